From an optimization exercise on the open Yosys and OpenROAD flow, aimed at small area; shortcuts taken in it are not production practice.
Function was checked by simulation only, so behaviour that the tests miss may differ from the original.
Runs are listed by start time; runs that overlapped did not see each other's results, and the first one shown may already differ from the original design.
Some runs may be left out. An edit can pass the tests and still lose a function that they never use.

==> flow/design.v <==
package farrow_pkg;
    localparam int FARROW_COEF_W    = 16;
    localparam int FARROW_COEF_FRAC = 14;
    localparam logic signed [FARROW_COEF_W-1:0] K6 = 16'sd2731;
    localparam logic signed [FARROW_COEF_W-1:0] K3 = 16'sd5461;
    localparam logic signed [FARROW_COEF_W-1:0] K2 = 16'sd8192;
    localparam logic signed [FARROW_COEF_W-1:0] K1 = 16'sd16384;
    typedef enum logic {FARROW_CUBIC = 1'b0, FARROW_LINEAR = 1'b1} farrow_mode_e;
    function automatic integer acc_width(input integer data_w, input integer coef_w);
        acc_width = data_w + coef_w + 2;
    endfunction
endpackage
module farrow_horner_stage #(
    parameter int ACC_W = 34,
    parameter int MU_W  = 16,
    parameter int SEL   = 0       
) (
    input  logic                    clk,
    input  logic                    rst,
    input  logic                    en,
    input  logic                    flush,
    input  logic                    vld_in,
    input  logic signed [ACC_W-1:0] h_in,
    input  logic        [MU_W-1:0]  mu_in,
    input  logic      [3*ACC_W-1:0] coef_in,
    output logic                    vld_out,
    output logic signed [ACC_W-1:0] h_out,
    output logic        [MU_W-1:0]  mu_out,
    output logic      [3*ACC_W-1:0] coef_out
);
    localparam int P_W = ACC_W + MU_W + 1;
    localparam logic signed [P_W-1:0] RND = P_W'(1) << (MU_W - 1);
    logic signed [P_W-1:0]   prod;
    logic signed [P_W-1:0]   rnd;
    logic signed [ACC_W-1:0] c_sel;
    logic signed [ACC_W-1:0] h_nxt;
    always_comb begin
        prod  = P_W'(h_in) * P_W'($signed({1'b0, mu_in}));
        rnd   = prod + RND;
        c_sel = coef_in[SEL*ACC_W +: ACC_W];
        h_nxt = ACC_W'(rnd >>> MU_W) + c_sel;
    end
    always_ff @(posedge clk or negedge rst) begin
        if (!rst) begin
            vld_out  <= 1'b0;
            h_out    <= '0;
            mu_out   <= '0;
            coef_out <= '0;
        end else begin
            if (en) begin
                vld_out  <= vld_in;
                h_out    <= h_nxt;
                mu_out   <= mu_in;
                coef_out <= coef_in;
            end
            if (flush) vld_out <= 1'b0;
        end
    end
endmodule
module farrow_interp #(
    parameter int DATA_W    = 16,
    parameter int MU_W      = 16,
    parameter int COEF_W    = farrow_pkg::FARROW_COEF_W,
    parameter int COEF_FRAC = farrow_pkg::FARROW_COEF_FRAC
) (
    input  logic                     clk,
    input  logic                     rst,
    input  logic                     flush,
    input  logic                     in_valid,
    output logic                     in_ready,
    input  logic signed [DATA_W-1:0] data_in,
    input  logic        [MU_W-1:0]   mu_in,
    input  logic                     mode_in,
    output logic                     out_valid,
    input  logic                     out_ready,
    output logic signed [DATA_W-1:0] data_out,
    output logic                     sat_out
);
    localparam int ACC_W = farrow_pkg::acc_width(DATA_W, COEF_W);
    localparam logic signed [ACC_W-1:0] OUT_RND = ACC_W'(1) << (COEF_FRAC - 1);
    localparam int HI_W = ACC_W - COEF_FRAC - DATA_W + 1;
    logic ready_en, adv, take;
    logic out_valid_q, sat_q;
    logic signed [DATA_W-1:0] data_q;
    logic signed [DATA_W-1:0] xm1, x0, x1, x2;
    logic [1:0]               prime;
    logic                     s0_vld;
    logic [MU_W-1:0]          s0_mu;
    farrow_pkg::farrow_mode_e             s0_mode;
    logic                     s1_vld;
    logic [MU_W-1:0]          s1_mu;
    logic signed [ACC_W-1:0]  s1_c3;
    logic [3*ACC_W-1:0]       s1_coef;
    logic signed [ACC_W-1:0]  em1, e0, e1, e2, c0_n, c1_n, c2_n, c3_n;
    logic                     s2_vld, s3_vld, s4_vld;
    logic signed [ACC_W-1:0]  s2_h, s3_h, s4_h;
    logic [MU_W-1:0]          s2_mu, s3_mu;
    logic [3*ACC_W-1:0]       s2_coef, s3_coef;
    logic signed [ACC_W-1:0]  y_rnd;
    logic                     y_ovf;
    logic signed [DATA_W-1:0] y_sat;
    assign adv          = !out_valid_q || out_ready;
    assign in_ready = ready_en && adv;
    assign take         = in_valid && in_ready && !flush;
    assign out_valid = out_valid_q;
    assign data_out  = data_q;
    assign sat_out   = sat_q;
    always_ff @(posedge clk or negedge rst) begin
        if (!rst) ready_en <= 1'b0;
        else      ready_en <= 1'b1;
    end
    always_ff @(posedge clk or negedge rst) begin
        if (!rst) begin
            {xm1, x0, x1, x2} <= '0;
            prime   <= '0;
            s0_vld  <= 1'b0;
            s0_mu   <= '0;
            s0_mode <= farrow_pkg::FARROW_CUBIC;
        end else if (flush) begin
            {xm1, x0, x1, x2} <= '0;
            prime   <= '0;
            s0_vld  <= 1'b0;
        end else begin
            if (adv) s0_vld <= take && (prime == 2'd3);
            if (take) begin
                xm1     <= x0;
                x0      <= x1;
                x1      <= x2;
                x2      <= data_in;
                s0_mu   <= mu_in;
                s0_mode <= farrow_pkg::farrow_mode_e'(mode_in);
                if (prime != 2'd3) prime <= prime + 2'd1;
            end
        end
    end
    always_comb begin
        em1  = ACC_W'(xm1);
        e0   = ACC_W'(x0);
        e1   = ACC_W'(x1);
        e2   = ACC_W'(x2);
        c0_n = e0 <<< COEF_FRAC;
        if (s0_mode == farrow_pkg::FARROW_LINEAR) begin
            c3_n = '0;
            c2_n = '0;
            c1_n = ACC_W'(farrow_pkg::K1) * (e1 - e0);
        end else begin
            c1_n = -(ACC_W'(farrow_pkg::K3) * em1) - ACC_W'(farrow_pkg::K2) * e0 + ACC_W'(farrow_pkg::K1) * e1 - ACC_W'(farrow_pkg::K6) * e2;
            c2_n =   ACC_W'(farrow_pkg::K2) * em1  - ACC_W'(farrow_pkg::K1) * e0 + ACC_W'(farrow_pkg::K2) * e1;
            c3_n = -(ACC_W'(farrow_pkg::K6) * em1) + ACC_W'(farrow_pkg::K2) * e0 - ACC_W'(farrow_pkg::K2) * e1 + ACC_W'(farrow_pkg::K6) * e2;
        end
    end
    always_ff @(posedge clk or negedge rst) begin
        if (!rst) begin
            s1_vld  <= 1'b0;
            s1_mu   <= '0;
            s1_c3   <= '0;
            s1_coef <= '0;
        end else begin
            if (adv) begin
                s1_vld  <= s0_vld;
                s1_mu   <= s0_mu;
                s1_c3   <= c3_n;
                s1_coef <= {c2_n, c1_n, c0_n};
            end
            if (flush) s1_vld <= 1'b0;
        end
    end
    farrow_horner_stage #(.ACC_W(ACC_W), .MU_W(MU_W), .SEL(2)) u_s2 (
        .clk(clk), .rst(rst), .en(adv), .flush(flush),
        .vld_in(s1_vld), .h_in(s1_c3), .mu_in(s1_mu), .coef_in(s1_coef),
        .vld_out(s2_vld), .h_out(s2_h), .mu_out(s2_mu), .coef_out(s2_coef)
    );
    farrow_horner_stage #(.ACC_W(ACC_W), .MU_W(MU_W), .SEL(1)) u_s3 (
        .clk(clk), .rst(rst), .en(adv), .flush(flush),
        .vld_in(s2_vld), .h_in(s2_h), .mu_in(s2_mu), .coef_in(s2_coef),
        .vld_out(s3_vld), .h_out(s3_h), .mu_out(s3_mu), .coef_out(s3_coef)
    );
    farrow_horner_stage #(.ACC_W(ACC_W), .MU_W(MU_W), .SEL(0)) u_s4 (
        .clk(clk), .rst(rst), .en(adv), .flush(flush),
        .vld_in(s3_vld), .h_in(s3_h), .mu_in(s3_mu), .coef_in(s3_coef),
        .vld_out(s4_vld), .h_out(s4_h), .mu_out(), .coef_out()
    );
    always_comb begin
        y_rnd = s4_h + OUT_RND;
        y_ovf = (y_rnd[ACC_W-1 -: HI_W] != {HI_W{y_rnd[ACC_W-1]}});
        if (y_ovf) y_sat = y_rnd[ACC_W-1] ? {1'b1, {(DATA_W-1){1'b0}}} : {1'b0, {(DATA_W-1){1'b1}}};
        else       y_sat = y_rnd[COEF_FRAC +: DATA_W];
    end
    always_ff @(posedge clk or negedge rst) begin
        if (!rst) begin
            out_valid_q <= 1'b0;
            data_q      <= '0;
            sat_q       <= 1'b0;
        end else begin
            if (adv) begin
                out_valid_q <= s4_vld;
                if (s4_vld) begin
                    data_q <= y_sat;
                    sat_q  <= y_ovf;
                end
            end
            if (flush) out_valid_q <= 1'b0;
        end
    end
endmodule
==> flow/run.sh <==
#!/bin/bash
# synth_recipe.tcl (not shown) runs the flow's synth.tcl, then flattens the netlist and writes it again
# the make line also repeats each setting of config.mk as NAME=value (left out here)
make -C /OpenROAD-flow-scripts/flow DESIGN_CONFIG=/design/flow/config.mk WORK_HOME=/design/flow/orfs CLKGATE_MAP_FILE= SYNTH_SCRIPT=/design/flow/synth_recipe.tcl finish
==> flow/config.mk <==
export PLATFORM = sky130hd
export DESIGN_NAME = farrow_interp
export DESIGN_NICKNAME = farrow_interp
export VERILOG_FILES = /design/flow/design.v
export SDC_FILE = /design/flow/constraint.sdc
export NUM_CORES = 4
export LEC_CHECK = 0
export CAP_MARGIN = 20
export CORE_MARGIN = 2
export CORE_UTILIZATION = 40
export SLEW_MARGIN = 20
==> flow/constraint.sdc <==
create_clock -name core_clock -period 12.0 [get_ports {clk}]
set_input_delay 2.4000 -clock core_clock [delete_from_list [all_inputs] [get_ports {clk}]]
set_output_delay 2.4000 -clock core_clock [all_outputs]
set_load 0.01 [all_outputs]
==> results.sh, run 1 <==
export IMPL_drtAntennaViolNets=0
export IMPL_slew_viol_final=0
export IMPL_setup_viol=0
export IMPL_seqCellArea_mm2=0.0104
export IMPL_synthFlopType="dfrtp_1"
export IMPL_clockBufferDepth=3
export IMPL_drt_vias_per_instance=5.14
export IMPL_vias=66942
export IMPL_start_kind="flip-flop"
export IMPL_grt_pass1_vias=72848
export IMPL_clkLatencyLatePin_ns=0.68
export IMPL_grt_first_pass_wirelength_mm=418
export IMPL_synthesis_area_mm2=0.0930
export IMPL_antenna_found_initial=8
export IMPL_crit_required_ns=12.53
export IMPL_synth_top_area_share_pct=41.1
export IMPL_grt_overflow=0
export IMPL_remaining_drc_errors=0
export IMPL_die_area_mm2=0.236
export IMPL_globalplace_congestion=0.902
export IMPL_num_antenna_cells=0
export IMPL_wl_per_cell_um=19.9
export IMPL_drive_above_1_share_pct=2.67
export IMPL_dr_pass1_iters=6
export IMPL_grt_util_all_layers_pct=22.6
export IMPL_skew_ns=0.0298
export IMPL_rows=177
export IMPL_cts_sinks=413
export IMPL_area_growth_pct=6.07
export IMPL_start_util_pct=40.1
export IMPL_finalCritPeriodShare_pct=90.2
export IMPL_crit_start="x2[15]"
export IMPL_crit_fanout=18
export IMPL_hold_class="flip-flop to flip-flop"
export IMPL_clk_pin_slew_worst_paths_ns=0.06
export IMPL_cp_common_cell="fa_1"
export IMPL_cts_hold_buf=0
export IMPL_hp_start="s0_mu[1]"
export IMPL_fmax_mhz=92.4
export IMPL_grt_max_degree=203
export IMPL_fin_crit_ns=10.82
export IMPL_tightest_slew_ns=1.19
export IMPL_die_y_um=486
export IMPL_final_cell_mix="inv_1 (2236), fa_1 (1910), nand2_1 (1602), ha_1 (932), and2_1 (803)"
export IMPL_core_area_mm2=0.232
export IMPL_syn_area_per_cell_um2=9.20
export IMPL_drt_total_wl_mm=260
export IMPL_worstReg2RegStart="x2[15]"
export IMPL_synth_top_area_cell="fa_1"
export IMPL_first_iter_violations=4077
export IMPL_critPathMaxStageDelay_ns=0.78
export IMPL_fin_nets=12823
export IMPL_cts_buffers=52
export IMPL_synth_cell_types=89
export IMPL_place_hpwl_mm=209
export IMPL_maxCapViolations=0
export IMPL_hold_viol=0
export IMPL_n_fill_cell=22699
export IMPL_ys_seq_area_share_pct=11.1
export IMPL_cts_tree="done"
export IMPL_fin_setup_tns_ns=0
export IMPL_syn_inst=10112
export IMPL_multi_input_area_mm2=0.0729
export IMPL_die_width_um=486
export IMPL_ys_ff_latch=413
export IMPL_rsz0062_at_grt="false"
export IMPL_status="no timing/DRC/antenna violations"
export IMPL_yosys_warnings=4
export IMPL_async_flop_share_pct=100
export IMPL_synth_edff_count=0
export IMPL_h_tree_depth=2
export IMPL_numPortBuffers=56
export IMPL_worstPathArrival_ns=11.35
export IMPL_yosys_top_cells_area="fa_1 (41%), ha_1 (13%), dfrtp_1 (11%)"
export IMPL_crit_path_end_kind="flip-flop"
export IMPL_ctsResizeCount=0
export IMPL_crit_type="flip-flop to flip-flop"
export IMPL_root_buffer="clkbuf_16"
export IMPL_critPathSlowestCell="dfrtp_1"
export IMPL_final_common_cell="inv_1"
export IMPL_cts_setup_buffers=0
export IMPL_ios=57
export IMPL_fin_util_pct=42.5
export IMPL_slew_headroom_pct=20.3
export IMPL_whs_ns=0.469
[stage by stage]
step	std cells	worst slack (ns)	instance area [um2]
6_report	13030	1.18	98700
5_1_grt	13030	0.381	98700
4_1_cts	13030	1.16	98600
3_5_place_dp	12932	1.23	96800
3_3_place_gp	12931	1.24	96800
2_1_floorplan	10112	2.52	93000
[final timing paths]
path	depth (start not counted)	slack (ns)	to
min	2	0.47	s1_mu[1]
min in group asynchronous	1	1.70	x2[0]
max in group asynchronous	3	8.02	u_s3.mu_out[3]
max	39	1.18	s1_coef[67]
min reg2reg	2	0.47	s1_mu[1]
max reg2reg	39	1.18	s1_coef[67]
[worst max-delay path, delay by kind of cell, from the launching register on]
kind	cells	cell delay, ns
simple gates	8	1.31
flops	1	0.78
fa+ha+maj	12	5.39
compound gates	10	2.23
xor+xnor	2	0.37
buf+inv	7	0.58
[per-layer routing]
| layer | wire, um | vias to the layer above | track usage (%) |
|---|---|---|---|
| met5 | 32 | - | 0 |
| met3 | 12800 | 401 | 2.26 |
| met2 | 128000 | 1678 | 39.0 |
| li1 | - | 30017 | - |
| met1 | 110000 | 34842 | 30.0 |
| met4 | 8320 | 4 | 6.51 |
[synthesized netlist by cell type, drive strengths merged, types with 25 or more instances]
cell and count:
a21o 102, a211oi 34, fa 1910, nor2 218, a21oi 318, o21a 46
xnor2 209, nand2 1603, xor2 115, and2 803, inv 2237, and3 26
nand2b 42, o21ai 239, o31ai 25, ha 932, o21bai 33, nand3 59
dfrtp 413, nor3 47, clkbuf 374, nor2b 30
[layout make-up]
type,count,share of cell area (%)
Inverter,2237,8.51
Clock inverter,30,0.403
Sequential cell,413,10.5
Multi-Input combinational cell,7079,73.9
Clock buffer,68,1.46
Tap cell,3043,3.86
Timing Repair Buffer,160,1.41
[flip-flops by register name, indices dropped and copies added, names as in the netlist, 2 cells and up]
signal / flops
x0: 16
s1_coef: 69
data_q: 16
s1_mu: 16
s1_c3: 34
x1: 16
u_s2.coef_out: 50
prime: 2
u_s3.mu_out: 16
u_s3.coef_out: 16
x2: 16
xm1: 16
u_s2.h_out: 34
u_s2.mu_out: 16
u_s4.h_out: 21
u_s3.h_out: 34
s0_mu: 16
[logic make-up (layout without fill, tap and decap cells)]
kind of cell    count (synthesis)  after routing  share of synthesized area (%)
other cells                     2              2                        0.00807
compound gates                956            956                           6.49
fa+ha+maj                    2842           2842                           53.6
simple gates                 2919           2919                           14.7
flops                         413            413                           11.1
xor+xnor                      325            325                           3.08
mux                            35             35                          0.406
buf+inv                      2620           2495                           10.6
Power of run 1 is left out: the tool's default activity adds up to more than one toggle a clock period on the data nets, which glitch-free logic cannot reach.
==> run 2: too many edits to list; what changed since run 1 <==
flow/design.v: 205 -> 4825 lines; modules unchanged: 0
  farrow_fa: new, 4 lines
  farrow_ha: new, 4 lines
  farrow_hai: new, 4 lines
  farrow_pp4: new, 4 lines
  farrow_bpp: new, 4 lines
  farrow_interp: edited, 146 -> 4793 lines, shown in part
  removed: farrow_horner_stage
==> module farrow_fa as of run 2 <==
module farrow_fa (input logic a, input logic b, input logic c, output logic s, output logic co);
    assign s  = a ^ b ^ c;
    assign co = (a & b) | (a & c) | (b & c);
endmodule
==> module farrow_ha as of run 2 <==
module farrow_ha (input logic a, input logic b, output logic s, output logic co);
    assign s  = a ^ b;
    assign co = a & b;
endmodule
==> module farrow_hai as of run 2 <==
module farrow_hai (input logic a, input logic b, output logic s, output logic co);
    assign s  = ~(a ^ b);
    assign co = a | b;
endmodule
==> module farrow_pp4 as of run 2 <==
module farrow_pp4 (input logic x1, input logic x2, input logic x3,
                   input logic d1, input logic d2, input logic d3, output logic pn);
    assign pn = ~((d1 & x1) | (d2 & x2) | (d3 & x3));
endmodule
==> module farrow_bpp as of run 2 <==
module farrow_bpp (input logic x, input logic xm, input logic one, input logic two,
                   input logic neg, output logic p);
    assign p = ((one & x) | (two & xm)) ^ neg;
endmodule
==> module farrow_interp, changes in run 2, first 43 of 4918 lines <==
@@ -1,50 +1,32 @@
-module farrow_interp #(
-    parameter int DATA_W    = 16,
-    parameter int MU_W      = 16,
-    parameter int COEF_W    = farrow_pkg::FARROW_COEF_W,
-    parameter int COEF_FRAC = farrow_pkg::FARROW_COEF_FRAC
-) (
-    input  logic                     clk,
-    input  logic                     rst,
-    input  logic                     flush,
-    input  logic                     in_valid,
-    output logic                     in_ready,
-    input  logic signed [DATA_W-1:0] data_in,
-    input  logic        [MU_W-1:0]   mu_in,
-    input  logic                     mode_in,
-    output logic                     out_valid,
-    input  logic                     out_ready,
-    output logic signed [DATA_W-1:0] data_out,
-    output logic                     sat_out
+module farrow_interp (
+    input  logic               clk,
+    input  logic               rst,
+    input  logic               flush,
+    input  logic               in_valid,
+    output logic               in_ready,
+    input  logic signed [15:0] data_in,
+    input  logic        [15:0] mu_in,
+    input  logic               mode_in,
+    output logic               out_valid,
+    input  logic               out_ready,
+    output logic signed [15:0] data_out,
+    output logic               sat_out
 );
-    localparam int ACC_W = farrow_pkg::acc_width(DATA_W, COEF_W);
-    localparam logic signed [ACC_W-1:0] OUT_RND = ACC_W'(1) << (COEF_FRAC - 1);
-    localparam int HI_W = ACC_W - COEF_FRAC - DATA_W + 1;
     logic ready_en, adv, take;
-    logic out_valid_q, sat_q;
-    logic signed [DATA_W-1:0] data_q;
-    logic signed [DATA_W-1:0] xm1, x0, x1, x2;
-    logic [1:0]               prime;
-    logic                     s0_vld;
-    logic [MU_W-1:0]          s0_mu;
--- a/flow/config.mk
+++ b/flow/config.mk
@@ -10,2 +10,3 @@
 export CORE_UTILIZATION = 40
 export SLEW_MARGIN = 20
+export SYNTH_HIERARCHICAL = 1
==> run 2 against run 1 <==
Core utilization increased by 2.2 points; sequential share of layout area increased by 3.7 points; setup slack got worse by 0.14 ns; non-clock buffer count increased by 60; via count decreased by 34%; sequential cell count decreased by 149.
==> results.sh, run 2 <==
export IMPL_crit_fanout=16
export IMPL_instances_no_fill=6461
export IMPL_fmax_mhz=91.2
export IMPL_grt_max_degree=159
export IMPL_setup_viol=0
export IMPL_core_area_mm2=0.124
export IMPL_dr_pass1_iters=23
export IMPL_finalCritPeriodShare_pct=91.4
export IMPL_cts_buffers=35
export IMPL_clk_pin_slew_worst_paths_ns=0.06
export IMPL_wl_per_cell_um=26.4
export IMPL_final_common_cell="fa_1"
export IMPL_die_area_mm2=0.128
export IMPL_yosys_warnings=7
export IMPL_die_y_um=358
export IMPL_numPortBuffers=56
export IMPL_grt_util_all_layers_pct=26.2
export IMPL_fin_crit_ns=10.96
export IMPL_crit_type="flip-flop to flip-flop"
export IMPL_grt_pass1_vias=44643
export IMPL_grt_first_pass_wirelength_mm=264
export IMPL_fin_setup_tns_ns=0
export IMPL_yosys_cell_count_top_type="fa_1"
export IMPL_cts_tree="done"
export IMPL_synth_top_area_cell="fa_1"
export IMPL_cts_sinks=264
export IMPL_cts_hold_buf=0
export IMPL_h_tree_depth=2
export IMPL_rsz0062_at_grt="false"
export IMPL_fin_nets=6073
export IMPL_rows=129
export IMPL_num_antenna_cells=0
export IMPL_synthFlopType="edfxtp_1"
export IMPL_remaining_drc_errors=0
export IMPL_syn_area_per_cell_um2=11.0
export IMPL_vias=43935
export IMPL_grt_overflow=0
export IMPL_clkLatencyLatePin_ns=0.60
export IMPL_n_fill_cell=11708
export IMPL_ys_seq_area_share_pct=15.7
export IMPL_ctsResizeCount=0
export IMPL_cts_setup_buffers=0
export IMPL_cp_common_cell="fa_1"
export IMPL_status="no timing/DRC/antenna violations"
export IMPL_drt_vias_per_instance=6.80
export IMPL_area_growth_pct=10.6
export IMPL_yosys_top_cells_area="fa_1 (33%), a222oi_1 (16%), edfxtp_1 (15%)"
export IMPL_clockBufferDepth=3
export IMPL_slew_headroom_pct=18.9
export IMPL_root_buffer="clkbuf_16"
export IMPL_seqCellArea_mm2=0.00789
export IMPL_largest_reg_flops=32
export IMPL_hold_class="flip-flop to flip-flop"
export IMPL_drive_above_1_share_pct=6.59
export IMPL_drtAntennaViolNets=0
export IMPL_antenna_found_initial=2
export IMPL_crit_required_ns=12.33
export IMPL_worstPathArrival_ns=11.30
export IMPL_tightest_slew_ns=1.21
export IMPL_critPathMaxStageDelay_ns=0.57
export IMPL_start_util_pct=40.4
export IMPL_maxCapViolations=0
export IMPL_dp_cells=6400
export IMPL_yosys_top_cells_count="fa_1 (820), a222oi_1 (794), inv_1 (645)"
export IMPL_start_kind="flip-flop"
export IMPL_place_hpwl_mm=127
export IMPL_skew_ns=0.0390
export IMPL_multi_input_area_mm2=0.0401
export IMPL_crit_path_end_kind="flip-flop"
export IMPL_slew_viol_final=0
export IMPL_syn_inst=4550
export IMPL_ios=57
export IMPL_critPathSlowestCell="a222oi_1"
export IMPL_ys_ff_latch=264
export IMPL_synth_cell_types=99
export IMPL_async_flop_share_pct=2.65
export IMPL_die_width_um=358
export IMPL_synth_edff_count=257
export IMPL_hold_viol=0
export IMPL_reg_top3="h2 x32, c1 x31, h1 x31"
export IMPL_regMostFlops="h2"
export IMPL_globalplace_congestion=0.931
export IMPL_final_cell_mix="fa_1 (820), a222oi_1 (794), inv_1 (645), ha_1 (415), edfxtp_1 (257)"
export IMPL_synth_top_area_share_pct=32.7
export IMPL_synthesis_area_mm2=0.0501
export IMPL_first_iter_violations=9632
export IMPL_drt_total_wl_mm=171
## run 2: changes by cell type after synthesis, moves of 354 or more
cell	previous run	this run
a222oi_1	0	794
and2_1	803	26
clkbuf_1	374	20
inv_1	2236	645
fa_1	1910	820
nand2_1	1603	90
ha_1	932	415
dfrtp_1	413	7
## run 2: stage by stage
| stage | cell area [um2] | worst slack [ns] | hold slack [ns] | util [%] |
|---|---|---|---|---|
| after floorplan | 50200 | 1.93 | 0.400 | - |
| after global placement | 54200 | 1.24 | 0.403 | 43.7 |
| after detailed placement | 54200 | 1.10 | 0.405 | 43.8 |
| after CTS | 55400 | 1.08 | 0.406 | 44.7 |
| after global routing | 55400 | 0.469 | 0.418 | 44.7 |
| final | 55400 | 1.04 | 0.402 | 44.7 |
## run 2: area by class of cell
cell class	instances	area share, %
clock inverters	22	0.490
inverters	645	4.37
flip-flops and latches	264	14.2
multi-input cells	3634	72.3
clock buffers	39	1.61
repair buffers	220	3.33
well taps	1637	3.70
## run 2: worst paths after layout
kind	startpoint	end	slack, ns	cells after the start
worst max-delay path	u[13]	h1[29]	1.04	35
worst min-delay path	x0_1[8]	x0_2[8]	0.40	0
max in group asynchronous	rst	v1	9.68	1
min in group asynchronous	rst	v0	2.08	1
worst max register to register	u[13]	h1[29]	1.04	35
worst min register to register	x0_1[8]	x0_2[8]	0.40	0
## run 2: routing by layer
layer  up-vias  wire length, um  GRT usage, %  share of wire, %
met5         -              122         0.593             0.072
met4         5             6520          8.33               3.8
met3       587            20700          6.28                12
met2      3173            76100          41.5                45
met1     21597            67100          35.5                39
li1      18573                -             -                 -
## run 2: critical path: cells and delay by family, from the launching register on
| kind | cells | cell delay [ns] |
|---|---|---|
| and+or+nand+nor | 7 | 1.22 |
| adders and majority gates | 11 | 4.95 |
| DFF | 1 | 0.32 |
| AOI/OAI and AO/OA | 11 | 2.86 |
| xor gates and xnor gates | 2 | 0.38 |
| buffers and inverters | 4 | 0.94 |
## run 2: modules after synthesis, one instance, submodules excluded
module         copies in the design  flops+latches  area [um2]  cells
farrow_ha                        13              0        12.5      1
farrow_pp4                      794              0        10.0      1
farrow_interp                     1            264       25200   2690
farrow_fa                       758              0        20.0      1
farrow_hai                       59              0        27.5      5
## run 2: cell families (layout without fill, tap and decap cells)
| group | after synthesis | in the layout | synth area share [%] |
|---|---|---|---|
| compound gates | 1472 | 1472 | 24.7 |
| flops | 264 | 264 | 15.7 |
| xor+xnor | 251 | 251 | 4.43 |
| buf+inv | 672 | 926 | 5.05 |
| simple gates | 649 | 649 | 6.89 |
| fa+ha+maj | 1235 | 1235 | 43.1 |
| mux | 5 | 5 | 0.0998 |
| other cells | 2 | 22 | 0.0150 |
Power of run 2 is left out for the same reason.
==> run 3: too many edits to list; what changed since run 2 <==
flow/design.v: 4825 -> 5123 lines; modules unchanged: 4
  farrow_xnor: new, 3 lines
  farrow_or: new, 3 lines
  farrow_interp: edited, 4793 -> 5089 lines, shown in part
  removed: farrow_hai
==> module farrow_xnor as of run 3 <==
module farrow_xnor (input logic a, input logic b, output logic y);
    assign y = ~(a ^ b);
endmodule
==> module farrow_or as of run 3 <==
module farrow_or (input logic a, input logic b, output logic y);
    assign y = a | b;
endmodule
==> module farrow_interp, changes in run 3, first 81 of 8689 lines <==
@@ -17,5 +17,6 @@
     logic v0, v1, v2;
     logic signed [15:0] x0, x1, x2;
-    logic signed [16:0] u;
+    logic signed [30:0] c3;
+    logic signed [17:0] wq;
     logic        [15:0] mu0;
     logic               md0;
@@ -51,21 +52,6 @@
         end
     end
-    always_ff @(posedge clk) begin
-        if (take) begin
-            u   <= 17'(data_in) - 17'(x0);
-            x0  <= x1;
-            x1  <= x2;
-            x2  <= data_in;
-            mu0 <= mu_in;
-            md0 <= mode_in;
-        end
-    end
-    logic signed [16:0] e;
-    logic signed [17:0] wq, wg;
-    logic signed [31:0] c1c;
-    logic signed [30:0] c1_d;
-    assign e   = 17'(x0) - 17'(x1);
-    assign wq  = 18'(x2) - 18'(u) + 18'(x1) - (18'(x0) <<< 1);
-    assign wg  = md0 ? 18'sd0 : wq;
+    logic signed [16:0] un;
+    assign un = 17'(data_in) - 17'(x0);
     logic ks1;
     logic kc2;
@@ -325,530 +311,693 @@
     logic [30:0] kra363;
     logic [30:0] krb364;
-    logic [30:0] c3;
-    logic js365;
-    logic jc366;
-    logic js368;
-    logic jc369;
-    logic js370;
-    logic jc371;
-    logic js373;
-    logic jc374;
-    logic js376;
-    logic jc377;
-    logic ji379;
-    logic js380;
-    logic jc381;
-    logic js383;
-    logic jc384;
-    logic ji386;
-    logic js387;
-    logic jc388;
-    logic js390;
-    logic jc391;
-    logic js393;
-    logic jc394;
-    logic js396;
-    logic jc397;
-    logic js399;
-    logic jc400;
-    logic js402;
-    logic jc403;
-    logic js405;
-    logic jc406;
-    logic js408;
-    logic jc409;
-    logic js411;
-    logic jc412;
-    logic js414;
-    logic jc415;
-    logic js417;
-    logic jc418;
-    logic js420;
-    logic jc421;
-    logic js423;
-    logic jc424;
-    logic js426;
-    logic jc427;
-    logic js429;
--- a/flow/config.mk
+++ b/flow/config.mk
@@ -8,5 +8,5 @@
 export CAP_MARGIN = 20
 export CORE_MARGIN = 2
-export CORE_UTILIZATION = 40
+export CORE_UTILIZATION = 55
 export SLEW_MARGIN = 20
 export SYNTH_HIERARCHICAL = 1
==> run 3 against run 2 <==
Core utilization grew 16 points; setup slack gained 0.41 ns; count of clock-buffer cells in the layout grew 5; sequential cell count grew 32; cell count shrank 13%; non-clock buffer count shrank 35; global-route usage grew 9.2 points; register-to-register slack gained 0.41 ns; critical path depth grew 5; worst hold slack gained 0.018 ns; critical endpoint is now data_q[3].
==> results.sh, run 3 <==
export IMPL_status="no timing/DRC/antenna violations"
export IMPL_final_cell_mix="fa_1 (807), a222oi_1 (776), inv_1 (451), ha_1 (296), edfxtp_1 (289)"
export IMPL_cts_buffers=40
export IMPL_crit_type="flip-flop to flip-flop"
export IMPL_rsz0062_at_grt="false"
export IMPL_final_common_cell="fa_1"
export IMPL_start_kind="flip-flop"
export IMPL_synthFlopType="edfxtp_1"
export IMPL_async_flop_share_pct=2.36
export IMPL_grt_first_pass_wirelength_mm=249
export IMPL_num_antenna_cells=0
export IMPL_root_buffer="clkbuf_16"
export IMPL_drt_total_wl_mm=160
export IMPL_rows=108
export IMPL_seqCellArea_mm2=0.00885
export IMPL_wl_per_cell_um=28.4
export IMPL_multi_input_area_mm2=0.0376
export IMPL_critPathSlowestCell="a221oi_1"
export IMPL_cts_hold_buf=0
export IMPL_first_iter_violations=10084
export IMPL_yosys_top_cells_area="fa_1 (34%), edfxtp_1 (18%), a222oi_1 (16%)"
export IMPL_grt_util_all_layers_pct=35.5
export IMPL_slew_headroom_pct=32.9
export IMPL_core_area_mm2=0.0865
export IMPL_grt_pass1_vias=42344
export IMPL_crit_path_end_kind="flip-flop"
export IMPL_cts_sinks=296
export IMPL_clk_pin_slew_worst_paths_ns=0.06
export IMPL_start_util_pct=55.4
export IMPL_fmax_mhz=94.7
export IMPL_cp_common_cell="ha_1"
export IMPL_endpoint="data_q[3]"
export IMPL_remaining_drc_errors=0
export IMPL_n_fill_cell=7351
export IMPL_clkLatencyLatePin_ns=0.62
export IMPL_slew_viol_final=0
export IMPL_yosys_cell_count_top_type="fa_1"
export IMPL_maxCapViolations=0
export IMPL_die_area_mm2=0.0895
export IMPL_ctsResizeCount=0
export IMPL_area_growth_pct=9.56
export IMPL_yosys_top_cells_count="fa_1 (807), a222oi_1 (776), inv_1 (451)"
export IMPL_grt_overflow=0
export IMPL_drt_vias_per_instance=7.39
export IMPL_finalCritPeriodShare_pct=88.0
export IMPL_dp_cells=5576
export IMPL_vias=41722
export IMPL_whs_path_depth=0
export IMPL_synthesis_area_mm2=0.0479
export IMPL_rr_worst_depth=40
export IMPL_reg2reg_slack_ns=1.45
export IMPL_synth_edff_count=289
export IMPL_worstReg2RegStart="mu2[1]"
export IMPL_hold_class="flip-flop to flip-flop"
export IMPL_synth_cell_types=78
export IMPL_cts_tree="done"
export IMPL_grt_max_degree=72
export IMPL_yosys_warnings=7
export IMPL_cts_setup_buffers=0
export IMPL_fin_setup_tns_ns=0
export IMPL_crit_required_ns=12.46
export IMPL_critPathMaxStageDelay_ns=0.66
export IMPL_antenna_found_initial=0
export IMPL_largest_reg_flops=32
export IMPL_drive_above_1_share_pct=6.16
export IMPL_ios=57
export IMPL_hold_viol=0
export IMPL_synth_top_area_cell="fa_1"
export IMPL_crit_fanout=33
export IMPL_instances_no_fill=5649
export IMPL_h_tree_depth=2
export IMPL_ys_seq_area_share_pct=18.5
export IMPL_synth_top_area_share_pct=33.7
export IMPL_syn_area_per_cell_um2=11.3
export IMPL_globalplace_congestion=0.920
export IMPL_skew_ns=0.0303
export IMPL_place_hpwl_mm=114
export IMPL_clockBufferDepth=3
export IMPL_fin_nets=5604
export IMPL_syn_inst=4254
export IMPL_fin_crit_ns=10.55
export IMPL_regMostFlops="h2"
export IMPL_die_y_um=299
export IMPL_dr_pass1_iters=22
export IMPL_crit_start="mu2[1]"
export IMPL_setup_viol=0
export IMPL_die_width_um=299
export IMPL_ys_ff_latch=296
export IMPL_worst_r2r_endpoint="data_q[3]"
export IMPL_worstPathArrival_ns=11.01
export IMPL_drtAntennaViolNets=0
export IMPL_numPortBuffers=56
export IMPL_tightest_slew_ns=1.01
-- run 3: changes by cell type after synthesis, moves of 28 or more --
cell,delta
ha_1,-119
inv_1,-194
nand2_1,+155
or2_1,+56
xor2_1,-28
edfxtp_1,+32
-- run 3: logic make-up (layout without fill, tap and decap cells) --
logic type      count (synthesis)  after routing  share of synthesized area, %
compound gates               1379           1379                          24.3
fa+ha+maj                    1103           1103                          41.4
simple gates                  755            755                          7.74
buf+inv                       492            709                          3.86
flops                         296            296                          18.5
xor+xnor                      223            223                          4.08
mux                             4              4                        0.0836
other cells                     2             25                        0.0157
-- run 3: stage by stage --
| stage | cell area (um2) | setup slack, ns | hold WS, ns | utilization, % |
|---|---|---|---|---|
| final | 52500 | 1.45 | 0.420 | 60.7 |
| after global routing | 52500 | 0.553 | 0.432 | 60.7 |
| after CTS | 52500 | 1.45 | 0.421 | 60.7 |
| after detailed placement | 51100 | 1.51 | 0.405 | 59.1 |
| after global placement | 51100 | 1.62 | 0.404 | 59.0 |
| after floorplan | 48000 | 1.36 | 0.400 | - |
-- run 3: layout make-up --
cell class	count	area share [%]
clock buffer	44	1.98
clock inverter	29	0.717
inverter	451	3.23
multi-input combinational	3489	71.5
sequential	296	16.9
tap	1155	2.75
timing repair buffer	185	2.91
-- run 3: worst max-delay path: cells and delay by family (launching register included) --
family | cells | cell delay (ns)
and+or+nand+nor | 12 | 1.97
buffers and inverters | 2 | 0.29
DFF | 1 | 0.38
adders and majority gates | 14 | 4.13
AOI/OAI and AO/OA | 12 | 3.61
-- run 3: per-layer routing --
layer	GRT usage, %	vias up	wire length, um
met2	56.2	3274	73000
met1	48.7	20412	61500
met5	0	-	0
met4	11.6	0	6190
li1	-	17485	-
met3	7.81	551	19600
-- run 3: worst min path at each step --
| stage | start | to | slack (ns) |
|---|---|---|---|
| after CTS | x0_1[2] | x0_2[2] | 0.42 |
| after floorplan | x0_1[0] | x0_2[0] | 0.40 |
| after global routing | x0_1[11] | x0_2[11] | 0.43 |
| after detailed placement | x0_1[2] | x0_2[2] | 0.41 |
| after global placement | x0_1[0] | x0_2[0] | 0.40 |
| final | x0_1[2] | x0_2[2] | 0.42 |
-- run 3: per-module statistics from Yosys, one instance, submodules excluded --
module	cells inside	cell area (um2)	flip-flops and latches
farrow_xnor	1	8.76	0
farrow_or	1	6.26	0
farrow_pp4	1	10.0	0
farrow_fa	1	20.0	0
farrow_ha	1	12.5	0
farrow_interp	2574	23500	296
Power of run 3 is left out for the same reason.
## Run 4: large edit since run 3, in outline
flow/design.v: 5123 -> 5618 lines; modules unchanged: 6
  farrow_maj: new, 3 lines
  farrow_interp: edited, 5089 -> 5581 lines, shown in part
==> module farrow_maj as of run 4 <==
module farrow_maj (input logic a, input logic b, input logic c, output logic co);
    assign co = (a & b) | (a & c) | (b & c);
endmodule
==> module farrow_interp, changes in run 4, first 94 of 9394 lines <==
@@ -20,5 +20,4 @@
     logic signed [17:0] wq;
     logic        [15:0] mu0;
-    logic               md0;
     logic signed [30:0] h1, c1;
     logic signed [15:0] x0_1;
@@ -312,4 +311,113 @@
     logic [30:0] krb364;
     logic [30:0] c3_d;
+    logic ws365;
+    logic wc366;
+    logic ws368;
+    logic wc369;
+    logic ws371;
+    logic wc372;
+    logic ws374;
+    logic wc375;
+    logic ws377;
+    logic wc378;
+    logic ws380;
+    logic wc381;
+    logic ws383;
+    logic wc384;
+    logic ws386;
+    logic wc387;
+    logic ws389;
+    logic wc390;
+    logic ws392;
+    logic wc393;
+    logic ws395;
+    logic wc396;
+    logic ws398;
+    logic wc399;
+    logic ws401;
+    logic wc402;
+    logic ws404;
+    logic wc405;
+    logic ws408;
+    logic wc409;
+    logic wi412;
+    logic ws413;
+    logic wc414;
+    logic wi416;
+    logic ws417;
+    logic wc418;
+    logic wi420;
+    logic ws421;
+    logic wc422;
+    logic wi424;
+    logic ws425;
+    logic wc426;
+    logic wi428;
+    logic ws429;
+    logic wc430;
+    logic wi432;
+    logic ws433;
+    logic wc434;
+    logic wi436;
+    logic ws437;
+    logic wc438;
+    logic wi440;
+    logic ws441;
+    logic wc442;
+    logic wi444;
+    logic ws445;
+    logic wc446;
+    logic wi448;
+    logic ws449;
+    logic wc450;
+    logic wi452;
+    logic ws453;
+    logic wc454;
+    logic wi456;
+    logic ws457;
+    logic wc458;
+    logic wi460;
+    logic ws461;
+    logic wc462;
+    logic wi464;
+    logic ws465;
+    logic wc466;
+    logic wi468;
+    logic ws469;
+    logic wc470;
+    logic [17:0] wq_d;
+    logic wrc472;
+    logic wrc473;
+    logic wrs474;
+    logic wrc476;
+    logic wrs477;
+    logic wrc479;
+    logic wrs480;
+    logic wrc482;
+    logic wrs483;
--- a/flow/config.mk
+++ b/flow/config.mk
@@ -7,6 +7,8 @@
 export LEC_CHECK = 0
 export CAP_MARGIN = 20
+export CELL_PAD_IN_SITES_DETAIL_PLACEMENT = 1
+export CELL_PAD_IN_SITES_GLOBAL_PLACEMENT = 1
 export CORE_MARGIN = 2
-export CORE_UTILIZATION = 55
+export CORE_UTILIZATION = 35
 export SLEW_MARGIN = 20
 export SYNTH_HIERARCHICAL = 1
==> run 4 against run 3 <==
Global-route usage down 11 points; worst hold slack worse by 0.0053 ns; still clean; core utilization down 21 points; synthesized cell count down 8.5%; die area up 52%.
==> results.sh, run 4 <==
export IMPL_status="no timing/DRC/antenna violations"
export IMPL_post_synth_and_or_nand_nor_area_fraction_pct=6.54
export IMPL_final_common_cell="fa_1"
export IMPL_largest_reg_flops=32
export IMPL_skew_ns=0.0493
export IMPL_clockBufferDepth=3
export IMPL_root_buffer="clkbuf_16"
export IMPL_crit_required_ns=12.37
export IMPL_cp_common_cell="fa_1"
export IMPL_synthesis_area_mm2=0.0465
export IMPL_syn_inst=3893
export IMPL_whs_path_depth=0
export IMPL_regMostFlops="h2"
export IMPL_synthFlopType="edfxtp_1"
export IMPL_synth_edff_count=288
export IMPL_grt_overflow=0
export IMPL_worstReg2RegStart="c3[0]"
export IMPL_cts_setup_buffers=0
export IMPL_fmax_mhz=91.3
export IMPL_synthXorXnorAreaFrac_pct=3.39
export IMPL_fin_nets=5285
export IMPL_ctsResizeCount=0
export IMPL_drt_total_wl_mm=170
export IMPL_place_ws_ns=1.05
export IMPL_yosys_warnings=7
export IMPL_clkLatencyLatePin_ns=0.64
export IMPL_min_to="x0_2[8]"
export IMPL_fin_setup_tns_ns=0
export IMPL_fin_ws_ns=1.04
export IMPL_syn_area_per_cell_um2=11.9
export IMPL_yosys_cell_count_top_type="fa_1"
export IMPL_yosys_top_cells_count="fa_1 (869), a222oi_1 (776), inv_1 (460)"
export IMPL_maxCapViolations=0
export IMPL_path_buf_inv=1
export IMPL_hp_start="x0_1[8]"
export IMPL_die_width_um=369
export IMPL_rr_worst_depth=31
export IMPL_fin_crit_ns=10.96
export IMPL_remaining_drc_errors=0
export IMPL_whs_ns=0.415
export IMPL_n_fill_cell=14060
export IMPL_critPathMaxStageDelay_ns=0.75
export IMPL_synth_top_area_cell="fa_1"
export IMPL_rsz0062_at_grt="false"
export IMPL_multi_input_area_mm2=0.0362
export IMPL_start_kind="flip-flop"
export IMPL_async_flop_share_pct=2.37
export IMPL_cts_buffers=40
export IMPL_drt_vias_per_instance=6.62
export IMPL_slew_viol_final=0
export IMPL_area_growth_pct=11.6
export IMPL_num_antenna_cells=0
export IMPL_cts_tree="done"
export IMPL_tightest_slew_ns=1.16
export IMPL_synth_comb_area_leader="adder cells"
export IMPL_cts_sinks=295
export IMPL_grt_max_degree=76
export IMPL_drtAntennaViolNets=0
export IMPL_ys_ff_latch=295
export IMPL_hold_viol=0
export IMPL_place_hpwl_mm=122
export IMPL_synth_compound_area_share_pct=22.7
export IMPL_antenna_found_initial=0
export IMPL_crit_type="flip-flop to flip-flop"
export IMPL_crit_path_end_kind="flip-flop"
export IMPL_muxShareOfSynthArea_pct=0.137
export IMPL_vias=39116
export IMPL_wl_per_cell_um=28.8
export IMPL_dr_pass1_iters=20
export IMPL_synth_cell_types=79
export IMPL_ys_seq_area_share_pct=19.0
export IMPL_clk_pin_slew_worst_paths_ns=0.06
export IMPL_core_area_mm2=0.132
export IMPL_rows=133
export IMPL_reg2reg_slack_ns=1.04
export IMPL_grt_util_all_layers_pct=24.6
export IMPL_crit_fanout=19
export IMPL_grt_pass1_vias=42021
export IMPL_critPathSlowestCell="edfxtp_1"
export IMPL_start_util_pct=35.3
export IMPL_die_area_mm2=0.136
export IMPL_yosys_top_cells_area="fa_1 (37%), edfxtp_1 (19%), a222oi_1 (17%)"
export IMPL_worst_r2r_endpoint="c1[30]"
export IMPL_die_y_um=369
export IMPL_setup_viol=0
export IMPL_critPathTopFamily="adder cells"
export IMPL_hold_class="flip-flop to flip-flop"
export IMPL_final_cell_mix="fa_1 (869), a222oi_1 (776), inv_1 (460), edfxtp_1 (288), ha_1 (256)"
export IMPL_worstPathArrival_ns=11.33
export IMPL_globalplace_congestion=0.884
export IMPL_numPortBuffers=56
export IMPL_yosys_area_share_adder_pct=44.3
export IMPL_h_tree_depth=2
export IMPL_slew_headroom_pct=22.8
export IMPL_drive_above_1_share_pct=6.64
export IMPL_cts_hold_buf=0
export IMPL_synth_top_area_share_pct=37.4
export IMPL_ios=57
export IMPL_grt_first_pass_wirelength_mm=261
export IMPL_first_iter_violations=8730
export IMPL_finalCritPeriodShare_pct=91.3
export IMPL_seqCellArea_mm2=0.00882
run 4: worst max path at each step:
| stage | from | end | cells after the start |
|---|---|---|---|
| 2_1_floorplan | out_ready | c3[0] | 5 |
| 3_3_place_gp | c3[0] | c1[30] | 31 |
| 3_5_place_dp | c3[0] | c1[30] | 31 |
| 4_1_cts | c3[0] | c1[30] | 31 |
| 5_1_grt | c3[0] | c1[30] | 31 |
| 6_report | c3[0] | c1[30] | 31 |
run 4: cells by family after synthesis:
| kind of cell | after synthesis |
|---|---|
| compound gates | 1187 |
| fa+ha+maj | 1125 |
| simple gates | 611 |
| buf+inv | 487 |
| flops | 295 |
| xor+xnor | 180 |
| mux | 6 |
| other cells | 2 |
run 4: metal layers:
layer	vias up	wire length [um]	share of wire (%)	GRT usage, %
met1	19896	66600	39	32.5
met4	0	5580	3.3	8.00
li1	16083	-	-	-
met3	444	18400	11	4.96
met5	-	0	0	0
met2	2693	79800	47	40.6
run 4: cell type report:
cell class / count / area share (%)
sequential: 295 / 17.0
timing repair buffer: 190 / 3.01
clock inverter: 24 / 0.648
multi-input combinational: 3134 / 69.8
inverter: 461 / 3.33
tap: 1755 / 4.23
clock buffer: 50 / 2.00
run 4: Yosys stat by module (local to each module, per instance):
module,copies in the design,area [um2]
farrow_xnor,74,8.76
farrow_pp4,776,10.0
farrow_ha,25,12.5
farrow_or,74,6.26
farrow_interp,1,20100
farrow_fa,861,20.0
run 4: stage by stage:
step	utilization [%]	instance area (um2)	instances
after floorplan	-	46600	3916
after global placement	38.4	50500	5834
after detailed placement	38.4	50500	5835
after CTS	39.4	51900	5909
after global routing	39.4	51900	5909
final	39.4	51900	5909
Power of run 4 is left out for the same reason.
==> run 5: too many edits to list; what changed since run 4 <==
flow/design.v: 5618 -> 6863 lines; modules unchanged: 7
  farrow_gp: new, 5 lines
  farrow_g: new, 3 lines
  farrow_interp: edited, 5581 -> 6818 lines, shown in part
==> module farrow_gp as of run 5 <==
module farrow_gp (input logic gh, input logic ph, input logic gl, input logic pl,
                  output logic g, output logic p);
    assign g = gh | (ph & gl);
    assign p = ph & pl;
endmodule
==> module farrow_g as of run 5 <==
module farrow_g (input logic gh, input logic ph, input logic gl, output logic g);
    assign g = gh | (ph & gl);
endmodule
==> module farrow_interp as of run 5, first 60 of 6818 lines <==
module farrow_interp (
    input  logic               clk,
    input  logic               rst,
    input  logic               flush,
    input  logic               in_valid,
    output logic               in_ready,
    input  logic signed [15:0] data_in,
    input  logic        [15:0] mu_in,
    input  logic               mode_in,
    output logic               out_valid,
    input  logic               out_ready,
    output logic signed [15:0] data_out,
    output logic               sat_out
);
    logic ready_en, adv, take;
    logic [1:0] prime;
    logic v0, v1, v2;
    logic signed [15:0] x0, x1, x2;
    logic signed [30:0] c3;
    logic signed [17:0] wq;
    logic        [15:0] mu0;
    logic signed [30:0] h1, c1;
    logic signed [15:0] x0_1;
    logic        [15:0] mu1;
    logic signed [31:0] h2;
    logic signed [15:0] x0_2;
    logic        [15:0] mu2;
    assign adv      = !v3 || out_ready;
    assign in_ready = ready_en && adv;
    assign take     = in_valid && in_ready && !flush;
    always_ff @(posedge clk or negedge rst) begin
        if (!rst) ready_en <= 1'b0;
        else      ready_en <= 1'b1;
    end
    always_ff @(posedge clk or negedge rst) begin
        if (!rst) begin
            prime <= 2'd0;
            v0    <= 1'b0;
            v1    <= 1'b0;
            v2    <= 1'b0;
        end else if (flush) begin
            prime <= 2'd0;
            v0    <= 1'b0;
            v1    <= 1'b0;
            v2    <= 1'b0;
        end else if (adv) begin
            v0 <= take && (prime == 2'd3);
            v1 <= v0;
            v2 <= v1;
            if (take && prime != 2'd3) prime <= prime + 2'd1;
        end
    end
    logic ni1;
    logic ns2;
    logic nc3;
    logic ni5;
    logic ns6;
    logic nc7;
    logic ni9;
    logic ns10;
==> run 5 against run 4 <==
Largest cell class unchanged; die area is 2.9% lower; register-to-register slack worse by 0.06 ns; clock skew is 0.0097 ns lower; area after synthesis is 2.9% lower; routed wire length is 8.4% lower.
==> results.sh, run 5 <==
export IMPL_drive_above_1_share_pct=7.37
export IMPL_cts_hold_buf=0
export IMPL_start_kind="flip-flop"
export IMPL_synthFlopType="edfxtp_1"
export IMPL_start_util_pct=35.3
export IMPL_rsz0062_at_grt="false"
export IMPL_h_tree_depth=2
export IMPL_crit_fanout=19
export IMPL_root_buffer="clkbuf_16"
export IMPL_vias=36383
export IMPL_crit_path_end_kind="flip-flop"
export IMPL_critPathMaxStageDelay_ns=0.77
export IMPL_synth_top_area_cell="fa_1"
export IMPL_rr_worst_depth=31
export IMPL_met2_length_mm=71.8
export IMPL_die_width_um=363
export IMPL_grt_first_pass_wirelength_mm=240
export IMPL_final_cell_mix="fa_1 (870), a222oi_1 (776), inv_1 (420), edfxtp_1 (288), ha_1 (226)"
export IMPL_yosys_top_cells_area="fa_1 (39%), edfxtp_1 (19%), a222oi_1 (17%)"
export IMPL_fin_setup_tns_ns=0
export IMPL_drt_vias_per_instance=6.64
export IMPL_async_flop_share_pct=2.37
export IMPL_fmax_mhz=90.8
export IMPL_grt_util_all_layers_pct=23.2
export IMPL_tightest_slew_ns=1.13
export IMPL_numPortBuffers=56
export IMPL_setup_viol=0
export IMPL_synthesis_area_mm2=0.0451
export IMPL_wl_per_cell_um=28.5
export IMPL_worstPathArrival_ns=11.37
export IMPL_globalplace_congestion=0.858
export IMPL_min_to="x0_2[6]"
export IMPL_hold_class="flip-flop to flip-flop"
export IMPL_clockBufferDepth=3
export IMPL_syn_area_per_cell_um2=12.6
export IMPL_core_area_mm2=0.128
export IMPL_reg2reg_slack_ns=0.98
export IMPL_num_antenna_cells=0
export IMPL_first_iter_violations=8132
export IMPL_synth_edff_count=288
export IMPL_fin_nets=4920
export IMPL_slew_headroom_pct=24.6
export IMPL_place_ws_ns=1.04
export IMPL_maxCapViolations=0
export IMPL_ios=57
export IMPL_final_area_mm2=0.0502
export IMPL_synth_top_area_share_pct=38.6
export IMPL_cts_setup_buffers=0
export IMPL_largest_reg_flops=32
export IMPL_die_y_um=363
export IMPL_ctsResizeCount=0
export IMPL_grt_overflow=0
export IMPL_ys_seq_area_share_pct=19.5
export IMPL_cp_common_cell="fa_1"
export IMPL_cts_buffers=38
export IMPL_cts_tree="done"
export IMPL_whs_ns=0.416
export IMPL_whs_path_depth=0
export IMPL_yosys_top_cells_count="fa_1 (870), a222oi_1 (776), inv_1 (420)"
export IMPL_drtAntennaViolNets=0
export IMPL_ys_ff_latch=295
export IMPL_dr_pass1_iters=17
export IMPL_rows=131
export IMPL_remaining_drc_errors=0
export IMPL_yosys_warnings=7
export IMPL_synth_cell_types=40
export IMPL_worstReg2RegStart="c3[0]"
export IMPL_regMostFlops="h2"
export IMPL_hp_start="x0_1[6]"
export IMPL_wl_met3_mm=17.6
export IMPL_place_hpwl_mm=111
export IMPL_crit_type="flip-flop to flip-flop"
export IMPL_wl_met1_mm=62.0
export IMPL_cts_sinks=295
export IMPL_status="no timing/DRC/antenna violations"
export IMPL_yosys_cell_count_top_type="fa_1"
export IMPL_grt_pass1_vias=39128
export IMPL_worst_r2r_endpoint="c1[30]"
export IMPL_fin_crit_ns=11.02
export IMPL_fin_ws_ns=0.983
export IMPL_clkLatencyLatePin_ns=0.63
export IMPL_dr_max_layer_used="met4"
export IMPL_clk_pin_slew_worst_paths_ns=0.07
export IMPL_critPathSlowestCell="edfxtp_1"
export IMPL_grt_max_degree=69
export IMPL_die_area_mm2=0.132
export IMPL_syn_inst=3578
export IMPL_slew_viol_final=0
export IMPL_crit_required_ns=12.36
export IMPL_skew_ns=0.0396
export IMPL_finalCritPeriodShare_pct=91.8
export IMPL_drt_total_wl_mm=156
export IMPL_antenna_found_initial=0
export IMPL_final_common_cell="fa_1"
export IMPL_placed_area_mm2=0.0489
export IMPL_area_growth_pct=11.2
export IMPL_hold_viol=0
-- run 5: cell types whose count changed in the layout (fill, tap and decap cells not counted), moves of 30 or more --
cell / before / now
xnor2_1: 134 / 170
nand2_1: 198 / 142
maj3_2: 0 / 44
a21o_1: 61 / 207
o21ai_0: 70 / 0
ha_1: 256 / 226
and2_1: 12 / 97
a21oi_1: 92 / 19
nor2_1: 101 / 24
inv_1: 460 / 420
-- run 5: routing by layer --
layer,GRT usage [%],up-vias
met5,0,-
met4,7.33,0
met3,4.79,358
met1,31.2,18744
li1,-,14755
met2,37.6,2526
-- run 5: final cells by class --
| cell class | count | area (um2) |
|---|---|---|
| fill | 13522 | 77700 |
| inverter | 423 | 1600 |
| clock inverter | 24 | 310 |
| timing repair buffer | 170 | 1430 |
| tap | 1662 | 2080 |
| multi-input combinational | 2858 | 35000 |
| clock buffer | 45 | 997 |
| sequential | 295 | 8820 |
-- run 5: cells by family (layout without fill, tap and decap cells) --
group | Yosys count | in the layout | synth area share (%)
buf+inv | 449 | 662 | 3.86
mux | 2 | 2 | 0.0471
compound gates | 1023 | 1023 | 21.1
fa+ha+maj | 1140 | 1140 | 45.9
other cells | 2 | 26 | 0.0166
xor+xnor | 190 | 190 | 3.74
flops | 295 | 295 | 19.5
simple gates | 477 | 477 | 5.71
-- run 5: critical path, delay by kind of cell (launching register included) --
| family | cells | cell delay, ns |
|---|---|---|
| flip-flops | 1 | 0.77 |
| buffers and inverters | 1 | 0.32 |
| adder cells (fa/ha/maj) | 30 | 9.67 |
-- run 5: Yosys stat by module (local to each module, per instance) --
module | copies in the design | flip-flops and latches | cells inside | area, um2
farrow_interp | 1 | 295 | 1274 | 14100
farrow_fa | 870 | 0 | 1 | 20.0
farrow_gp | 91 | 0 | 2 | 13.8
farrow_ha | 169 | 0 | 1 | 12.5
farrow_maj | 44 | 0 | 1 | 11.3
farrow_pp4 | 776 | 0 | 1 | 10.0
farrow_xnor | 74 | 0 | 1 | 8.76
farrow_g | 115 | 0 | 1 | 7.51
farrow_or | 74 | 0 | 1 | 6.26
-- run 5: worst max-delay path by stage --
| stage | from | endpoint | slack (ns) | cells after the start |
|---|---|---|---|---|
| finish | c3[0] | c1[30] | 0.98 | 31 |
| global route | c3[0] | c1[30] | 0.66 | 31 |
| CTS | c3[0] | c1[30] | 1.04 | 31 |
| detailed placement | c3[0] | c1[30] | 1.04 | 31 |
| global placement | c3[0] | c1[30] | 1.21 | 31 |
| floorplan | out_ready | c3[0] | 0.99 | 3 |
-- run 5: through the flow --
stage | instances | utilization, %
2_1_floorplan | 3602 | -
3_3_place_gp | 5407 | 38.2
3_5_place_dp | 5407 | 38.2
4_1_cts | 5476 | 39.2
5_1_grt | 5477 | 39.3
6_report | 5477 | 39.3
Power of run 5 is left out for the same reason.
==> run 6: changes to the inputs <==
--- a/flow/config.mk
+++ b/flow/config.mk
@@ -11,4 +11,6 @@
 export CORE_MARGIN = 2
 export CORE_UTILIZATION = 35
+export CTS_CLUSTER_DIAMETER = 150
+export CTS_CLUSTER_SIZE = 20
 export SLEW_MARGIN = 20
 export SYNTH_HIERARCHICAL = 1
==> run 6 against run 5 <==
Cell count down 0.64%; register-to-register slack better by 0.04 ns; sequential share of layout area up 0.26 points; via count down 0.20%; critical path depth unchanged; core utilization down 0.57 points; critical path type unchanged; critical endpoint unchanged; largest cell class unchanged; highest routed layer unchanged.
==> results.sh, run 6 <==
export IMPL_drtAntennaViolNets=0
export IMPL_min_to="x0_2[8]"
export IMPL_remaining_drc_errors=0
export IMPL_grt_max_degree=69
export IMPL_fin_crit_ns=10.98
export IMPL_tightest_slew_ns=1.11
export IMPL_drt_vias_per_instance=6.67
export IMPL_finalCritPeriodShare_pct=91.5
export IMPL_n_fill_cell=13555
export IMPL_cp_common_cell="fa_1"
export IMPL_yosys_warnings=7
export IMPL_syn_inst=3578
export IMPL_wl_per_cell_um=28.5
export IMPL_yosys_top_cells_count="fa_1 (870), a222oi_1 (776), inv_1 (420)"
export IMPL_start_util_pct=35.3
export IMPL_syn_area_per_cell_um2=12.6
export IMPL_start_kind="flip-flop"
export IMPL_globalplace_congestion=0.858
export IMPL_grt_util_all_layers_pct=23.1
export IMPL_grt_first_pass_wirelength_mm=239
export IMPL_cts_hold_buf=0
export IMPL_synth_top_area_cell="fa_1"
export IMPL_synth_cell_types=40
export IMPL_antenna_found_initial=0
export IMPL_worstReg2RegStart="c3[0]"
export IMPL_fin_setup_tns_ns=0
export IMPL_synth_top_area_share_pct=38.6
export IMPL_hold_viol=0
export IMPL_reg2reg_slack_ns=1.02
export IMPL_critPathMaxStageDelay_ns=0.76
export IMPL_crit_type="flip-flop to flip-flop"
export IMPL_yosys_top_cells_area="fa_1 (39%), edfxtp_1 (19%), a222oi_1 (17%)"
export IMPL_root_buffer="clkbuf_16"
export IMPL_clk_pin_slew_worst_paths_ns=0.09
export IMPL_ctsResizeCount=0
export IMPL_largest_reg_flops=32
export IMPL_clkLatencyLatePin_ns=0.59
export IMPL_rr_worst_depth=31
export IMPL_core_area_mm2=0.128
export IMPL_crit_fanout=19
export IMPL_cts_sinks=295
export IMPL_ios=57
export IMPL_hold_class="flip-flop to flip-flop"
export IMPL_worst_r2r_endpoint="c1[30]"
export IMPL_whs_path_depth=0
export IMPL_slew_viol_final=0
export IMPL_numPortBuffers=56
export IMPL_worstPathArrival_ns=11.32
export IMPL_slew_headroom_pct=25.7
export IMPL_clockBufferDepth=3
export IMPL_async_flop_share_pct=2.37
export IMPL_first_iter_violations=8023
export IMPL_critPathSlowestCell="edfxtp_1"
export IMPL_grt_overflow=0
export IMPL_crit_path_end_kind="flip-flop"
export IMPL_cts_setup_buffers=0
export IMPL_crit_required_ns=12.34
export IMPL_synth_edff_count=288
export IMPL_cts_tree="done"
export IMPL_vias=36309
export IMPL_ys_seq_area_share_pct=19.5
export IMPL_h_tree_depth=1
export IMPL_regMostFlops="h2"
export IMPL_grt_pass1_vias=39042
export IMPL_drive_above_1_share_pct=6.53
export IMPL_yosys_cell_count_top_type="fa_1"
export IMPL_die_y_um=363
export IMPL_drt_total_wl_mm=155
export IMPL_final_cell_mix="fa_1 (870), a222oi_1 (776), inv_1 (420), edfxtp_1 (288), ha_1 (226)"
export IMPL_place_hpwl_mm=111
export IMPL_ys_ff_latch=295
export IMPL_synthesis_area_mm2=0.0451
export IMPL_rsz0062_at_grt="false"
export IMPL_skew_ns=0.0247
export IMPL_fin_nets=4901
export IMPL_status="no timing/DRC/antenna violations"
export IMPL_cts_buffers=19
export IMPL_area_growth_pct=9.56
export IMPL_fin_util_pct=38.7
export IMPL_setup_viol=0
export IMPL_die_width_um=363
export IMPL_synthFlopType="edfxtp_1"
export IMPL_maxCapViolations=0
export IMPL_die_area_mm2=0.132
export IMPL_num_antenna_cells=0
export IMPL_rows=131
export IMPL_dr_pass1_iters=17
export IMPL_final_common_cell="fa_1"
export IMPL_fmax_mhz=91.1
export IMPL_hp_start="x0_1[8]"
==> run 6: Yosys stat by module, one instance, submodules excluded, excerpt <==
module | times used | cells inside
farrow_or | 74 | 1
farrow_xnor | 74 | 1
farrow_pp4 | 776 | 1
farrow_ha | 169 | 1
farrow_fa | 870 | 1
farrow_gp | 91 | 2
==> run 6: per-stage QoR <==
| step | area [um2] | std cells | setup WS, ns | hold WS, ns |
|---|---|---|---|---|
| 2_1_floorplan | 45200 | 3602 | 0.988 | 0.400 |
| 3_3_place_gp | 48900 | 5407 | 1.21 | 0.401 |
| 3_5_place_dp | 48900 | 5407 | 1.04 | 0.406 |
| 4_1_cts | 49400 | 5441 | 1.04 | 0.427 |
| 5_1_grt | 49500 | 5442 | 0.664 | 0.434 |
| 6_report | 49500 | 5442 | 1.02 | 0.426 |
==> run 6: cells by family after synthesis <==
| kind of cell | synth area share, % |
|---|---|
| fa+ha+maj | 45.9 |
| compound gates | 21.1 |
| simple gates | 5.71 |
| buf+inv | 3.86 |
| flops | 19.5 |
| xor+xnor | 3.74 |
| other cells | 0.0166 |
| mux | 0.0471 |
==> run 6: final cells by class <==
type | count | area (um2) | area share, %
multi-input combinational | 2858 | 35000 | 70.7
sequential | 295 | 8820 | 17.8
tap | 1662 | 2080 | 4.20
inverter | 423 | 1600 | 3.23
timing repair buffer | 170 | 1430 | 2.89
clock buffer | 28 | 509 | 1.03
clock inverter | 6 | 66.3 | 0.134
==> run 6: critical path: cells and delay by family (launching register included) <==
kind | cells | cell delay, ns
DFF | 1 | 0.76
adders and majority gates | 30 | 9.68
buffers and inverters | 1 | 0.32
==> run 6: layer usage <==
metal | vias to the layer above | routed length (um) | GRT usage (%)
met2 | 2554 | 71600 | 37.3
met1 | 18746 | 62300 | 31.4
li1 | 14698 | - | -
met4 | 0 | 4030 | 6.66
met5 | - | 0 | 0
met3 | 311 | 17400 | 4.43
==> run 6: worst max path at each step <==
stage,start,to,slack (ns),cells after the start
floorplan,out_ready,c3[0],0.99,3
global placement,c3[0],c1[30],1.21,31
detailed placement,c3[0],c1[30],1.04,31
CTS,c3[0],c1[30],1.04,31
global route,c3[0],c1[30],0.66,31
finish,c3[0],c1[30],1.02,31
Power of run 6 is left out for the same reason.
==> run 7: changes to the inputs <==
--- a/flow/config.mk
+++ b/flow/config.mk
@@ -11,6 +11,6 @@
 export CORE_MARGIN = 2
 export CORE_UTILIZATION = 35
-export CTS_CLUSTER_DIAMETER = 150
-export CTS_CLUSTER_SIZE = 20
+export CTS_CLUSTER_DIAMETER = 180
+export CTS_CLUSTER_SIZE = 25
 export SLEW_MARGIN = 20
 export SYNTH_HIERARCHICAL = 1
==> run 7 against run 6 <==
Still clean on timing, DRC and antenna; final area fell by 0.13%; first-iteration DRC count increased by 0.93%; setup slack barely moved; synthesized cell count is the same; maximum frequency about the same; worst hold slack better by 0.0023 ns; core utilization decreased by 0.052 points; register-to-register slack is essentially flat; area after synthesis did not move; clock skew increased by 0.030 ns; die area unchanged; via count hardly changed; critical path type unchanged.
==> results.sh, run 7 <==
export IMPL_cts_hold_buf=0
export IMPL_place_hpwl_mm=111
export IMPL_final_common_cell="fa_1"
export IMPL_clkLatencyLatePin_ns=0.60
export IMPL_drtAntennaViolNets=0
export IMPL_setup_viol=0
export IMPL_die_width_um=363
export IMPL_skew_ns=0.0542
export IMPL_syn_inst=3578
export IMPL_endpoint="c1[30]"
export IMPL_slew_viol_final=0
export IMPL_fin_crit_ns=10.98
export IMPL_status="no timing/DRC/antenna violations"
export IMPL_grt_overflow=0
export IMPL_rows=131
export IMPL_cts_sinks=295
export IMPL_ys_ff_latch=295
export IMPL_synthesis_area_mm2=0.0451
export IMPL_final_cell_mix="fa_1 (870), a222oi_1 (776), inv_1 (420), edfxtp_1 (288), ha_1 (226)"
export IMPL_synthFlopType="edfxtp_1"
export IMPL_regMostFlops="h2"
export IMPL_globalplace_congestion=0.858
export IMPL_synthXorXnorAreaFrac_pct=3.74
export IMPL_drt_vias_per_instance=6.68
export IMPL_hold_class="flip-flop to flip-flop"
export IMPL_critPathMaxStageDelay_ns=0.76
export IMPL_vias=36300
export IMPL_rsz0062_at_grt="false"
export IMPL_synth_comb_area_leader="adder cells"
export IMPL_grt_pass1_vias=38886
export IMPL_cts_tree="done"
export IMPL_globalRouteMet1Util_pct=31.3
export IMPL_worstPathArrival_ns=11.31
export IMPL_grt_util_all_layers_pct=23.0
export IMPL_crit_path_end_kind="flip-flop"
export IMPL_largest_reg_flops=32
export IMPL_crit_required_ns=12.33
export IMPL_remaining_drc_errors=0
export IMPL_ios=57
export IMPL_met2_usage_pct=37.4
export IMPL_instances_no_fill=5433
export IMPL_yosys_cell_count_top_type="fa_1"
export IMPL_tightest_slew_ns=1.11
export IMPL_crit_fanout=19
export IMPL_drive_above_1_share_pct=6.50
export IMPL_grt_max_degree=69
export IMPL_worstReg2RegStart="c3[0]"
export IMPL_die_y_um=363
export IMPL_hold_viol=0
export IMPL_synth_top_area_cell="fa_1"
export IMPL_finalCritPeriodShare_pct=91.5
export IMPL_dp_cells=5407
export IMPL_root_buffer="clkbuf_16"
export IMPL_syn_area_per_cell_um2=12.6
export IMPL_clk_pin_slew_worst_paths_ns=0.10
export IMPL_crit_type="flip-flop to flip-flop"
export IMPL_cp_common_cell="fa_1"
export IMPL_dr_pass1_iters=20
export IMPL_yosys_warnings=7
export IMPL_first_iter_violations=8098
export IMPL_grt_use_met3_pct=4.44
export IMPL_fmax_mhz=91.1
export IMPL_reg2reg_slack_ns=1.02
export IMPL_cts_setup_buffers=0
export IMPL_drt_total_wl_mm=155
export IMPL_die_area_mm2=0.132
export IMPL_ys_seq_area_share_pct=19.5
export IMPL_post_synth_and_or_nand_nor_area_fraction_pct=5.71
export IMPL_numPortBuffers=56
export IMPL_grt_first_pass_wirelength_mm=239
export IMPL_yosys_top_cells_area="fa_1 (39%), edfxtp_1 (19%), a222oi_1 (17%)"
export IMPL_cts_buffers=17
export IMPL_wl_per_cell_um=28.6
export IMPL_worst_r2r_endpoint="c1[30]"
export IMPL_core_area_mm2=0.128
export IMPL_critPathSlowestCell="edfxtp_1"
export IMPL_fin_setup_tns_ns=0
export IMPL_synth_cell_types=40
export IMPL_grt_busiest_layer="met2"
export IMPL_yosys_area_share_adder_pct=45.9
export IMPL_rr_worst_depth=31
export IMPL_yosys_top_cells_count="fa_1 (870), a222oi_1 (776), inv_1 (420)"
export IMPL_crit_start="c3[0]"
export IMPL_slew_headroom_pct=26.0
export IMPL_start_kind="flip-flop"
export IMPL_start_util_pct=35.3
export IMPL_synth_edff_count=288
export IMPL_n_fill_cell=13572
export IMPL_synth_compound_area_share_pct=21.1
export IMPL_synth_top_area_share_pct=38.6
export IMPL_h_tree_depth=1
export IMPL_ctsResizeCount=0
export IMPL_antenna_found_initial=0
export IMPL_maxCapViolations=0
export IMPL_async_flop_share_pct=2.37
export IMPL_area_growth_pct=9.41
export IMPL_fin_nets=4899
export IMPL_clockBufferDepth=3
export IMPL_muxShareOfSynthArea_pct=0.0471
## run 7: cell counts after synthesis
No cell type changed its count.
## run 7: how the worst min path moves through the flow
stage                     slack, ns  startpoint       to  cells after the start
final                          0.43     x0_1[8]  x0_2[8]                      0
after global routing           0.44     x0_1[8]  x0_2[8]                      0
after CTS                      0.43     x0_1[8]  x0_2[8]                      0
after detailed placement       0.41     x0_1[7]  x0_2[7]                      0
after global placement         0.40     x0_1[2]  x0_2[2]                      0
after floorplan                0.40     x0_1[0]  x0_2[0]                      0
## run 7: Yosys stat by module (local to each module, per instance)
module | flip-flops and latches | copies in the design
farrow_fa | 0 | 870
farrow_g | 0 | 115
farrow_gp | 0 | 91
farrow_ha | 0 | 169
farrow_interp | 295 | 1
farrow_maj | 0 | 44
farrow_or | 0 | 74
farrow_pp4 | 0 | 776
farrow_xnor | 0 | 74
## run 7: final cells by class
type | instances | area [um2] | share of cell area, %
well taps | 1662 | 2080 | 4.21
repair buffers | 170 | 1430 | 2.90
inverters | 423 | 1600 | 3.23
flip-flops and latches | 295 | 8820 | 17.9
clock inverters | 6 | 77.6 | 0.157
multi-input cells | 2858 | 35000 | 70.8
clock buffers | 18 | 429 | 0.869
diodes | 1 | 2.50 | 0.00507
## run 7: cells by family (layout without fill, tap and decap cells)
family,after synthesis,count (layout)
xor gates and xnor gates,190,190
AOI/OAI and AO/OA,1023,1023
muxes,2,2
adders and majority gates,1140,1140
other,2,27
buffers and inverters,449,617
and+or+nand+nor,477,477
DFF,295,295
## run 7: critical path: cells and delay by family (launching register included)
| kind | cells | cell delay [ns] |
|---|---|---|
| flip-flops | 1 | 0.76 |
| buffers and inverters | 1 | 0.32 |
| adder cells (fa/ha/maj) | 30 | 9.68 |
## run 7: layer usage
metal,part of all wire [%],vias to the layer above
li1,-,14685
met1,40,18762
met2,46,2497
met3,11,356
met4,2.7,0
met5,0,-
## run 7: stage by stage
stage / util (%) / worst slack [ns] / instance area (um2) / hold WS [ns]
after floorplan: - / 0.988 / 45200 / 0.400
after global placement: 38.2 / 1.21 / 48900 / 0.401
after detailed placement: 38.2 / 1.04 / 48900 / 0.406
after CTS: 38.6 / 1.06 / 49400 / 0.430
after global routing: 38.6 / 0.682 / 49400 / 0.437
final: 38.6 / 1.02 / 49400 / 0.428
Power of run 7 is left out for the same reason.

-- re-timing with driven ports --
The results above use ideal ports. As a check the final layouts listed here were re-extracted and re-timed, cells and wires unchanged. Step 1 (the two cells are an assumption about what drives the block):
set clk [get_ports {clk}]
set_driving_cell -lib_cell sky130_fd_sc_hd__clkbuf_16 $clk
set_driving_cell -lib_cell sky130_fd_sc_hd__buf_2 [delete_from_list [all_inputs] $clk]
Step 2 also shifts input and output timing later by t, the mid clock arrival at the registers, as if the neighbouring blocks saw the same clock. Three values: ideal ports, drivers, drivers and shift; two values: the first two.
| run | t (ns) | setup slack, ns | hold slack, ns | clock arrival spread, ns |
|---|---|---|---|---|
| run 1 | 0.757 | 1.176 / 1.176 / 1.176 | 0.469 / 0.469 / 0.469 | 0.030 / 0.030 |
| run 2 | 0.653 | 1.036 / 1.036 / 1.036 | 0.402 / 0.402 / 0.402 | 0.039 / 0.039 |
| run 3 | 0.679 | 1.446 / 1.446 / 1.446 | 0.420 / 0.420 / 0.420 | 0.031 / 0.031 |
| run 4 | 0.677 | 1.042 / 1.042 / 1.042 | 0.415 / 0.415 / 0.415 | 0.050 / 0.049 |
| run 5 | 0.681 | 0.983 / 0.983 / 0.983 | 0.416 / 0.416 / 0.416 | 0.041 / 0.040 |
| run 6 | 0.645 | 1.018 / 1.018 / 1.018 | 0.426 / 0.426 / 0.426 | 0.025 / 0.026 |
| run 7 | 0.635 | 1.018 / 1.018 / 1.018 | 0.428 / 0.428 / 0.428 | 0.054 / 0.055 |
After both steps every run listed still meets setup and hold.
